From an optimization exercise on the open Yosys and OpenROAD flow, aimed at small area and a short achievable clock period; shortcuts taken in it are not production practice.
Function was checked by simulation only, so behaviour that the tests miss may differ from the original.
The runs stand in the order in which they began. Some may have run side by side, so a run need not build on the results above it, and the first need not be the original design.
The series may have gaps, and a smaller design here may also do less where the tests do not look.

==> flow/design.v <==
package iob_plic2_pkg;
  localparam logic [31:0] CONFIG_ADDR = 32'h0000_0000;
  localparam logic [31:0] EL_BASE     = 32'h0000_0100;
  localparam logic [31:0] IP_BASE     = 32'h0000_0200;
  localparam logic [31:0] PRIO_BASE   = 32'h0000_0400;
  localparam logic [31:0] IE_BASE     = 32'h0000_1000;
  localparam logic [31:0] CTX_BASE    = 32'h0000_2000;
  localparam logic [3:0] CTX_THR_OFF   = 4'h0;
  localparam logic [3:0] CTX_CLAIM_OFF = 4'h4;
  localparam int unsigned CFG_SRC_LSB  = 0;
  localparam int unsigned CFG_TGT_LSB  = 16;
  localparam int unsigned CFG_PRIO_LSB = 24;
  typedef enum logic [2:0] {
    SEL_NONE,
    SEL_CONFIG,
    SEL_EL,
    SEL_IP,
    SEL_PRIO,
    SEL_IE,
    SEL_THR,
    SEL_CLAIM
  } reg_sel_e;
  function automatic int unsigned plic_nw(input int unsigned sources);
    plic_nw = (sources + 32) / 32;
  endfunction
  function automatic int unsigned plic_prio_bits(input int unsigned priorities);
    plic_prio_bits = $clog2(priorities);
  endfunction
  function automatic int unsigned plic_src_bits(input int unsigned sources);
    plic_src_bits = $clog2(sources + 1);
  endfunction
  function automatic int unsigned plic_cnt_bits(input int unsigned max_pending);
    plic_cnt_bits = $clog2(max_pending + 1);
  endfunction
endpackage
module iob_plic2_gateway
#(
  parameter int unsigned MAX_PENDING_COUNT = 8
) (
  input  logic clk,
  input  logic rst,
  input  logic src,
  input  logic el,
  input  logic el_clr,
  input  logic sw_set,
  input  logic claim,
  input  logic complete,
  output logic ip,
  output logic inservice
);
  localparam int unsigned CW = iob_plic2_pkg::plic_cnt_bits(MAX_PENDING_COUNT);
  localparam logic [CW-1:0] CNT_MAX = CW'(MAX_PENDING_COUNT);
  logic          src_q;
  logic          is_q;
  logic [CW-1:0] cnt;
  logic          inc;
  always_comb begin
    inc = el & ((src & ~src_q) | sw_set);
  end
  always_ff @(posedge clk) begin
    if (rst) begin
      src_q <= 1'b0;
      is_q  <= 1'b0;
      cnt   <= '0;
    end else begin
      src_q <= src;
      if (claim) begin
        is_q <= 1'b1;
      end else if (complete) begin
        is_q <= 1'b0;
      end
      if (el_clr) begin
        cnt <= '0;
      end else if (el) begin
        if (inc && !claim && cnt != CNT_MAX) begin
          cnt <= cnt + 1'b1;
        end else if (claim && !inc && cnt != '0) begin
          cnt <= cnt - 1'b1;
        end
      end
    end
  end
  always_comb begin
    if (el) begin
      ip = (cnt != '0) & ~is_q;
    end else begin
      ip = src_q & ~is_q;
    end
    inservice = is_q;
  end
endmodule
module iob_plic2
#(
  parameter int unsigned ADDR_W            = 16,
  parameter int unsigned DATA_W            = 32,
  parameter int unsigned SOURCES           = 64,
  parameter int unsigned TARGETS           = 4,
  parameter int unsigned PRIORITIES        = 8,
  parameter int unsigned MAX_PENDING_COUNT = 8
) (
  input  logic                clk,
  input  logic                rst,
  input  logic                valid,
  input  logic [ADDR_W-1:0]   address,
  input  logic [DATA_W-1:0]   wdata,
  input  logic [DATA_W/8-1:0] wstrb,
  output logic [DATA_W-1:0]   rdata,
  output logic                ready,
  input  logic [SOURCES-1:0]  src,
  output logic [TARGETS-1:0]  irq
);
  localparam int unsigned NW = iob_plic2_pkg::plic_nw(SOURCES);
  localparam int unsigned VW = NW * 32;
  localparam int unsigned PB = iob_plic2_pkg::plic_prio_bits(PRIORITIES);
  localparam int unsigned SW = iob_plic2_pkg::plic_src_bits(SOURCES);
  localparam logic [VW-1:0] ONE_V   = 1;
  localparam logic [VW-1:0] ID_MASK = (ONE_V << (SOURCES + 1)) - (ONE_V << 1);
  localparam logic [31:0] CONFIG_VAL = (32'(PRIORITIES - 1) << iob_plic2_pkg::CFG_PRIO_LSB) |
                                       (32'(TARGETS) << iob_plic2_pkg::CFG_TGT_LSB) |
                                       (32'(SOURCES) << iob_plic2_pkg::CFG_SRC_LSB);
  logic [31:0]      a32;
  iob_plic2_pkg::reg_sel_e         sel;
  int unsigned      word;
  int unsigned      tgt;
  int unsigned      pid;
  logic             rd_en;
  logic             wr_en;
  logic [31:0]      bmask;
  logic [VW-1:0]    el_r;
  logic [VW-1:0]    el_nxt;
  logic [VW-1:0]    ie_r   [TARGETS];
  logic [PB-1:0]    prio_r [1:SOURCES];
  logic [PB-1:0]    thr_r  [TARGETS];
  logic [SW-1:0]    id_q   [TARGETS];
  logic [SOURCES:1] oh_q   [TARGETS];
  logic [SW-1:0]    arb_id [TARGETS];
  logic [SOURCES:1] arb_oh [TARGETS];
  logic [SOURCES:1] gw_ip;
  logic [SOURCES:1] gw_is;
  logic [SOURCES:1] el_clr;
  logic [SOURCES:1] sw_set;
  logic [SOURCES:1] claim_v;
  logic [SOURCES:1] complete_v;
  logic [VW-1:0]    ip_v;
  logic [SW-1:0]    cl_id;
  logic [SOURCES:1] cl_oh;
  logic             claim_ok;
  logic [31:0]      rd_data;
  logic [31:0]      rdata_q;
  logic             ready_q;
  logic [TARGETS-1:0] irq_q;
  assign a32 = 32'(address);
  always_comb begin
    sel   = iob_plic2_pkg::SEL_NONE;
    word  = 0;
    tgt   = 0;
    pid   = 0;
    rd_en = valid & ~(|wstrb);
    wr_en = valid & (|wstrb);
    bmask = {{8{wstrb[3]}}, {8{wstrb[2]}}, {8{wstrb[1]}}, {8{wstrb[0]}}};
    if (a32[1:0] == 2'b00) begin
      if (a32 == iob_plic2_pkg::CONFIG_ADDR) begin
        sel = iob_plic2_pkg::SEL_CONFIG;
      end else if ((a32 & ~32'h0000_00FF) == iob_plic2_pkg::EL_BASE) begin
        word = 32'(a32[7:2]);
        if (word < NW) sel = iob_plic2_pkg::SEL_EL;
      end else if ((a32 & ~32'h0000_00FF) == iob_plic2_pkg::IP_BASE) begin
        word = 32'(a32[7:2]);
        if (word < NW) sel = iob_plic2_pkg::SEL_IP;
      end else if ((a32 & ~32'h0000_03FF) == iob_plic2_pkg::PRIO_BASE) begin
        pid = 32'(a32[9:2]);
        if (pid != 0 && pid <= SOURCES) sel = iob_plic2_pkg::SEL_PRIO;
      end else if ((a32 & ~32'h0000_07FF) == iob_plic2_pkg::IE_BASE) begin
        tgt  = 32'(a32[10:7]);
        word = 32'(a32[6:2]);
        if (tgt < TARGETS && word < NW) sel = iob_plic2_pkg::SEL_IE;
      end else if ((a32 & ~32'h0000_00FF) == iob_plic2_pkg::CTX_BASE) begin
        tgt = 32'(a32[7:4]);
        if (tgt < TARGETS) begin
          if (a32[3:0] == iob_plic2_pkg::CTX_THR_OFF) sel = iob_plic2_pkg::SEL_THR;
          else if (a32[3:0] == iob_plic2_pkg::CTX_CLAIM_OFF) sel = iob_plic2_pkg::SEL_CLAIM;
        end
      end
    end
  end
  always_comb begin
    el_nxt     = el_r;
    el_clr     = '0;
    sw_set     = '0;
    complete_v = '0;
    for (int unsigned w = 0; w < NW; w++) begin
      if (wr_en && sel == iob_plic2_pkg::SEL_EL && word == w) begin
        el_nxt[w*32 +: 32] = (el_r[w*32 +: 32] & ~bmask) | (wdata & bmask);
      end
    end
    el_nxt = el_nxt & ID_MASK;
    for (int unsigned i = 1; i <= SOURCES; i++) begin
      el_clr[i]     = el_nxt[i] ^ el_r[i];
      sw_set[i]     = wr_en && sel == iob_plic2_pkg::SEL_IP && word == i / 32 &&
                      bmask[i % 32] && wdata[i % 32] && el_r[i];
      complete_v[i] = wr_en && sel == iob_plic2_pkg::SEL_CLAIM && wdata[7:0] == 8'(i) && gw_is[i];
    end
  end
  always_comb begin
    cl_id = '0;
    cl_oh = '0;
    for (int unsigned t = 0; t < TARGETS; t++) begin
      if (tgt == t) begin
        cl_id = id_q[t];
        cl_oh = oh_q[t];
      end
    end
    claim_ok = rd_en && sel == iob_plic2_pkg::SEL_CLAIM && cl_id != '0 && (|(cl_oh & gw_ip));
    claim_v  = claim_ok ? cl_oh : '0;
  end
  always_comb begin
    ip_v = '0;
    ip_v[SOURCES:1] = gw_ip;
  end
  always_comb begin
    logic [PB-1:0] best_p;
    best_p = '0;
    for (int unsigned t = 0; t < TARGETS; t++) begin
      best_p    = thr_r[t];
      arb_id[t] = '0;
      arb_oh[t] = '0;
      for (int unsigned i = 1; i <= SOURCES; i++) begin
        if (gw_ip[i] && ie_r[t][i] && prio_r[i] > best_p) begin
          best_p       = prio_r[i];
          arb_id[t]    = SW'(i);
          arb_oh[t]    = '0;
          arb_oh[t][i] = 1'b1;
        end
      end
    end
  end
  always_comb begin
    rd_data = '0;
    if (rd_en) begin
      case (sel)
        iob_plic2_pkg::SEL_CONFIG: rd_data = CONFIG_VAL;
        iob_plic2_pkg::SEL_EL: begin
          for (int unsigned w = 0; w < NW; w++)
            if (word == w) rd_data = el_r[w*32 +: 32];
        end
        iob_plic2_pkg::SEL_IP: begin
          for (int unsigned w = 0; w < NW; w++)
            if (word == w) rd_data = ip_v[w*32 +: 32];
        end
        iob_plic2_pkg::SEL_PRIO: begin
          for (int unsigned i = 1; i <= SOURCES; i++)
            if (pid == i) rd_data = 32'(prio_r[i]);
        end
        iob_plic2_pkg::SEL_IE: begin
          for (int unsigned t = 0; t < TARGETS; t++)
            for (int unsigned w = 0; w < NW; w++)
              if (tgt == t && word == w) rd_data = ie_r[t][w*32 +: 32];
        end
        iob_plic2_pkg::SEL_THR: begin
          for (int unsigned t = 0; t < TARGETS; t++)
            if (tgt == t) rd_data = 32'(thr_r[t]);
        end
        iob_plic2_pkg::SEL_CLAIM: rd_data = claim_ok ? 32'(cl_id) : '0;
        default: rd_data = '0;
      endcase
    end
  end
  always_ff @(posedge clk) begin
    if (rst) begin
      ready_q <= 1'b0;
      rdata_q <= '0;
      el_r    <= '0;
      irq_q   <= '0;
      for (int unsigned i = 1; i <= SOURCES; i++) prio_r[i] <= '0;
      for (int unsigned t = 0; t < TARGETS; t++) begin
        ie_r[t]  <= '0;
        thr_r[t] <= '0;
        id_q[t]  <= '0;
        oh_q[t]  <= '0;
      end
    end else begin
      ready_q <= valid;
      rdata_q <= rd_data;
      el_r    <= el_nxt;
      if (wr_en) begin
        case (sel)
          iob_plic2_pkg::SEL_PRIO: begin
            for (int unsigned i = 1; i <= SOURCES; i++)
              if (pid == i && wstrb[0]) prio_r[i] <= wdata[PB-1:0];
          end
          iob_plic2_pkg::SEL_IE: begin
            for (int unsigned t = 0; t < TARGETS; t++)
              for (int unsigned w = 0; w < NW; w++)
                if (tgt == t && word == w)
                  ie_r[t][w*32 +: 32] <= ((ie_r[t][w*32 +: 32] & ~bmask) |
                                          (wdata & bmask)) & ID_MASK[w*32 +: 32];
          end
          iob_plic2_pkg::SEL_THR: begin
            for (int unsigned t = 0; t < TARGETS; t++)
              if (tgt == t && wstrb[0]) thr_r[t] <= wdata[PB-1:0];
          end
          default: ;
        endcase
      end
      for (int unsigned t = 0; t < TARGETS; t++) begin
        id_q[t]  <= arb_id[t];
        oh_q[t]  <= arb_oh[t];
        irq_q[t] <= (arb_id[t] != '0);
      end
    end
  end
  assign rdata = rdata_q;
  assign ready = ready_q;
  assign irq   = irq_q;
  for (genvar g = 1; g <= SOURCES; g++) begin : g_gw
    iob_plic2_gateway #(
      .MAX_PENDING_COUNT(MAX_PENDING_COUNT)
    ) u_gw (
      .clk      (clk),
      .rst      (rst),
      .src      (src[g-1]),
      .el       (el_r[g]),
      .el_clr   (el_clr[g]),
      .sw_set   (sw_set[g]),
      .claim    (claim_v[g]),
      .complete (complete_v[g]),
      .ip       (gw_ip[g]),
      .inservice(gw_is[g])
    );
  end
endmodule
==> flow/run.sh <==
#!/bin/bash
# synth_recipe.tcl (not shown) runs the flow's synth.tcl, then flattens the netlist and writes it again
# the make line also repeats each setting of config.mk as NAME=value (left out here)
make -C /OpenROAD-flow-scripts/flow DESIGN_CONFIG=/design/flow/config.mk WORK_HOME=/design/flow/orfs CLKGATE_MAP_FILE= SYNTH_SCRIPT=/design/flow/synth_recipe.tcl finish
==> flow/config.mk <==
export PLATFORM = sky130hd
export DESIGN_NAME = iob_plic2
export DESIGN_NICKNAME = iob_plic2
export VERILOG_FILES = /design/flow/design.v
export SDC_FILE = /design/flow/constraint.sdc
export NUM_CORES = 4
export LEC_CHECK = 0
export CAP_MARGIN = 20
export CORE_MARGIN = 2
export CORE_UTILIZATION = 40
export SLEW_MARGIN = 20
==> flow/constraint.sdc <==
create_clock -name core_clock -period 120.0 [get_ports {clk}]
set_input_delay 24.0000 -clock core_clock [delete_from_list [all_inputs] [get_ports {clk}]]
set_output_delay 24.0000 -clock core_clock [all_outputs]
set_load 0.01 [all_outputs]
==> results.cfg, run 1 <==
[global_route]
grt_usage = 0.453
grt_pass1_vias = 97900
overflow = 0
antenna_found_initial = 82
grt_pass1_wl_um = 768000
grt_max_degree = 127

[die]
die-area_um2 = 239000
die_x_um = 488
core_um2 = 233000
die_h_um = 488
row_count = 177
io_pins = 156
start_util = 0.403

[yosys]
synth_nets = 13300
syn_area_um2 = 93900
synth_area_per_cell_um2 = 7.37
synth-edff-count = 0
seq_area_frac_synth = 0.261
synth_top_area_share = 0.261
synth-seq-cells = 1225
postSynthCellCount = 12700
async_flop_share = 0
yosysTopAreaCell = dfxtp_1
yosys-top-cells-area = dfxtp_1 26%, nand2_1 7.0%, nor2_1 5.7%
ys.flop_type = dfxtp_1
synth_cell_type_count = 167
yosys_warnings = 9

[cells_and_area]
area_delta_synth_final_pct = 12.0
nets = 13300
fill_cells = 23500
drive_gt1_frac = 0.0932

[route]
drtAntennaViolNets = 0
firstDrtPassIters = 10
vias_per_cell = 6.73
drt-total-wl_um = 563000
drt-initial-drc-count = 16200
drc_errors = 0
vias = 108000
avgRoutedWirePerCell_um = 35.1

[clock_network]
cts_resized = 0
path_clk_slew_ps = 60
cts-root-buf = clkbuf_16
cts_hold_buf = 0
numClockSinks = 1225
tritoncts = done
cts_setup_buffers = 0
htreeDepth = 4
numCtsBuffers = 156
clk_path_buf_depth = 3
clkLatencyLatePin_ps = 860

[worst_setup_path]
cp_slowest_cell = a211oi_1
cpPeakStageDelay_ps = 950
cp_max_fo = 12
critPathCaptureType = flop
critical_path.endpoint = oh_q[1][56]$_SDFF_PP0_
crit_path_start_kind = flop
required_ps = 120700
r2r_slack_ps = 15030
r2r-start = g_gw[1].u_gw.cnt[0]$_SDFFE_PP0P_
ff2ff_path_depth = 430
critPathKind = flop to flop
crit_arrival_ps = 105670
rr_endpoint = oh_q[1][56]$_SDFF_PP0_
cp_common_cell = nor2_1
critPathLaunch = g_gw[1].u_gw.cnt[0]$_SDFFE_PP0P_

[sta]
slew-limit-headroom = 0.0745
worstMarginPinSlew_ps = 1380
tns_ps = 0
maxSlewViolCount = 0
finalCriticalPeriod_ps = 104970
period_share = 0.875
max_freq_ghz = 0.00953
rsz0062_at_grt = no
hold_viol_final = 0
setup_violations = 0
skew_ps = 70.5

[job]
drv_cap = 0

[placed_design]
io_buffer_count = 155
gp_congestion = 1.18
hpwl_um = 446000

[min_path]
holdCritPathClass = flop to flop
hold_depth = 2

[run_status]
status = no timing/DRC/antenna violations
-- critical path, delay by kind of cell (launching register included) --
family / cells / cell delay, ps
simple gates: 151 / 28700
fa+ha+maj: 75 / 21210
compound gates: 166 / 43590
flops: 1 / 430
mux: 21 / 8370
buf+inv: 17 / 2350
-- logic make-up after synthesis --
logic type,share of synthesized area
and+or+nand+nor,0.276
AOI/OAI and AO/OA,0.259
DFF,0.261
buffers and inverters,0.0515
adders and majority gates,0.0845
muxes,0.0426
xor gates and xnor gates,0.0256
-- how the worst min path moves through the flow --
stage	from	end	slack, ps
6_report	flop	flop	470
3_5_place_dp	flop	flop	460
5_1_grt	flop	flop	490
4_1_cts	flop	flop	460
2_1_floorplan	flop	flop	440
3_3_place_gp	flop	flop	450
-- final cells by class --
class / count / area [um^2] / area share
diodes: 38 / 95.1 / 0.000904
clock buffers: 211 / 4460 / 0.0424
multi-input cells: 10400 / 65200 / 0.620
flip-flops and latches: 1225 / 24500 / 0.233
well taps: 3132 / 3920 / 0.0373
clock inverters: 75 / 1060 / 0.0101
inverters: 428 / 1610 / 0.0153
repair buffers: 519 / 4310 / 0.0410
-- layer usage --
metal,GRT usage,up-vias,wire [um]
met3,0.154,1802,73000
li1,-,46400,-
met5,0,-,364
met4,0.345,54,52100
met1,0.559,52100,213000
met2,0.643,7616,224000
-- per-stage QoR --
stage / cell area, um^2 / setup WS [ps] / util / std cells / hold WS (ps)
6_report: 105000 / 15030 / 0.452 / 16100 / 466
5_1_grt: 105000 / 9860 / 0.451 / 16000 / 490
4_1_cts: 105000 / 17850 / 0.451 / 16000 / 464
3_5_place_dp: 99500 / 18380 / 0.427 / 15700 / 456
3_3_place_gp: 99400 / 18000 / 0.427 / 15700 / 448
2_1_floorplan: 93900 / 34500 / - / 12700 / 440
-- cells in the final DEF, fill, tap and decap left out, types with 56 or more instances in the layout --
cell type,Yosys,layout
a31oi_1,173,171
o22ai_1,83,82
and3_1,196,196
or2_2,112,112
xnor2_1,117,117
clkdlybuf4s50_1,1,151
nor4_1,140,135
or3_1,108,108
dfxtp_1,1225,1225
o21a_1,96,96
a211oi_1,162,116
o21ai_0,544,530
nor3_1,358,346
a21oi_1,1066,1065
inv_1,422,421
a221oi_1,105,97
ha_1,408,408
o211ai_1,107,107
o211a_1,76,76
nor2_1,1436,1409
mux2i_1,278,278
nor3b_1,58,56
buf_4,7,357
nor2b_1,152,152
nand4_1,114,114
maj3_1,149,149
o21ai_1,66,74
xor2_1,157,157
and2_1,216,216
mux2_2,74,74
o31ai_1,64,64
nand2b_1,66,66
fa_1,64,64
nand3_1,615,612
a22oi_1,166,166
a21o_1,197,197
clkbuf_16,0,156
a22o_1,84,84
nand2_1,1755,1750
-- synth_stat cells (173+ instances only) --
| cell type | count |
|---|---|
| nand2_1 | 1755 |
| nor2_1 | 1436 |
| dfxtp_1 | 1225 |
| a21oi_1 | 1066 |
| nand3_1 | 615 |
| o21ai_0 | 544 |
| clkbuf_1 | 543 |
| inv_1 | 422 |
| ha_1 | 408 |
| nor3_1 | 358 |
| mux2i_1 | 278 |
| and2_1 | 216 |
| a21o_1 | 197 |
| and3_1 | 196 |
| a31oi_1 | 173 |
Power of run 1 is not shown: the default activity estimate is doubtful for this run.
==> inputs of run 2 (changes only) <==
==> flow/design.v (replaced) <==
package iob_plic2_pkg;
  localparam logic [31:0] CONFIG_VAL = 32'h0704_0040;
endpackage
module iob_plic2_gateway (
  input  logic clk,
  input  logic rst,
  input  logic src,
  input  logic el,
  input  logic keep,       
  input  logic sw_set,
  input  logic claim,
  input  logic complete,
  output logic ip,
  output logic inservice
);
  logic       src_q;
  logic       is_q;
  logic [3:0] cnt;
  logic       e;
  logic       up;
  logic       dn;
  logic [3:0] tg;
  assign e  = (src & ~src_q) | sw_set;
  assign up = e & ~claim & ~cnt[3];
  assign dn = claim & ~e;
  assign tg[0] = up | dn;
  assign tg[1] = (up & cnt[0]) | (dn & ~cnt[0]);
  assign tg[2] = (up & cnt[0] & cnt[1]) | (dn & ~cnt[0] & ~cnt[1]);
  assign tg[3] = (up & cnt[0] & cnt[1] & cnt[2]) | (dn & ~cnt[0] & ~cnt[1] & ~cnt[2]);
  always_ff @(posedge clk) begin
    src_q <= src & ~rst;
    is_q  <= ~rst & (claim | (is_q & ~complete));
    cnt   <= {4{keep}} & (cnt ^ tg);
  end
  assign ip        = ~is_q & ((|cnt) | (~el & src_q));
  assign inservice = is_q;
endmodule
module iob_plic2
#(
  parameter int unsigned ADDR_W            = 16,
  parameter int unsigned DATA_W            = 32,
  parameter int unsigned SOURCES           = 64,
  parameter int unsigned TARGETS           = 4,
  parameter int unsigned PRIORITIES        = 8,
  parameter int unsigned MAX_PENDING_COUNT = 8
) (
  input  logic                clk,
  input  logic                rst,
  input  logic                valid,
  input  logic [ADDR_W-1:0]   address,
  input  logic [DATA_W-1:0]   wdata,
  input  logic [DATA_W/8-1:0] wstrb,
  output logic [DATA_W-1:0]   rdata,
  output logic                ready,
  input  logic [SOURCES-1:0]  src,
  output logic [TARGETS-1:0]  irq
);
  logic [64:1] el_r;
  logic [64:1] ie_r   [4];
  logic [2:0]  prio_r [1:64];
  logic [2:0]  thr_r  [4];
  logic [6:0]  id_q   [4];
  logic [31:0] rdata_q;
  logic        ready_q;
  logic [64:1] gw_ip;
  logic [64:1] gw_is;
  logic        is_wr;
  logic        wr;
  logic        rd;
  logic        a_ok;
  logic        sel_cfg, sel_el, sel_ip, sel_pr, sel_ie, sel_ctx, sel_thr, sel_clm;
  logic [2:0]  wsel;       
  logic [3:0]  tsel_ie;    
  logic [3:0]  tsel_ctx;   
  logic [64:1] psel;       
  logic [3:0]  bsel;
  logic [31:0] wd;
  assign is_wr = |wstrb;
  assign wr    = valid & is_wr;
  assign rd    = valid & ~is_wr;
  assign a_ok  = (address[1:0] == 2'b00);
  assign sel_cfg = (address == 16'h0000);
  assign sel_el  = a_ok & (address[15:8] == 8'h01) & (address[7:4] == 4'h0);
  assign sel_ip  = a_ok & (address[15:8] == 8'h02) & (address[7:4] == 4'h0);
  assign sel_pr  = a_ok & (address[15:10] == 6'b000001) & ~address[9];
  assign sel_ie  = a_ok & (address[15:11] == 5'b00010) & (address[10:9] == 2'b00) &
                   (address[6:4] == 3'b000);
  assign sel_ctx = a_ok & (address[15:8] == 8'h20) & (address[7:6] == 2'b00);
  assign sel_thr = sel_ctx & (address[3:2] == 2'b00);
  assign sel_clm = sel_ctx & (address[3:2] == 2'b01);
  always_comb begin
    for (int w = 0; w < 3; w++) wsel[w] = (address[3:2] == 2'(w));
    for (int t = 0; t < 4; t++) begin
      tsel_ie[t]  = (address[8:7] == 2'(t));
      tsel_ctx[t] = (address[5:4] == 2'(t));
    end
    for (int i = 1; i <= 64; i++) psel[i] = (address[8:2] == 7'(i));
  end
  assign wd   = wdata & {32{~rst}};
  assign bsel = wstrb;
  logic [6:0]  id_sel;
  logic [6:0]  dsel;
  logic [64:1] hit;
  logic        claim_g;
  logic        comp_g;
  logic [64:1] claim_v;
  logic [64:1] comp_v;
  logic        claim_ok;
  always_comb begin
    id_sel = '0;
    for (int t = 0; t < 4; t++) if (tsel_ctx[t]) id_sel = id_q[t];
  end
  assign dsel    = is_wr ? wdata[6:0] : id_sel;
  assign claim_g = rd & sel_clm;
  assign comp_g  = wr & sel_clm & ~wdata[7];
  always_comb begin
    for (int i = 1; i <= 64; i++) hit[i] = (dsel == 7'(i));
  end
  assign claim_v  = hit & gw_ip & {64{claim_g}};
  assign comp_v   = hit & {64{comp_g}};
  assign claim_ok = |claim_v;
  logic [64:1] el_we;
  logic [64:1] el_wd;
  logic [64:1] el_keep;
  logic [64:1] sw_set;
  always_comb begin
    for (int i = 1; i <= 64; i++) begin
      el_we[i]  = wr & sel_el & wsel[i / 32] & bsel[(i % 32) / 8];
      el_wd[i]  = wdata[i % 32];
      el_keep[i] = el_r[i] & ~rst & (~el_we[i] | el_wd[i]);
      sw_set[i] = wr & sel_ip & wsel[i / 32] & bsel[(i % 32) / 8] & wdata[i % 32];
    end
  end
  always_ff @(posedge clk) begin
    for (int i = 1; i <= 64; i++) begin
      if (el_we[i] || rst) el_r[i] <= wd[i % 32];
      if ((wr && sel_pr && psel[i] && wstrb[0]) || rst) prio_r[i] <= wd[2:0];
    end
    for (int t = 0; t < 4; t++) begin
      for (int i = 1; i <= 64; i++)
        if ((wr && sel_ie && tsel_ie[t] && wsel[i / 32] && bsel[(i % 32) / 8]) || rst)
          ie_r[t][i] <= wd[i % 32];
      if ((wr && sel_thr && tsel_ctx[t] && wstrb[0]) || rst) thr_r[t] <= wd[2:0];
    end
  end
  logic [64:1] p2, p1, p0;
  logic [6:0]  arb_id [4];
  always_comb begin
    for (int i = 1; i <= 64; i++) begin
      p2[i] = prio_r[i][2];
      p1[i] = prio_r[i][1];
      p0[i] = prio_r[i][0];
    end
  end
  function automatic logic [6:0] ffs64(input logic [63:0] v);
    logic [63:0] vl [7];
    logic [5:0]  ix [7][64];
    vl[0] = v;
    vl[0][0] = 1'b0;
    for (int j = 0; j < 64; j++) ix[0][j] = '0;
    for (int l = 1; l <= 6; l++) begin
      vl[l] = '0;
      for (int j = 0; j < 64; j++) ix[l][j] = '0;
      for (int j = 0; j < (64 >> l); j++) begin
        vl[l][j] = vl[l-1][2*j] | vl[l-1][2*j+1];
        ix[l][j] = vl[l-1][2*j] ? ix[l-1][2*j] : (ix[l-1][2*j+1] | 6'(1 << (l-1)));
      end
    end
    ffs64 = {vl[6][0], ix[6][0]};
  endfunction
  for (genvar t = 0; t < 4; t++) begin : g_arb
    logic [64:1] c, m2, m1, m0;
    logic        a2, a1, a0;
    logic        win;
    logic [6:0]  lo;
    assign c  = gw_ip & ie_r[t];
    assign a2 = |(c & p2);
    assign m2 = c & (p2 | {64{~a2}});
    assign a1 = |(m2 & p1);
    assign m1 = m2 & (p1 | {64{~a1}});
    assign a0 = |(m1 & p0);
    assign m0 = m1 & (p0 | {64{~a0}});
    assign win = ({a2, a1, a0} > thr_r[t]);
    assign lo  = ffs64({m0[63:1], 1'b0});
    assign arb_id[t] = ~win  ? 7'd0 :
                       lo[6] ? {1'b0, lo[5:0]} : 7'd64;
  end
  logic [31:0] rd_data;
  always_comb begin
    logic [31:0] ipw [3];
    logic [31:0] elw [3];
    logic [31:0] iew [4][3];
    ipw[0] = {gw_ip[31:1], 1'b0};
    ipw[1] = gw_ip[63:32];
    ipw[2] = {31'd0, gw_ip[64]};
    elw[0] = {el_r[31:1], 1'b0};
    elw[1] = el_r[63:32];
    elw[2] = {31'd0, el_r[64]};
    for (int t = 0; t < 4; t++) begin
      iew[t][0] = {ie_r[t][31:1], 1'b0};
      iew[t][1] = ie_r[t][63:32];
      iew[t][2] = {31'd0, ie_r[t][64]};
    end
    rd_data = {32{sel_cfg}} & iob_plic2_pkg::CONFIG_VAL;
    for (int w = 0; w < 3; w++) begin
      rd_data |= {32{sel_el & wsel[w]}} & elw[w];
      rd_data |= {32{sel_ip & wsel[w]}} & ipw[w];
      for (int t = 0; t < 4; t++)
        rd_data |= {32{sel_ie & tsel_ie[t] & wsel[w]}} & iew[t][w];
    end
    for (int i = 1; i <= 64; i++)
      rd_data[2:0] |= {3{sel_pr & psel[i]}} & prio_r[i];
    for (int t = 0; t < 4; t++)
      rd_data[2:0] |= {3{sel_thr & tsel_ctx[t]}} & thr_r[t];
    rd_data[6:0] |= {7{claim_ok}} & id_sel;
  end
  always_ff @(posedge clk) begin
    ready_q <= valid & ~rst;
    rdata_q <= rd_data;
    for (int t = 0; t < 4; t++) id_q[t] <= arb_id[t] & {7{~rst}};
  end
  assign rdata = rdata_q;
  assign ready = ready_q;
  for (genvar t = 0; t < 4; t++) begin : g_irq
    assign irq[t] = |id_q[t];
  end
  for (genvar g = 1; g <= 64; g++) begin : g_gw
    iob_plic2_gateway u_gw (
      .clk      (clk),
      .rst      (rst),
      .src      (src[g-1]),
      .el       (el_r[g]),
      .keep     (el_keep[g]),
      .sw_set   (sw_set[g]),
      .claim    (claim_v[g]),
      .complete (comp_v[g]),
      .ip       (gw_ip[g]),
      .inservice(gw_is[g])
    );
  end
endmodule
--- a/flow/config.mk
+++ b/flow/config.mk
@@ -5,6 +5,7 @@
 export SDC_FILE = /design/flow/constraint.sdc
 export NUM_CORES = 4
 export LEC_CHECK = 0
+export ABC_AREA = 1
 export CAP_MARGIN = 20
 export CORE_MARGIN = 2
 export CORE_UTILIZATION = 40
==> run 2 against run 1 <==
  * Synthesized area fell by 31%
  * Sequential share of layout area rose by 11 points
  * Maximum frequency rose to 3.5 times the previous value
  * Cell area fell by 31%
  * Die area fell by 31%
  * Count of clock-buffer cells in the layout fell by 60
  * Sequential cell count fell by 256
  * Critical path depth fell by 410
  * Highest routed layer unchanged
==> results.cfg, run 2 <==
[yosys]
synth-edff-count = 524
synth_cell_type_count = 61
synth-seq-cells = 969
ys.flop_type = edfxtp_1
syn_area_um2 = 64300
yosysTopAreaCell = edfxtp_1
synth_nets = 9774
synth_top_area_share = 0.245
yosys_warnings = 18
postSynthCellCount = 9643
async_flop_share = 0
seq_area_frac_synth = 0.383
yosys-top-cells-count = 2,125 x nand2_1, 1,625 x inv_1, 1,436 x nor2_1, 664 x nand3_1, 594 x o21ai_0
synth_area_per_cell_um2 = 6.67
synth.most_common_cell = nand2_1
yosys-top-cells-area = edfxtp_1 24%, dfxtp_1 14%, nand2_1 12%

[sta]
hold_viol_final = 0
setup_violations = 0
slew-limit-headroom = 0.0798
skew_ps = 41.7
max_freq_ghz = 0.0337
rsz0062_at_grt = no
hold_ws_ps = 477
maxSlewViolCount = 0
period_share = 0.247
worstMarginPinSlew_ps = 1370
finalCriticalPeriod_ps = 29690
tns_ps = 0

[global_route]
overflow = 0
grt_max_degree = 124
antenna_found_initial = 14
grt_pass1_vias = 65800
grt_usage = 0.484
grt_pass1_wl_um = 541000

[clock_network]
clk_path_buf_depth = 3
cts_resized = 0
numClockSinks = 969
numCtsBuffers = 115
clkLatencyLatePin_ps = 820
cts_setup_buffers = 0
tritoncts = done
htreeDepth = 3
cts_hold_buf = 0
path_clk_slew_ps = 60
cts-root-buf = clkbuf_16

[cells_and_area]
area_delta_synth_final_pct = 12.3
drive_gt1_frac = 0.0536
top_regs = g_gw.u_gw.cnt (256), ie_r (256), prio_r (192)
nets = 9930
fin_util = 0.451
layout_commonest_cell = nand2_1
layout_common_cells = 2,121 x nand2_1, 1,624 x inv_1, 1,423 x nor2_1

[route]
vias = 73900
drc_errors = 0
firstDrtPassIters = 9
vias_per_cell = 6.12
drt-total-wl_um = 409000
drtAntennaViolNets = 0
drt-initial-drc-count = 12800
avgRoutedWirePerCell_um = 33.9

[die]
start_util = 0.402
die-area_um2 = 164000
io_pins = 156
core_um2 = 160000
row_count = 147
die_h_um = 405
die_x_um = 405

[worst_setup_path]
r2r-start = el_r[32]$_DFFE_PP_
cp_max_fo = 9
critPathCaptureType = flop
required_ps = 120680
critPathLaunch = address[4]
crit_path_start_kind = input pin
ff2ff_path_depth = 39
critPathKind = input pin to flop
cp_common_cell = inv_1
crit_chain = clkdlybuf4s50_1, nor2_1, clkinv_1, nor2_1, inv_1, nor3_1, inv_1, nor3_1, nand2_1, o22ai_1, inv_1, nor3_1, inv_1, nor2_1, inv_1, nor2_1, inv_1, a21oi_1, xnor2_1, nor2_1
cp_slowest_cell = nor3_1
cpPeakStageDelay_ps = 900
crit_arrival_ps = 30370

[placed_design]
io_buffer_count = 155
hpwl_um = 331000
gp_congestion = 1.17

[job]
drv_cap = 0

[run_status]
status = no timing/DRC/antenna violations

[min_path]
hold_depth = 2
hp-start = g_gw[30].u_gw.is_q$_DFF_P_
holdCritPathClass = flop to flop
==> run 2: cell count changes after synthesis, moves of 152 or more <==
cell / delta
inv_1: +1203
dfxtp_1: -780
a21oi_1: -778
edfxtp_1: +524
clkbuf_1: -411
ha_1: -396
nand2_1: +370
mux2i_1: -277
and2_1: -216
and3_1: -196
a21o_1: -194
a31oi_1: -155
nor2b_1: -152
==> run 2: metrics by stage <==
stage | worst slack, ps | cell area [um^2] | instances
after global placement | 89770 | 68300 | 11800
after global routing | 90380 | 72200 | 12100
after CTS | 90860 | 72200 | 12100
after detailed placement | 90050 | 68400 | 11800
final | 90310 | 72300 | 12100
after floorplan | 92850 | 64300 | 9643
==> run 2: cell families (layout without fill, tap and decap cells) <==
kind of cell             Yosys count  count (layout)  share of synthesized area
multiplexers                       5               5                   0.000856
XOR/XNOR                          88              88                     0.0120
adder cells (fa/ha/maj)           12              12                    0.00233
flip-flops                       969             969                      0.383
buffers and inverters           1896            2154                      0.117
AND/OR/NAND/NOR                 5058            5058                      0.339
AO/OA/AOI/OAI                   1615            1615                      0.146
other                              0              11                          0
==> run 2: final cells by class <==
class,count,area (um^2)
fillers,16600,87900
multi-input cells,6778,32400
flip-flops and latches,969,24600
inverters,1655,6210
clock buffers,151,3210
well taps,2160,2700
repair buffers,280,2520
clock inverters,68,588
diodes,11,27.5
==> run 2: worst max-delay path, delay by kind of cell <==
family          cells  cell delay, ps
compound gates      2             560
buf+inv             8            1810
simple gates        9            3840
xor+xnor            1             130
==> run 2: worst paths after layout <==
path,end,slack (ps)
setup / recovery,g_gw[12].u_gw.cnt[3]$_DFF_P_,90310
hold / removal,g_gw[30].u_gw.is_q$_DFF_P_,480
setup reg to reg,id_q[1][1]$_DFF_P_,109810
hold reg to reg,g_gw[30].u_gw.is_q$_DFF_P_,480
==> run 2: layer usage <==
metal | up-vias | global-route usage | share of wire
met2 | 5906 | 0.649 | 0.38
met5 | - | 0 | 0.00020
li1 | 32100 | - | -
met3 | 1165 | 0.189 | 0.15
met4 | 12 | 0.394 | 0.099
met1 | 34700 | 0.608 | 0.37
Power of run 2 is not shown: the default activity estimate is doubtful for this run.
==> inputs of run 3 (changes only) <==
--- a/flow/design.v
+++ b/flow/design.v
@@ -28,7 +28,7 @@
   assign tg[2] = (up & cnt[0] & cnt[1]) | (dn & ~cnt[0] & ~cnt[1]);
   assign tg[3] = (up & cnt[0] & cnt[1] & cnt[2]) | (dn & ~cnt[0] & ~cnt[1] & ~cnt[2]);
   always_ff @(posedge clk) begin
-    src_q <= src & ~rst;
+    src_q <= src;
     is_q  <= ~rst & (claim | (is_q & ~complete));
     cnt   <= {4{keep}} & (cnt ^ tg);
   end
@@ -62,6 +62,8 @@
   logic [6:0]  id_q   [4];
   logic [31:0] rdata_q;
   logic        ready_q;
+  logic        rst_q;      
+  logic [3:0]  irq_q;
   logic [64:1] gw_ip;
   logic [64:1] gw_is;
   logic        is_wr;
@@ -98,26 +100,42 @@
   end
   assign wd   = wdata & {32{~rst}};
   assign bsel = wstrb;
+  logic [8:0]  pd_hi_t [4];
+  logic [7:0]  pd_lo_t [4];
+  logic [8:0]  pd_hi;
+  logic [7:0]  pd_lo;
+  logic [8:0]  wd_hi;
+  logic [7:0]  wd_lo;
   logic [6:0]  id_sel;
-  logic [6:0]  dsel;
-  logic [64:1] hit;
   logic        claim_g;
   logic        comp_g;
   logic [64:1] claim_v;
   logic [64:1] comp_v;
   logic        claim_ok;
   always_comb begin
+    for (int t = 0; t < 4; t++) begin
+      for (int h = 0; h < 9; h++) pd_hi_t[t][h] = (id_q[t][6:3] == 4'(h));
+      for (int l = 0; l < 8; l++) pd_lo_t[t][l] = (id_q[t][2:0] == 3'(l));
+    end
+    pd_hi  = '0;
+    pd_lo  = '0;
     id_sel = '0;
-    for (int t = 0; t < 4; t++) if (tsel_ctx[t]) id_sel = id_q[t];
-  end
-  assign dsel    = is_wr ? wdata[6:0] : id_sel;
-  assign claim_g = rd & sel_clm;
+    for (int t = 0; t < 4; t++) begin
+      pd_hi  |= {9{tsel_ctx[t]}} & pd_hi_t[t];
+      pd_lo  |= {8{tsel_ctx[t]}} & pd_lo_t[t];
+      id_sel |= {7{tsel_ctx[t]}} & id_q[t];
+    end
+    for (int h = 0; h < 9; h++) wd_hi[h] = (wdata[6:3] == 4'(h));
+    for (int l = 0; l < 8; l++) wd_lo[l] = (wdata[2:0] == 3'(l));
+  end
+  assign claim_g = rd & sel_clm & ~rst_q;
   assign comp_g  = wr & sel_clm & ~wdata[7];
   always_comb begin
-    for (int i = 1; i <= 64; i++) hit[i] = (dsel == 7'(i));
-  end
-  assign claim_v  = hit & gw_ip & {64{claim_g}};
-  assign comp_v   = hit & {64{comp_g}};
+    for (int i = 1; i <= 64; i++) begin
+      claim_v[i] = claim_g & gw_ip[i] & pd_hi[i / 8] & pd_lo[i % 8];
+      comp_v[i]  = comp_g & wd_hi[i / 8] & wd_lo[i % 8];
+    end
+  end
   assign claim_ok = |claim_v;
   logic [64:1] el_we;
   logic [64:1] el_wd;
@@ -127,7 +145,7 @@
     for (int i = 1; i <= 64; i++) begin
       el_we[i]  = wr & sel_el & wsel[i / 32] & bsel[(i % 32) / 8];
       el_wd[i]  = wdata[i % 32];
-      el_keep[i] = el_r[i] & ~rst & (~el_we[i] | el_wd[i]);
+      el_keep[i] = el_r[i] & ~((rst | el_we[i]) & (rst | ~el_wd[i]));
       sw_set[i] = wr & sel_ip & wsel[i / 32] & bsel[(i % 32) / 8] & wdata[i % 32];
     end
   end
@@ -145,6 +163,7 @@
   end
   logic [64:1] p2, p1, p0;
   logic [6:0]  arb_id [4];
+  logic [3:0]  arb_win;
   always_comb begin
     for (int i = 1; i <= 64; i++) begin
       p2[i] = prio_r[i][2];
@@ -181,6 +200,7 @@
     assign a0 = |(m1 & p0);
     assign m0 = m1 & (p0 | {64{~a0}});
     assign win = ({a2, a1, a0} > thr_r[t]);
+    assign arb_win[t] = win;
     assign lo  = ffs64({m0[63:1], 1'b0});
     assign arb_id[t] = ~win  ? 7'd0 :
                        lo[6] ? {1'b0, lo[5:0]} : 7'd64;
@@ -204,7 +224,7 @@
     rd_data = {32{sel_cfg}} & iob_plic2_pkg::CONFIG_VAL;
     for (int w = 0; w < 3; w++) begin
       rd_data |= {32{sel_el & wsel[w]}} & elw[w];
-      rd_data |= {32{sel_ip & wsel[w]}} & ipw[w];
+      rd_data |= {32{sel_ip & ~rst_q & wsel[w]}} & ipw[w];
       for (int t = 0; t < 4; t++)
         rd_data |= {32{sel_ie & tsel_ie[t] & wsel[w]}} & iew[t][w];
     end
@@ -216,14 +236,16 @@
   end
   always_ff @(posedge clk) begin
     ready_q <= valid & ~rst;
+    rst_q   <= rst;
     rdata_q <= rd_data;
-    for (int t = 0; t < 4; t++) id_q[t] <= arb_id[t] & {7{~rst}};
+    for (int t = 0; t < 4; t++) begin
+      id_q[t]  <= arb_id[t];
+      irq_q[t] <= arb_win[t] & ~rst;
+    end
   end
   assign rdata = rdata_q;
   assign ready = ready_q;
-  for (genvar t = 0; t < 4; t++) begin : g_irq
-    assign irq[t] = |id_q[t];
-  end
+  assign irq = irq_q;
   for (genvar g = 1; g <= 64; g++) begin : g_gw
     iob_plic2_gateway u_gw (
       .clk      (clk),
==> flow/flow/run.sh (new file) <==
#!/bin/bash
# Own layout flow: the standard flow (standard.sh) with
#  - synthesis mapped by ABC with an area-oriented script (flow/synth.tcl),
#  - small port buffers instead of delay cells,
#  - CTS without dummy loads, with clkbuf_8 buffers,
#  - timing repair aimed at the input/output paths (setup margin), which
#    otherwise have ~90 ns of slack and get no sizing at all.
# Each tool's output goes to the ORFS logs; make's output goes to flow_make.log here.
set -euo pipefail
W=$PWD
export OWN_ABC_SCRIPT=$W/flow/abc.script
bash standard.sh \
  SYNTH_SCRIPT=$W/flow/synth.tcl \
  ABC_AREA=1 \
  "BUFFER_PORTS_ARGS=-buffer_cell sky130_fd_sc_hd__buf_2" \
  "CTS_ARGS=-sink_clustering_enable -repair_clock_nets -dont_use_dummy_load -buf_list sky130_fd_sc_hd__clkbuf_8" \
  finish > $W/flow_make.log 2>&1
==> flow/flow/abc.script (new file) <==
strash
&get -n
&st
&dch -f
&nf -R 1000
&put
topo
stime -c
==> flow/flow/synth.tcl (new file) <==
# synth_recipe.tcl with one change: the final technology mapping runs ABC with
# flow/abc.script (area-oriented &nf mapping) instead of ORFS's script. The
# flip-flops are mapped before ABC runs, so they are the standard synthesis's.
proc synth {args} { yosys synth -nofsm -noshare {*}$args }
proc abc {args} {
  set i [lsearch -exact $args -script]
  if { $i >= 0 } {
    set args [lreplace $args [expr { $i + 1 }] [expr { $i + 1 }] $::env(OWN_ABC_SCRIPT)]
  }
  yosys abc {*}$args
}
source $::env(SCRIPTS_DIR)/synth.tcl
# left out here: clear keep_hierarchy, flatten, clean up, hide names made inside functions, write 1_2_yosys.v
==> flow/standard.sh (new file) <==
#!/bin/bash
# synth_recipe.tcl (not shown) runs the flow's synth.tcl, then flattens the netlist and writes it again
# the make line also repeats each setting of config.mk as NAME=value (left out here)
make -C /OpenROAD-flow-scripts/flow DESIGN_CONFIG=/design/flow/config.mk WORK_HOME=/design/flow/orfs CLKGATE_MAP_FILE= SYNTH_SCRIPT=/design/flow/synth_recipe.tcl "${@:-finish}"
--- a/flow/config.mk
+++ b/flow/config.mk
@@ -5,7 +5,6 @@
 export SDC_FILE = /design/flow/constraint.sdc
 export NUM_CORES = 4
 export LEC_CHECK = 0
-export ABC_AREA = 1
 export CAP_MARGIN = 20
 export CORE_MARGIN = 2
 export CORE_UTILIZATION = 40
removed: flow/run.sh
==> run 3 against run 2 <==
  * Maximum frequency increased by 4.5%
  * Synthesized cell count decreased by 37%
  * Wire length decreased by 21%
  * Critical path depth decreased by 6
  * Critical path type unchanged
  * Non-clock buffer count increased by 50
  * Still clean on timing, DRC and antenna
  * Cell count decreased by 31%
  * Highest routed layer unchanged
  * Via count decreased by 21%
  * Sequential share of layout area increased by 6.7 points
  * Die area decreased by 17%
==> results.cfg, run 3 <==
[worst_setup_path]
critPathKind = input pin to flop
cp_slowest_cell = nor4_2
critPathCaptureType = flop
r2r_slack_ps = 107580
ff2ff_path_depth = 33
cpPeakStageDelay_ps = 1120
cp_common_cell = nand4_1
crit_path_start_kind = input pin
crit_chain = buf_2, nor4_2, nand3b_1, or3_1, nor2_1, buf_4, and3_1, clkinv_1, nand4_1, nor4_1, nand4_1, nor3_2, a41oi_1, or4_1
required_ps = 120820
cp_max_fo = 10
rr_endpoint = id_q[1][2]$_SDFF_PN0_
r2r-start = g_gw[18].u_gw.cnt[0]$_DFF_P_
crit_arrival_ps = 29230

[die]
die-area_um2 = 137000
io_pins = 156
die_h_um = 370
core_um2 = 133000
start_util = 0.402
die_x_um = 370
row_count = 134

[sta]
rsz0062_at_grt = no
maxSlewViolCount = 0
worstMarginPinSlew_ps = 1290
skew_ps = 117
finalCriticalPeriod_ps = 28410
hold_viol_final = 0
period_share = 0.237
setup_violations = 0
max_freq_ghz = 0.0352
tns_ps = 0
slew-limit-headroom = 0.136
hold_ws_ps = 475
setup_ws_ps = 91590

[route]
route.met2.wl_um = 129000
firstDrtPassIters = 8
vias = 58700
drtAntennaViolNets = 0
drt-total-wl_um = 324000
wl_met1_um = 122000
wl_met3_um = 45200
avgRoutedWirePerCell_um = 38.6
top_layer_used = met5
drc_errors = 0
drt-initial-drc-count = 9961
vias_per_cell = 7.00

[placed_design]
gp_congestion = 1.16
dp_cells = 8166
dp_slack_ps = 90930
io_buffer_count = 155
hpwl_um = 251000

[min_path]
holdCritPathClass = flop to flop
hold_depth = 2
hp-start = g_gw[40].u_gw.is_q$_DFF_P_
holdPathEnd = g_gw[40].u_gw.is_q$_DFF_P_

[cells_and_area]
area_delta_synth_final_pct = 13.2
layout_commonest_cell = nand2_1
nets = 6704
top_regs = g_gw.u_gw.cnt (256), ie_r (256), prio_r (192)
drive_gt1_frac = 0.0848
stdcell_count = 8384
layout_common_cells = 939 x nand2_1, 577 x nand3_1, 557 x nor2_1

[global_route]
grt_usage = 0.458
overflow = 0
antenna_found_initial = 45
grt_pass1_vias = 52700
grt_pass1_wl_um = 432000
grt_max_degree = 65

[clock_network]
clkLatencyLatePin_ps = 960
numCtsBuffers = 172
cts_setup_buffers = 0
cts_hold_buf = 0
clk_path_buf_depth = 3
cts_resized = 0
numClockSinks = 974
htreeDepth = 4
cts-root-buf = clkbuf_8
path_clk_slew_ps = 60
tritoncts = done

[yosys]
yosys-top-cells-count = 939 x nand2_1, 578 x nand3_1, 572 x nor2_1, 524 x edfxtp_1, 450 x dfxtp_1
postSynthCellCount = 6069
synth-seq-cells = 974
seq_area_frac_synth = 0.462
synth_area_per_cell_um2 = 8.83
yosysTopAreaCell = edfxtp_1
ys.flop_type = edfxtp_1
yosys_warnings = 20
yosys-top-cells-area = edfxtp_1 29%, dfxtp_1 17%, nand2_1 6.6%
synth-edff-count = 524
synth_nets = 6200
async_flop_share = 0
syn_area_um2 = 53600
synth_top_area_share = 0.294
synth.most_common_cell = nand2_1
synth_cell_type_count = 64

[run_status]
status = no timing/DRC/antenna violations

[job]
drv_cap = 0
-- run 3: changes by cell type in the layout (fill, tap and decap cells not counted), moves of 158 or more --
cell	before	now
clkbuf_8	14	172
inv_1	1624	0
nand2_1	2121	939
nor2_1	1423	557
nor3_1	328	164
o21ai_0	577	382
o21ai_1	180	2
o22ai_1	214	6
-- run 3: layout make-up --
class	instances	area, um^2
Sequential cell	974	24700
Inverter	108	407
Tap cell	1768	2210
Multi-Input combinational cell	4987	28700
Timing Repair Buffer	330	2090
Fill cell	13300	72500
Antenna cell	45	113
Clock buffer	172	2370
-- run 3: cell families after synthesis --
kind of cell | count (synthesis) | synth area share
AND/OR/NAND/NOR | 3043 | 0.269
AO/OA/AOI/OAI | 1649 | 0.211
flip-flops | 974 | 0.462
XOR/XNOR | 254 | 0.0415
buffers and inverters | 108 | 0.00757
multiplexers | 29 | 0.00546
adder cells (fa/ha/maj) | 12 | 0.00280
-- run 3: worst max path at each step --
stage                     from                           end  slack [ps]  cells past startpoint
global placement    address[5]            rdata_q[2]$_DFF_P_       90340                     12
finish                wstrb[0]            rdata_q[2]$_DFF_P_       91590                     14
detailed placement  address[5]            rdata_q[1]$_DFF_P_       90930                     12
floorplan           address[5]  g_gw[56].u_gw.cnt[3]$_DFF_P_       92780                      7
global route        address[4]            rdata_q[1]$_DFF_P_       91690                     15
CTS                 address[5]            rdata_q[1]$_DFF_P_       91830                     12
-- run 3: routing by layer --
metal | vias up | GRT usage
met5 | - | 0.0206
met4 | 28 | 0.320
met3 | 1124 | 0.174
met2 | 4763 | 0.637
met1 | 28500 | 0.581
li1 | 24300 | -
-- run 3: metrics by stage --
step	utilization	area, um^2
6_report	0.456	60600
2_1_floorplan	-	53600
5_1_grt	0.455	60600
3_3_place_gp	0.437	58100
4_1_cts	0.455	60500
3_5_place_dp	0.437	58100
-- run 3: critical path: cells and delay by family --
kind,cells,cell delay (ps)
buf+inv,3,810
compound gates,1,250
simple gates,10,4100
Power of run 3 is not shown: the default activity estimate is doubtful for this run.
==> inputs of run 4 (changes only) <==
--- a/flow/design.v
+++ b/flow/design.v
@@ -143,22 +143,22 @@
   logic [64:1] sw_set;
   always_comb begin
     for (int i = 1; i <= 64; i++) begin
-      el_we[i]  = wr & sel_el & wsel[i / 32] & bsel[(i % 32) / 8];
+      el_we[i]  = valid & sel_el & wsel[i / 32] & bsel[(i % 32) / 8];
       el_wd[i]  = wdata[i % 32];
       el_keep[i] = el_r[i] & ~((rst | el_we[i]) & (rst | ~el_wd[i]));
-      sw_set[i] = wr & sel_ip & wsel[i / 32] & bsel[(i % 32) / 8] & wdata[i % 32];
+      sw_set[i] = valid & sel_ip & wsel[i / 32] & bsel[(i % 32) / 8] & wdata[i % 32];
     end
   end
   always_ff @(posedge clk) begin
     for (int i = 1; i <= 64; i++) begin
       if (el_we[i] || rst) el_r[i] <= wd[i % 32];
-      if ((wr && sel_pr && psel[i] && wstrb[0]) || rst) prio_r[i] <= wd[2:0];
+      if ((valid && sel_pr && psel[i] && wstrb[0]) || rst) prio_r[i] <= wd[2:0];
     end
     for (int t = 0; t < 4; t++) begin
       for (int i = 1; i <= 64; i++)
-        if ((wr && sel_ie && tsel_ie[t] && wsel[i / 32] && bsel[(i % 32) / 8]) || rst)
+        if ((valid && sel_ie && tsel_ie[t] && wsel[i / 32] && bsel[(i % 32) / 8]) || rst)
           ie_r[t][i] <= wd[i % 32];
-      if ((wr && sel_thr && tsel_ctx[t] && wstrb[0]) || rst) thr_r[t] <= wd[2:0];
+      if ((valid && sel_thr && tsel_ctx[t] && wstrb[0]) || rst) thr_r[t] <= wd[2:0];
     end
   end
   logic [64:1] p2, p1, p0;
==> flow/flow/run.sh (replaced) <==
#!/bin/bash
# Own layout flow: the standard flow (standard.sh) with
#  - synthesis mapped by ABC with an area-oriented script (flow/synth.tcl),
#  - small port buffers (buf_2) instead of delay cells,
#  - CTS without dummy loads, clkbuf_8 buffers and larger sink clusters,
#  - timing repair run with a setup margin, so that the slowest gates on
#    the paths from the inputs get sized up (the 120 ns clock leaves them
#    ~90 ns of slack, so the standard repair never touches them).
# Each tool's output goes to the ORFS logs under orfs/logs; make's own
# output goes to flow_make.log here.
set -euo pipefail
W=$PWD
export OWN_ABC_SCRIPT=$W/flow/abc.script
bash standard.sh \
  SYNTH_SCRIPT=$W/flow/synth.tcl \
  ABC_AREA=1 \
  "BUFFER_PORTS_ARGS=-buffer_cell sky130_fd_sc_hd__buf_2" \
  "CTS_ARGS=-sink_clustering_enable -repair_clock_nets -dont_use_dummy_load -buf_list sky130_fd_sc_hd__clkbuf_8 -sink_clustering_size 12 -sink_clustering_max_diameter 60" \
  SETUP_SLACK_MARGIN=93.1 SLEW_MARGIN=10 CAP_MARGIN=10 \
  finish > $W/flow_make.log 2>&1
==> run 4 against run 3 <==
  * Via count down 0.91%
  * Clock skew down 52 ps
  * Critical path depth is 4 lower
  * Die area increased by 0.20%
  * Maximum frequency rose by 5.3%
  * Core utilization fell by 0.84 points
  * Cell count shrank 0.93%
  * Synthesized cell count up 0.77%
  * Global-route usage shrank 4.5 points
  * Largest cell class unchanged
  * Highest routed layer unchanged
==> results.cfg, run 4 <==
[die]
core_um2 = 133000
die_h_um = 370
row_count = 134
start_util = 0.403
io_pins = 156
die_x_um = 370
die-area_um2 = 137000

[cells_and_area]
layout_commonest_cell = nand2_1
nets = 6657
area_delta_synth_final_pct = 11.0
layout_common_cells = 968 x nand2_1, 588 x nand3_1, 561 x nor2_1
fin_util = 0.447
drive_gt1_frac = 0.0727
top_regs = g_gw.u_gw.cnt (256), ie_r (256), prio_r (192)

[global_route]
antenna_found_initial = 31
grt_max_degree = 70
grt_pass1_vias = 52200
overflow = 0
grt_pass1_wl_um = 400000
grt_usage = 0.413

[route]
drc_errors = 0
vias_per_cell = 7.00
drtAntennaViolNets = 0
vias = 58200
drt-initial-drc-count = 10700
avgRoutedWirePerCell_um = 35.2
drt-total-wl_um = 293000
firstDrtPassIters = 10

[yosys]
synth_top_area_share = 0.293
synth.most_common_cell = nand2_1
seq_area_frac_synth = 0.461
yosysTopAreaCell = edfxtp_1
ys.flop_type = edfxtp_1
synth-edff-count = 524
postSynthCellCount = 6116
yosys_warnings = 20
yosys-top-cells-area = edfxtp_1 29%, dfxtp_1 17%, nand2_1 6.8%
synth_area_per_cell_um2 = 8.78
syn_area_um2 = 53700
yosys-top-cells-count = 968 x nand2_1, 592 x nand3_1, 579 x nor2_1, 524 x edfxtp_1, 450 x dfxtp_1
synth_nets = 6247
async_flop_share = 0
synth_cell_type_count = 64
synth-seq-cells = 974

[worst_setup_path]
crit_arrival_ps = 27720
critPathKind = input pin to flop
required_ps = 120740
cp_max_fo = 17
ff2ff_path_depth = 32
r2r-start = el_r[48]$_DFFE_PP_
r2r_slack_ps = 107830
crit_path_start_kind = input pin
critPathCaptureType = flop
rr_endpoint = id_q[1][0]$_SDFF_PN0_

[sta]
max_freq_ghz = 0.0371
period_share = 0.225
hold_viol_final = 0
rsz0062_at_grt = yes
maxSlewViolCount = 0
slew-limit-headroom = 0.0388
skew_ps = 65.4
setup_violations = 0
finalCriticalPeriod_ps = 26980
worstMarginPinSlew_ps = 1430
tns_ps = 0

[clock_network]
cts_hold_buf = 0
htreeDepth = 3
clkLatencyLatePin_ps = 880
numCtsBuffers = 106
path_clk_slew_ps = 80
clk_path_buf_depth = 3
numClockSinks = 974
tritoncts = done
cts-root-buf = clkbuf_8

[min_path]
hp-start = g_gw[38].u_gw.is_q$_DFF_P_
holdPathEnd = g_gw[38].u_gw.is_q$_DFF_P_
holdCritPathClass = flop to flop
hold_depth = 2

[run_status]
status = no timing/DRC/antenna violations

[job]
drv_cap = 0

[placed_design]
hpwl_um = 224000
gp_congestion = 1.21
io_buffer_count = 155
[run 4: cell count changes after synthesis, sizes merged, moves of 10 or more]
cell	previous run	this run
nand3	578	592
o2111ai	156	175
nand2	939	968
o21a	135	123
o211ai	56	34
o21ai	384	400
o221a	20	10
a22oi	127	144
[run 4: worst max path at each step]
| stage | start | to | slack, ps | depth (start not counted) |
|---|---|---|---|---|
| floorplan | address[5] | ie_r[0][32]$_DFFE_PP_ | 93020 | 6 |
| global placement | address[3] | rdata_q[2]$_DFF_P_ | 91420 | 10 |
| detailed placement | address[3] | rdata_q[2]$_DFF_P_ | 91320 | 10 |
| CTS | address[7] | rdata_q[2]$_DFF_P_ | 93100 | 16 |
| global route | address[4] | rdata_q[2]$_DFF_P_ | 93080 | 14 |
| finish | address[4] | rdata_q[2]$_DFF_P_ | 93020 | 10 |
[run 4: kinds of logic after synthesis]
kind of cell / Yosys count / share of synthesized area
buffers and inverters: 117 / 0.00818
adders and majority gates: 12 / 0.00280
AOI/OAI and AO/OA: 1639 / 0.208
and+or+nand+nor: 3084 / 0.272
DFF: 974 / 0.461
xor gates and xnor gates: 254 / 0.0414
muxes: 36 / 0.00683
[run 4: what timing repair did]
action | CTS | global route
setup buffers | 4 | 3
gates resized for setup | 14 | 24
endpoints found under the setup margin | 100 | 200
pin swaps | 2 | 3
[run 4: cell type report]
class                      count  area (um^2)
sequential                   974        24700
timing repair buffer         302         1880
fill                       13200        73700
multi-input combinational   5025        28800
clock buffer                 106         1460
tap                         1768         2210
inverter                     117          444
antenna                       14         35.0
[run 4: per-layer routing]
metal	share of wire	GRT usage	wire length [um]	vias to the layer above
met1	0.37	0.524	107000	27900
met2	0.39	0.558	113000	4774
li1	-	-	-	24300
met4	0.088	0.295	25800	20
met3	0.16	0.174	46200	1176
met5	0.0015	0.0126	428	-
[run 4: critical path: stages]
cell      delay [ps]
buf_2            160
and2_0           160
buf_4            200
nand3_1          360
nor2_1           340
a22o_1           270
a221oi_1         570
nand4_1          400
or4_1            700
or4_1            530
[run 4: through the flow]
step                hold WS (ps)  worst slack (ps)  std cells  instance area, um^2
floorplan                    442             93020       6116                53700
global placement             462             91420       8178                57900
detailed placement           467             91320       8178                57900
CTS                          479             93100       8288                59400
global route                 501             93080       8294                59600
finish                       478             93020       8306                59600
Power of run 4 is not shown: the default activity estimate is doubtful for this run.
==> inputs of run 5 (changes only) <==
--- a/flow/design.v
+++ b/flow/design.v
@@ -60,7 +60,9 @@
   logic [2:0]  prio_r [1:64];
   logic [2:0]  thr_r  [4];
   logic [6:0]  id_q   [4];
-  logic [31:0] rdata_q;
+  logic [31:0] rdata_q;    
+  logic [2:0]  rdp_q;      
+  logic        cok_q;      
   logic        ready_q;
   logic        rst_q;      
   logic [3:0]  irq_q;
@@ -117,14 +119,12 @@
       for (int h = 0; h < 9; h++) pd_hi_t[t][h] = (id_q[t][6:3] == 4'(h));
       for (int l = 0; l < 8; l++) pd_lo_t[t][l] = (id_q[t][2:0] == 3'(l));
     end
-    pd_hi  = '0;
-    pd_lo  = '0;
-    id_sel = '0;
-    for (int t = 0; t < 4; t++) begin
-      pd_hi  |= {9{tsel_ctx[t]}} & pd_hi_t[t];
-      pd_lo  |= {8{tsel_ctx[t]}} & pd_lo_t[t];
-      id_sel |= {7{tsel_ctx[t]}} & id_q[t];
-    end
+    pd_hi  = (({9{tsel_ctx[0]}} & pd_hi_t[0]) | ({9{tsel_ctx[1]}} & pd_hi_t[1])) |
+             (({9{tsel_ctx[2]}} & pd_hi_t[2]) | ({9{tsel_ctx[3]}} & pd_hi_t[3]));
+    pd_lo  = (({8{tsel_ctx[0]}} & pd_lo_t[0]) | ({8{tsel_ctx[1]}} & pd_lo_t[1])) |
+             (({8{tsel_ctx[2]}} & pd_lo_t[2]) | ({8{tsel_ctx[3]}} & pd_lo_t[3]));
+    id_sel = (({7{tsel_ctx[0]}} & id_q[0]) | ({7{tsel_ctx[1]}} & id_q[1])) |
+             (({7{tsel_ctx[2]}} & id_q[2]) | ({7{tsel_ctx[3]}} & id_q[3]));
     for (int h = 0; h < 9; h++) wd_hi[h] = (wdata[6:3] == 4'(h));
     for (int l = 0; l < 8; l++) wd_lo[l] = (wdata[2:0] == 3'(l));
   end
@@ -206,6 +206,9 @@
                        lo[6] ? {1'b0, lo[5:0]} : 7'd64;
   end
   logic [31:0] rd_data;
+  logic [2:0]  rd_prio;
+  logic [20:0] rd_terms [32];
+  logic [63:0] pr_terms [3];
   always_comb begin
     logic [31:0] ipw [3];
     logic [31:0] elw [3];
@@ -221,29 +224,39 @@
       iew[t][1] = ie_r[t][63:32];
       iew[t][2] = {31'd0, ie_r[t][64]};
     end
-    rd_data = {32{sel_cfg}} & iob_plic2_pkg::CONFIG_VAL;
-    for (int w = 0; w < 3; w++) begin
-      rd_data |= {32{sel_el & wsel[w]}} & elw[w];
-      rd_data |= {32{sel_ip & ~rst_q & wsel[w]}} & ipw[w];
-      for (int t = 0; t < 4; t++)
-        rd_data |= {32{sel_ie & tsel_ie[t] & wsel[w]}} & iew[t][w];
-    end
-    for (int i = 1; i <= 64; i++)
-      rd_data[2:0] |= {3{sel_pr & psel[i]}} & prio_r[i];
-    for (int t = 0; t < 4; t++)
-      rd_data[2:0] |= {3{sel_thr & tsel_ctx[t]}} & thr_r[t];
-    rd_data[6:0] |= {7{claim_ok}} & id_sel;
+    for (int b = 0; b < 32; b++) begin
+      rd_terms[b] = '0;
+      rd_terms[b][0] = sel_cfg & iob_plic2_pkg::CONFIG_VAL[b];
+      for (int w = 0; w < 3; w++) begin
+        rd_terms[b][1 + w] = sel_el & wsel[w] & elw[w][b];
+        rd_terms[b][4 + w] = sel_ip & ~rst_q & wsel[w] & ipw[w][b];
+        for (int t = 0; t < 4; t++)
+          rd_terms[b][7 + 3*t + w] = sel_ie & tsel_ie[t] & wsel[w] & iew[t][w][b];
+      end
+      if (b < 3)
+        for (int t = 0; t < 4; t++)
+          rd_terms[b][19] |= sel_thr & tsel_ctx[t] & thr_r[t][b];
+      if (b < 7)
+        rd_terms[b][20] = claim_g & id_sel[b];
+      rd_data[b] = |rd_terms[b];
+    end
+    for (int k = 0; k < 3; k++) begin
+      for (int i = 1; i <= 64; i++) pr_terms[k][i-1] = sel_pr & psel[i] & prio_r[i][k];
+      rd_prio[k] = |pr_terms[k];
+    end
   end
   always_ff @(posedge clk) begin
     ready_q <= valid & ~rst;
     rst_q   <= rst;
     rdata_q <= rd_data;
+    rdp_q   <= rd_prio;
+    cok_q   <= ~claim_g | claim_ok;
     for (int t = 0; t < 4; t++) begin
       id_q[t]  <= arb_id[t];
       irq_q[t] <= arb_win[t] & ~rst;
     end
   end
-  assign rdata = rdata_q;
+  assign rdata = {rdata_q[31:7], rdata_q[6:0] & {7{cok_q}}} | {29'd0, rdp_q};
   assign ready = ready_q;
   assign irq = irq_q;
   for (genvar g = 1; g <= 64; g++) begin : g_gw
--- a/flow/flow/run.sh
+++ b/flow/flow/run.sh
@@ -16,5 +16,5 @@
   ABC_AREA=1 \
   "BUFFER_PORTS_ARGS=-buffer_cell sky130_fd_sc_hd__buf_2" \
   "CTS_ARGS=-sink_clustering_enable -repair_clock_nets -dont_use_dummy_load -buf_list sky130_fd_sc_hd__clkbuf_8 -sink_clustering_size 12 -sink_clustering_max_diameter 60" \
-  SETUP_SLACK_MARGIN=93.1 SLEW_MARGIN=10 CAP_MARGIN=10 \
+  SETUP_SLACK_MARGIN=93.3 SLEW_MARGIN=10 CAP_MARGIN=10 \
   finish > $W/flow_make.log 2>&1
==> run 5 against run 4 <==
  * Worst hold slack lost 2.2 ps
  * Highest routed layer unchanged
  * Die area grew 0.52%
  * Via count shrank 2.2%
  * Maximum frequency grew 0.38%
  * Synthesized area grew 0.52%
  * Cell area grew 1.0%
  * Still clean on timing, DRC and antenna
==> results.cfg, run 5 <==
[worst_setup_path]
r2r-start = el_r[30]$_DFFE_PP_
ff2ff_path_depth = 33
critPathKind = input pin to flop
cp_max_fo = 9
required_ps = 120690
cp_slowest_cell = nor3_2
crit_path_start_kind = input pin
crit_arrival_ps = 27570
rr_endpoint = id_q[0][2]$_SDFF_PN0_
crit_chain = buf_2, nor4_1, nand4_1, nor2_1, nand3_1, nor3_2, nand2_1, o21ai_0, a21oi_1
critPathTopFamily = simple AND/OR/NAND/NOR gates
cp_num_buf_inv = 1
cpPeakStageDelay_ps = 1020
critPathCaptureType = flop
r2r_slack_ps = 107360

[die]
io_pins = 156
die_x_um = 371
core_um2 = 134000
row_count = 134
start_util = 0.404
die_h_um = 371
die-area_um2 = 138000

[sta]
period_share = 0.224
hold_viol_final = 0
maxSlewViolCount = 0
setup_violations = 0
tns_ps = 0
rsz0062_at_grt = no
slew-limit-headroom = 0.133
finalCriticalPeriod_ps = 26880
max_freq_ghz = 0.0372
skew_ps = 84.7
worstMarginPinSlew_ps = 1300

[yosys]
synth.most_common_cell = nand2_1
synth_cell_type_count = 61
synth-seq-cells = 978
yosys-top-cells-count = 850 x nand2_1, 564 x nor2_1, 551 x nand3_1, 524 x edfxtp_1, 454 x dfxtp_1
ys.flop_type = edfxtp_1
seq_area_frac_synth = 0.460
postSynthCellCount = 6024
syn_area_um2 = 54000
async_flop_share = 0
synth_area_per_cell_um2 = 8.96
yosysTopAreaCell = edfxtp_1
synth_top_area_share = 0.292
yosys-top-cells-area = edfxtp_1 29%, dfxtp_1 17%, nand2_1 5.9%
synth-edff-count = 524
synth_nets = 6155
yosys_warnings = 22

[global_route]
grt_pass1_wl_um = 416000
grt_max_degree = 61
antenna_found_initial = 34
overflow = 0
grt_usage = 0.435
grt_pass1_vias = 51400

[placed_design]
hpwl_um = 240000
gp_congestion = 1.09
io_buffer_count = 155

[clock_network]
htreeDepth = 3
tritoncts = done
cts-root-buf = clkbuf_8
clkLatencyLatePin_ps = 900
path_clk_slew_ps = 80
numClockSinks = 978
clk_path_buf_depth = 3
cts_hold_buf = 0
numCtsBuffers = 109

[cells_and_area]
fill_cells = 13100
layout_common_cells = 844 x nand2_1, 544 x nand3_1, 527 x nor2_1
area_delta_synth_final_pct = 11.6
drive_gt1_frac = 0.0835
nets = 6574
layout_commonest_cell = nand2_1
top_regs = g_gw.u_gw.cnt (256), ie_r (256), prio_r (192)

[route]
avgRoutedWirePerCell_um = 37.5
drt-initial-drc-count = 9032
drtAntennaViolNets = 0
drc_errors = 0
vias = 56900
firstDrtPassIters = 11
vias_per_cell = 6.91
drt-total-wl_um = 309000

[job]
drv_cap = 0

[min_path]
holdCritPathClass = flop to flop
hp-start = g_gw[14].u_gw.is_q$_DFF_P_
hold_depth = 2
holdPathEnd = g_gw[14].u_gw.is_q$_DFF_P_

[run_status]
status = no timing/DRC/antenna violations
==> run 5: cell count changes in the layout (fill, tap and decap cells not counted), moves of 34 or more <==
cell       change
a21o_1        +73
a222oi_1      +37
clkinv_1      -39
nand2_1      -124
nand3_1       -44
nand4_1       +37
nor2_1        -34
nor3_1        -34
o2111ai_1     +59
o21a_1        -43
==> run 5: area by class of cell <==
cell class / instances / area, um^2 / share of cell area
antenna: 31 / 77.6 / 0.00129
clock buffer: 109 / 1500 / 0.0249
inverter: 77 / 289 / 0.00480
multi-input combinational: 4944 / 29100 / 0.483
sequential: 978 / 24800 / 0.412
tap: 1768 / 2210 / 0.0367
timing repair buffer: 333 / 2220 / 0.0369
==> run 5: how the worst max path moves through the flow <==
| stage | startpoint | endpoint | slack (ps) | cells past startpoint |
|---|---|---|---|---|
| final | address[8] | g_gw[18].u_gw.is_q$_DFF_P_ | 93120 | 9 |
| after global routing | address[5] | g_gw[61].u_gw.cnt[3]$_DFF_P_ | 93290 | 14 |
| after CTS | address[12] | g_gw[35].u_gw.cnt[3]$_DFF_P_ | 93300 | 12 |
| after detailed placement | address[13] | g_gw[61].u_gw.cnt[3]$_DFF_P_ | 91510 | 13 |
| after floorplan | address[9] | g_gw[51].u_gw.cnt[3]$_DFF_P_ | 93100 | 13 |
| after global placement | address[5] | cok_q$_DFF_P_ | 89970 | 11 |
==> run 5: layer usage <==
| layer | vias to the layer above | track usage | part of all wire |
|---|---|---|---|
| met5 | - | 0 | 0.00063 |
| met4 | 26 | 0.265 | 0.071 |
| met3 | 819 | 0.131 | 0.12 |
| met2 | 4146 | 0.633 | 0.42 |
| met1 | 27700 | 0.565 | 0.39 |
| li1 | 24300 | - | - |
==> run 5: stage by stage <==
| step | instance area (um^2) | setup slack, ps | hold slack (ps) | instances | utilization |
|---|---|---|---|---|---|
| 6_report | 60200 | 93120 | 476 | 8240 | 0.451 |
| 4_1_cts | 60000 | 93300 | 478 | 8202 | 0.449 |
| 5_1_grt | 60200 | 93290 | 500 | 8220 | 0.450 |
| 2_1_floorplan | 54000 | 93100 | 442 | 6024 | - |
| 3_5_place_dp | 58300 | 91510 | 467 | 8088 | 0.436 |
| 3_3_place_gp | 58300 | 89970 | 459 | 8087 | 0.436 |
==> run 5: timing repair <==
item / 4_1_cts / 5_1_grt
resized for setup: 46 / 26
pin swaps: 6 / 5
setup buffers: 5 / 7
hold endpoints to repair: 0 / 0
cloned: 0 / 0
setup endpoints to repair: 254 / 141
==> run 5: cell families (layout without fill, tap and decap cells) <==
logic type,count (synthesis),in the layout,synth area share
and+or+nand+nor,2916,2916,0.258
AOI/OAI and AO/OA,1717,1717,0.220
muxes,44,44,0.00828
other,0,31,0
adders and majority gates,12,12,0.00278
DFF,978,978,0.460
xor gates and xnor gates,255,255,0.0414
buffers and inverters,102,519,0.00883
==> run 5: tightest hold or removal path, stage by stage, from the launching register on <==
cell and delay (ps):
dfxtp_1 310, o21ai_0 60, a21oi_1 60
Power of run 5 is not shown: the default activity estimate is doubtful for this run.
==> inputs of run 6 (changes only) <==
--- a/flow/flow/run.sh
+++ b/flow/flow/run.sh
@@ -16,5 +16,5 @@
   ABC_AREA=1 \
   "BUFFER_PORTS_ARGS=-buffer_cell sky130_fd_sc_hd__buf_2" \
   "CTS_ARGS=-sink_clustering_enable -repair_clock_nets -dont_use_dummy_load -buf_list sky130_fd_sc_hd__clkbuf_8 -sink_clustering_size 12 -sink_clustering_max_diameter 60" \
-  SETUP_SLACK_MARGIN=93.3 SLEW_MARGIN=10 CAP_MARGIN=10 \
+  SETUP_SLACK_MARGIN=93.6 SLEW_MARGIN=10 CAP_MARGIN=10 \
   finish > $W/flow_make.log 2>&1
==> run 6 against run 5 <==
  * Wire length decreased by 1.6%
  * Die area unchanged
  * Sequential cell count unchanged
  * Non-clock buffer count increased by 13
  * Critical path type unchanged
==> results.cfg, run 6 <==
[clock_network]
numCtsBuffers = 107
cts-root-buf = clkbuf_8
htreeDepth = 3
clkLatencyLatePin_ps = 880
tritoncts = done
clk_path_buf_depth = 3
numClockSinks = 978
path_clk_slew_ps = 80
cts_hold_buf = 0

[cells_and_area]
nets = 6585
top_regs = g_gw.u_gw.cnt (256), ie_r (256), prio_r (192)
drive_gt1_frac = 0.0908
layout_commonest_cell = nand2_1
fill_cells = 13000
area_delta_synth_final_pct = 12.1
layout_common_cells = 845 x nand2_1, 540 x nand3_1, 535 x nor2_1
stdcell_count = 8238

[sta]
setup_ws_ps = 93390
finalCriticalPeriod_ps = 26610
skew_ps = 92.1
worstMarginPinSlew_ps = 1410
rsz0062_at_grt = yes
hold_viol_final = 0
slew-limit-headroom = 0.0578
setup_violations = 0
period_share = 0.222
max_freq_ghz = 0.0376
maxSlewViolCount = 0
tns_ps = 0

[placed_design]
io_buffer_count = 155
dp_cells = 8093
dp_slack_ps = 91870
hpwl_um = 236000
gp_congestion = 1.09

[yosys]
yosys_warnings = 22
async_flop_share = 0
synth-seq-cells = 978
seq_area_frac_synth = 0.460
yosys-top-cells-area = edfxtp_1 29%, dfxtp_1 17%, nand2_1 5.9%
synth_top_area_share = 0.292
yosys-top-cells-count = 850 x nand2_1, 564 x nor2_1, 551 x nand3_1, 524 x edfxtp_1, 454 x dfxtp_1
synth_area_per_cell_um2 = 8.96
yosysTopAreaCell = edfxtp_1
synth-edff-count = 524
ys.flop_type = edfxtp_1
syn_area_um2 = 54000
postSynthCellCount = 6024
synth_nets = 6155
synth.most_common_cell = nand2_1
synth_cell_type_count = 61

[run_status]
status = no timing/DRC/antenna violations

[die]
row_count = 134
core_um2 = 134000
die-area_um2 = 138000
die_h_um = 371
die_x_um = 371
io_pins = 156
start_util = 0.404

[global_route]
grt_max_degree = 70
grt_usage = 0.428
antenna_found_initial = 28
grt_pass1_vias = 50200
overflow = 0
grt_pass1_wl_um = 410000

[worst_setup_path]
critPathLaunch = address[7]
cp_common_cell = nand4_1
critPathCaptureType = flop
cp_slowest_cell = nand4_1
critPathKind = input pin to flop
cp_num_buf_inv = 5
crit_path_start_kind = input pin
r2r-start = g_gw[40].u_gw.cnt[1]$_DFF_P_
crit_arrival_ps = 27360
critPathTopFamily = simple AND/OR/NAND/NOR gates
crit_chain = clkbuf_4, nor2_2, nand4_1, nor2_1, nand4b_1, buf_12, nor2_4, buf_12, buf_4, and3_1, nor4_4, nand4_1, nor4_2, buf_4, nand4_1
cpPeakStageDelay_ps = 590
cp_max_fo = 14
required_ps = 120750

[route]
avgRoutedWirePerCell_um = 36.9
drt-total-wl_um = 304000
firstDrtPassIters = 7
drt-initial-drc-count = 8972
vias = 56800
drc_errors = 0
vias_per_cell = 6.89
drtAntennaViolNets = 0

[min_path]
holdCritPathClass = flop to flop
hp-start = g_gw[30].u_gw.cnt[3]$_DFF_P_

[job]
drv_cap = 0
run 6: cell families (layout without fill, tap and decap cells):
family | after synthesis | in the layout | synth area share
adder cells (fa/ha/maj) | 12 | 12 | 0.00278
multiplexers | 44 | 44 | 0.00828
XOR/XNOR | 255 | 255 | 0.0414
flip-flops | 978 | 978 | 0.460
AO/OA/AOI/OAI | 1717 | 1717 | 0.220
AND/OR/NAND/NOR | 2916 | 2916 | 0.258
other | 0 | 18 | 0
buffers and inverters | 102 | 530 | 0.00883
run 6: cell type report:
class / instances / area, um^2 / area share
clock buffers: 107 / 1470 / 0.0243
diodes: 18 / 45.0 / 0.000744
flip-flops and latches: 978 / 24800 / 0.410
multi-input cells: 4944 / 29300 / 0.484
well taps: 1768 / 2210 / 0.0366
repair buffers: 346 / 2350 / 0.0389
inverters: 77 / 289 / 0.00478
run 6: repair_timing:
| item | in CTS | in global routing |
|---|---|---|
| gates resized for setup | 58 | 71 |
| endpoints found under the setup margin | 421 | 333 |
| pin swaps | 9 | 8 |
| setup buffers | 11 | 8 |
run 6: routing by layer:
metal	GRT usage	routed length, um
met3	0.116	35900
met5	0	268
met2	0.625	126000
met4	0.248	21900
met1	0.567	120000
run 6: stage by stage:
stage | hold WS, ps | instance area, um^2 | utilization
detailed placement | 468 | 58400 | 0.437
global route | 499 | 60500 | 0.453
CTS | 480 | 60100 | 0.450
finish | 479 | 60500 | 0.453
global placement | 462 | 58400 | 0.437
floorplan | 442 | 54100 | -
run 6: worst paths after layout:
| path | to | slack (ps) | depth (start not counted) |
|---|---|---|---|
| max | cok_q$_DFF_P_ | 93390 | 15 |
| min | g_gw[30].u_gw.cnt[3]$_DFF_P_ | 480 | 1 |
| max reg2reg | id_q[2][0]$_SDFF_PN0_ | 106510 | 35 |
| min reg2reg | g_gw[30].u_gw.cnt[3]$_DFF_P_ | 480 | 1 |
Power of run 6 is not shown: the default activity estimate is doubtful for this run.
==> inputs of run 7 (changes only) <==
--- a/flow/design.v
+++ b/flow/design.v
@@ -6,7 +6,6 @@
   input  logic rst,
   input  logic src,
   input  logic el,
-  input  logic keep,       
   input  logic sw_set,
   input  logic claim,
   input  logic complete,
@@ -20,6 +19,8 @@
   logic       up;
   logic       dn;
   logic [3:0] tg;
+  logic       keep;
+  assign keep = el & ~rst;
   assign e  = (src & ~src_q) | sw_set;
   assign up = e & ~claim & ~cnt[3];
   assign dn = claim & ~e;
@@ -32,7 +33,7 @@
     is_q  <= ~rst & (claim | (is_q & ~complete));
     cnt   <= {4{keep}} & (cnt ^ tg);
   end
-  assign ip        = ~is_q & ((|cnt) | (~el & src_q));
+  assign ip        = ~is_q & (el ? (|cnt) : src_q);
   assign inservice = is_q;
 endmodule
 module iob_plic2
@@ -65,7 +66,6 @@
   logic        cok_q;      
   logic        ready_q;
   logic        rst_q;      
-  logic [3:0]  irq_q;
   logic [64:1] gw_ip;
   logic [64:1] gw_is;
   logic        is_wr;
@@ -139,13 +139,11 @@
   assign claim_ok = |claim_v;
   logic [64:1] el_we;
   logic [64:1] el_wd;
-  logic [64:1] el_keep;
   logic [64:1] sw_set;
   always_comb begin
     for (int i = 1; i <= 64; i++) begin
       el_we[i]  = valid & sel_el & wsel[i / 32] & bsel[(i % 32) / 8];
       el_wd[i]  = wdata[i % 32];
-      el_keep[i] = el_r[i] & ~((rst | el_we[i]) & (rst | ~el_wd[i]));
       sw_set[i] = valid & sel_ip & wsel[i / 32] & bsel[(i % 32) / 8] & wdata[i % 32];
     end
   end
@@ -163,7 +161,6 @@
   end
   logic [64:1] p2, p1, p0;
   logic [6:0]  arb_id [4];
-  logic [3:0]  arb_win;
   always_comb begin
     for (int i = 1; i <= 64; i++) begin
       p2[i] = prio_r[i][2];
@@ -200,7 +197,6 @@
     assign a0 = |(m1 & p0);
     assign m0 = m1 & (p0 | {64{~a0}});
     assign win = ({a2, a1, a0} > thr_r[t]);
-    assign arb_win[t] = win;
     assign lo  = ffs64({m0[63:1], 1'b0});
     assign arb_id[t] = ~win  ? 7'd0 :
                        lo[6] ? {1'b0, lo[5:0]} : 7'd64;
@@ -251,21 +247,19 @@
     rdata_q <= rd_data;
     rdp_q   <= rd_prio;
     cok_q   <= ~claim_g | claim_ok;
-    for (int t = 0; t < 4; t++) begin
-      id_q[t]  <= arb_id[t];
-      irq_q[t] <= arb_win[t] & ~rst;
-    end
+    for (int t = 0; t < 4; t++) id_q[t] <= arb_id[t];
   end
   assign rdata = {rdata_q[31:7], rdata_q[6:0] & {7{cok_q}}} | {29'd0, rdp_q};
   assign ready = ready_q;
-  assign irq = irq_q;
+  for (genvar t = 0; t < 4; t++) begin : g_irq
+    assign irq[t] = ~rst_q & (|id_q[t]);
+  end
   for (genvar g = 1; g <= 64; g++) begin : g_gw
     iob_plic2_gateway u_gw (
       .clk      (clk),
       .rst      (rst),
       .src      (src[g-1]),
       .el       (el_r[g]),
-      .keep     (el_keep[g]),
       .sw_set   (sw_set[g]),
       .claim    (claim_v[g]),
       .complete (comp_v[g]),
--- a/flow/flow/run.sh
+++ b/flow/flow/run.sh
@@ -2,7 +2,7 @@
 # Own layout flow: the standard flow (standard.sh) with
 #  - synthesis mapped by ABC with an area-oriented script (flow/synth.tcl),
 #  - small port buffers (buf_2) instead of delay cells,
-#  - CTS without dummy loads, clkbuf_8 buffers and larger sink clusters,
+#  - CTS without dummy loads, with clkbuf_8 buffers and sink clusters of 12,
 #  - timing repair run with a setup margin, so that the slowest gates on
 #    the paths from the inputs get sized up (the 120 ns clock leaves them
 #    ~90 ns of slack, so the standard repair never touches them).
@@ -16,5 +16,5 @@
   ABC_AREA=1 \
   "BUFFER_PORTS_ARGS=-buffer_cell sky130_fd_sc_hd__buf_2" \
   "CTS_ARGS=-sink_clustering_enable -repair_clock_nets -dont_use_dummy_load -buf_list sky130_fd_sc_hd__clkbuf_8 -sink_clustering_size 12 -sink_clustering_max_diameter 60" \
-  SETUP_SLACK_MARGIN=93.6 SLEW_MARGIN=10 CAP_MARGIN=10 \
+  SETUP_SLACK_MARGIN=93.3 SLEW_MARGIN=10 CAP_MARGIN=10 \
   finish > $W/flow_make.log 2>&1
==> run 7 against run 6 <==
  * Now fails the layout checks on max-slew violations
  * Cell count shrank 2.2%
  * Count of clock-buffer cells in the layout shrank 2
  * Maximum frequency shrank 0.83%
  * Critical path type unchanged
  * Critical endpoint is now rdp_q[0]$_DFF_P_
  * Largest cell class unchanged
  * Highest routed layer unchanged
==> results.cfg, run 7 <==
[yosys]
synth-seq-cells = 974
yosys-top-cells-area = edfxtp_1 29%, dfxtp_1 17%, nand3_1 5.2%
synth_top_area_share = 0.293
yosysTopAreaCell = edfxtp_1
synth_area_per_cell_um2 = 9.12
synth_cell_type_count = 58
synth-edff-count = 524
synth_nets = 6017
seq_area_frac_synth = 0.461
yosys-top-cells-count = 592 x nor2_1, 572 x nand2_1, 556 x nand3_1, 524 x edfxtp_1, 450 x dfxtp_1
ys.flop_type = edfxtp_1
async_flop_share = 0
postSynthCellCount = 5886
yosys_warnings = 22
syn_area_um2 = 53700
synth.most_common_cell = nor2_1

[die]
die_h_um = 370
io_pins = 156
start_util = 0.403
die_x_um = 370
row_count = 134
core_um2 = 133000
die-area_um2 = 137000

[route]
drt-total-wl_um = 286000
drt-initial-drc-count = 9317
avgRoutedWirePerCell_um = 35.5
vias_per_cell = 6.96
drc_errors = 0
firstDrtPassIters = 10
drtAntennaViolNets = 0
vias = 56000

[clock_network]
numCtsBuffers = 105
clk_path_buf_depth = 3
clkLatencyLatePin_ps = 860
htreeDepth = 3
tritoncts = done
cts-root-buf = clkbuf_8
path_clk_slew_ps = 80
numClockSinks = 974

[worst_setup_path]
critPathKind = input pin to flop
crit_path_start_kind = input pin
crit_arrival_ps = 27440
cpPeakStageDelay_ps = 920
cp_slowest_cell = or2_0
cp_max_fo = 10
crit_chain = buf_2, or2_0, nor2_1, and4_1, a22o_1, a221oi_1, nand4_1, or4_1
critPathCaptureType = flop
required_ps = 120610

[cells_and_area]
nets = 6402
area_delta_synth_final_pct = 10.9
layout_common_cells = 572 x nand2_1, 563 x nor2_1, 554 x nand3_1
layout_commonest_cell = nand2_1
stdcell_count = 8053
drive_gt1_frac = 0.0770
top_regs = g_gw.u_gw.cnt (256), ie_r (256), prio_r (192)

[job]
drv_cap = 0

[placed_design]
dp_cells = 7920
hpwl_um = 221000
gp_congestion = 1.15
io_buffer_count = 155

[sta]
tns_ps = 0
slew-limit-headroom = -0.0361
rsz0062_at_grt = no
max_freq_ghz = 0.0373
hold_viol_final = 0
maxSlewViolCount = 1
finalCriticalPeriod_ps = 26830
skew_ps = 87.4
period_share = 0.224
worstMarginPinSlew_ps = 1550
setup_violations = 0

[global_route]
grt_pass1_wl_um = 386000
overflow = 0
grt_usage = 0.401
antenna_found_initial = 24
grt_pass1_vias = 49600
grt_max_degree = 125

[run_status]
violations = max-slew violations
status = complete, but fails checks

[min_path]
holdCritPathClass = flop to flop
## run 7: worst paths after layout
| path | startpoint | endpoint | slack [ps] | depth (start not counted) |
|---|---|---|---|---|
| hold / removal | g_gw[38].u_gw.is_q$_DFF_P_ | g_gw[38].u_gw.is_q$_DFF_P_ | 480 | 2 |
| hold reg to reg | g_gw[38].u_gw.is_q$_DFF_P_ | g_gw[38].u_gw.is_q$_DFF_P_ | 480 | 2 |
| setup / recovery | address[2] | rdp_q[0]$_DFF_P_ | 93170 | 8 |
| setup reg to reg | g_gw[56].u_gw.cnt[0]$_DFF_P_ | id_q[1][2]$_SDFF_PN0_ | 106810 | 33 |
## run 7: final cells by class
cell class	count	area [um^2]
diodes	16	40.0
clock buffers	105	1450
fillers	13100	73700
inverters	98	368
multi-input cells	4789	28800
flip-flops and latches	974	24700
well taps	1768	2210
repair buffers	303	1950
## run 7: logic make-up after synthesis
kind of cell,count (synthesis),synth area share
buf+inv,123,0.0103
compound gates,1773,0.229
flops,974,0.461
simple gates,2698,0.246
mux,49,0.00937
xor+xnor,257,0.0419
fa+ha+maj,12,0.00280
## run 7: what timing repair did
action,in CTS,in global routing
cloned,0,0
gates resized for setup,36,23
pin swaps,1,7
setup buffers,3,9
hold buffers,0,0
endpoints found under the setup margin,250,230
## run 7: worst max-delay path: cells and delay by family
family	cells	cell delay (ps)
AND/OR/NAND/NOR	5	2550
AO/OA/AOI/OAI	2	490
buffers and inverters	1	370
## run 7: routing by layer
metal  up-vias  share of wire  GRT usage
met3       852           0.15      0.153
met2      4365           0.39      0.549
met4        20          0.068      0.228
li1      23500              -          -
met1     27300           0.39      0.536
met5         -         0.0010    0.00629
## run 7: metrics by stage
step / hold slack (ps) / setup slack [ps] / util / cell area [um^2]
after floorplan: 447 / 93230 / - / 53700
after global placement: 461 / 91500 / 0.433 / 57700
after detailed placement: 467 / 91860 / 0.433 / 57800
after CTS: 479 / 93300 / 0.445 / 59300
after global routing: 494 / 93260 / 0.446 / 59500
final: 479 / 93170 / 0.447 / 59500
Power of run 7 is not shown: the default activity estimate is doubtful for this run.
==> inputs of run 8 (changes only) <==
--- a/flow/flow/run.sh
+++ b/flow/flow/run.sh
@@ -16,5 +16,5 @@
   ABC_AREA=1 \
   "BUFFER_PORTS_ARGS=-buffer_cell sky130_fd_sc_hd__buf_2" \
   "CTS_ARGS=-sink_clustering_enable -repair_clock_nets -dont_use_dummy_load -buf_list sky130_fd_sc_hd__clkbuf_8 -sink_clustering_size 12 -sink_clustering_max_diameter 60" \
-  SETUP_SLACK_MARGIN=93.3 SLEW_MARGIN=10 CAP_MARGIN=10 \
+  SETUP_SLACK_MARGIN=93.3 SLEW_MARGIN=20 CAP_MARGIN=20 \
   finish > $W/flow_make.log 2>&1
==> run 8 against run 7 <==
  * Now clean on timing, DRC and antenna
  * Cell area increased by 0.16%
  * Critical path depth unchanged
  * Cell count about the same
  * Largest cell class unchanged
  * Via count decreased by 0.16%
  * Non-clock buffer count increased by 6
  * Synthesized area unchanged
  * Count of clock-buffer cells in the layout unchanged
  * Die area unchanged
  * Critical path type unchanged
  * Worst hold slack improved by 0.73 ps
  * Synthesized cell count unchanged
==> results.cfg, run 8 <==
[run_status]
status = no timing/DRC/antenna violations

[worst_setup_path]
crit_path_start_kind = input pin
cp_slowest_cell = nor2b_1
required_ps = 120680
cpPeakStageDelay_ps = 910
crit_arrival_ps = 27590
critPathKind = input pin to flop
cp_num_buf_inv = 1
cp_max_fo = 10
crit_chain = buf_2, nor2b_1, nand2_1, nor2_1, a22o_1, a221oi_1, nand4_1, or4_1
critPathCaptureType = flop
r2r_slack_ps = 106980
critPathTopFamily = simple AND/OR/NAND/NOR gates

[route]
vias_per_cell = 6.95
firstDrtPassIters = 7
drtAntennaViolNets = 0
drt-total-wl_um = 286000
vias = 55900
drc_errors = 0
avgRoutedWirePerCell_um = 35.5
drt-initial-drc-count = 9286

[yosys]
synth_nets = 6017
postSynthCellCount = 5886
yosys-top-cells-area = edfxtp_1 29%, dfxtp_1 17%, nand3_1 5.2%
seq_area_frac_synth = 0.461
synth-edff-count = 524
synth-seq-cells = 974
ys.flop_type = edfxtp_1
async_flop_share = 0
synth_area_per_cell_um2 = 9.12
synth_top_area_share = 0.293
synth_cell_type_count = 58
yosys_warnings = 22
synth.most_common_cell = nor2_1
yosysTopAreaCell = edfxtp_1
syn_area_um2 = 53700
yosys-top-cells-count = 592 x nor2_1, 572 x nand2_1, 556 x nand3_1, 524 x edfxtp_1, 450 x dfxtp_1

[clock_network]
numClockSinks = 974
tritoncts = done
clk_path_buf_depth = 3
clkLatencyLatePin_ps = 880
path_clk_slew_ps = 80
numCtsBuffers = 105
cts-root-buf = clkbuf_8
cts_hold_buf = 0
htreeDepth = 3

[sta]
worstMarginPinSlew_ps = 1220
setup_violations = 0
hold_viol_final = 0
maxSlewViolCount = 0
rsz0062_at_grt = yes
max_freq_ghz = 0.0372
skew_ps = 92.1
period_share = 0.224
slew-limit-headroom = 0.188
finalCriticalPeriod_ps = 26910
tns_ps = 0

[cells_and_area]
layout_commonest_cell = nand2_1
fill_cells = 13100
multi_input_area_um2 = 28800
layout_common_cells = 572 x nand2_1, 563 x nor2_1, 554 x nand3_1
top_regs = g_gw.u_gw.cnt (256), ie_r (256), prio_r (192)
area_delta_synth_final_pct = 11.1
fin_util = 0.447
drive_gt1_frac = 0.0779
regArea_um2 = 24700
nets = 6408

[die]
core_um2 = 133000
start_util = 0.403
die_x_um = 370
io_pins = 156
die-area_um2 = 137000
die_h_um = 370
row_count = 134

[global_route]
antenna_found_initial = 25
grt_use_met3 = 0.153
grt_pass1_wl_um = 386000
grt_util_met1 = 0.536
grt_pass1_vias = 49600
grt_util_met2 = 0.549
grt_max_degree = 125
grt.busiest_layer = met2
overflow = 0
grt_usage = 0.401

[placed_design]
io_buffer_count = 155
gp_congestion = 1.15
hpwl_um = 221000

[job]
drv_cap = 0

[min_path]
holdCritPathClass = flop to flop
[run 8: final timing paths]
path	startpoint	to	cells past startpoint
worst max register to register	g_gw[50].u_gw.cnt[0]$_DFF_P_	id_q[1][2]$_SDFF_PN0_	33
worst min-delay path	g_gw[2].u_gw.is_q$_DFF_P_	g_gw[2].u_gw.is_q$_DFF_P_	2
worst min register to register	g_gw[2].u_gw.is_q$_DFF_P_	g_gw[2].u_gw.is_q$_DFF_P_	2
worst max-delay path	address[3]	rdp_q[0]$_DFF_P_	8
[run 8: what timing repair did]
| action | 4_1_cts | 5_1_grt |
|---|---|---|
| setup buffers | 3 | 9 |
| gates cloned | 0 | 0 |
| setup endpoints to repair | 250 | 223 |
| gates resized for setup | 36 | 20 |
| pin swaps | 1 | 7 |
[run 8: worst register-to-register path: cells and delay by family, from the launching register on]
kind | cells | cell delay [ps]
AO/OA/AOI/OAI | 6 | 2840
buffers and inverters | 5 | 1990
flip-flops | 1 | 390
AND/OR/NAND/NOR | 22 | 7600
[run 8: routing by layer]
layer,part of all wire,vias up
li1,-,23500
met1,0.39,27200
met3,0.15,853
met2,0.39,4353
met4,0.068,16
met5,0.00085,-
[run 8: cell type report]
| cell class | instances | share of cell area |
|---|---|---|
| Multi-Input combinational cell | 4789 | 0.483 |
| Sequential cell | 974 | 0.415 |
| Tap cell | 1768 | 0.0371 |
| Timing Repair Buffer | 309 | 0.0346 |
| Clock buffer | 105 | 0.0242 |
| Inverter | 98 | 0.00617 |
| Antenna cell | 11 | 0.000462 |
[run 8: stage by stage]
stage | setup slack (ps) | hold slack, ps | cell area (um^2) | cells
floorplan | 93230 | 447 | 53700 | 5886
global placement | 91500 | 461 | 57700 | 7919
detailed placement | 91860 | 467 | 57800 | 7920
CTS | 93300 | 479 | 59300 | 8028
global route | 93240 | 494 | 59600 | 8047
finish | 93090 | 480 | 59600 | 8054
[run 8: logic make-up after synthesis]
family,share of synthesized area
simple gates,0.246
mux,0.00937
xor+xnor,0.0419
buf+inv,0.0103
compound gates,0.229
flops,0.461
fa+ha+maj,0.00280
Power of run 8 is not shown: the default activity estimate is doubtful for this run.
==> inputs of run 9 (changes only) <==
--- a/flow/flow/run.sh
+++ b/flow/flow/run.sh
@@ -16,5 +16,5 @@
   ABC_AREA=1 \
   "BUFFER_PORTS_ARGS=-buffer_cell sky130_fd_sc_hd__buf_2" \
   "CTS_ARGS=-sink_clustering_enable -repair_clock_nets -dont_use_dummy_load -buf_list sky130_fd_sc_hd__clkbuf_8 -sink_clustering_size 12 -sink_clustering_max_diameter 60" \
-  SETUP_SLACK_MARGIN=93.3 SLEW_MARGIN=20 CAP_MARGIN=20 \
+  SETUP_SLACK_MARGIN=93.6 SLEW_MARGIN=20 CAP_MARGIN=20 \
   finish > $W/flow_make.log 2>&1
==> run 9 against run 8 <==
  * Still clean on timing, DRC and antenna
  * Sequential share of layout area shrank 0.29 points
  * Non-clock buffer count up 18
  * Register-to-register slack gained 310 ps
  * Core utilization rose by 0.32 points
  * Sequential cell count is the same
  * Cell count up 0.25%
  * Critical path depth grew 3
  * Via count increased by 0.13%
  * Maximum frequency grew 1.9%
  * Synthesized cell count unchanged
  * Critical path type unchanged
  * Critical endpoint is now rdp_q[1]$_DFF_P_
==> results.cfg, run 9 <==
[global_route]
grt_usage = 0.416
grt_max_degree = 78
overflow = 0
grt_pass1_wl_um = 399000
grt_pass1_vias = 50100
antenna_found_initial = 27

[sta]
finalCriticalPeriod_ps = 26400
tns_ps = 0
setup_violations = 0
rsz0062_at_grt = yes
setup_ws_ps = 93600
maxSlewViolCount = 0
period_share = 0.220
hold_ws_ps = 476
max_freq_ghz = 0.0379
slew-limit-headroom = 0.155
skew_ps = 115
hold_viol_final = 0
worstMarginPinSlew_ps = 1270

[placed_design]
gp_congestion = 1.16
dp_slack_ps = 91900
hpwl_um = 232000
io_buffer_count = 155

[worst_setup_path]
critPathCaptureType = flop
r2r_slack_ps = 107290
cp_max_fo = 16
r2r-start = el_r[56]$_DFFE_PP_
required_ps = 120740
crit_path_start_kind = input pin
crit_arrival_ps = 27140
critPathKind = input pin to flop
critPathLaunch = address[13]

[min_path]
hp-start = g_gw[19].u_gw.is_q$_DFF_P_
holdCritPathClass = flop to flop

[die]
die_x_um = 370
row_count = 134
io_pins = 156
die_h_um = 370
start_util = 0.403
die-area_um2 = 137000
core_um2 = 133000

[yosys]
synth.most_common_cell = nor2_1
syn_area_um2 = 53700
synth_cell_type_count = 58
async_flop_share = 0
yosys-top-cells-area = edfxtp_1 29%, dfxtp_1 17%, nand3_1 5.2%
ys.flop_type = edfxtp_1
yosys_warnings = 22
seq_area_frac_synth = 0.461
synth_area_per_cell_um2 = 9.12
yosysTopAreaCell = edfxtp_1
synth_top_area_share = 0.293
yosys-top-cells-count = 592 x nor2_1, 572 x nand2_1, 556 x nand3_1, 524 x edfxtp_1, 450 x dfxtp_1
synth-edff-count = 524
synth_nets = 6017
postSynthCellCount = 5886
synth-seq-cells = 974

[clock_network]
path_clk_slew_ps = 80
numCtsBuffers = 108
clk_path_buf_depth = 3
htreeDepth = 3
numClockSinks = 974
clkLatencyLatePin_ps = 880
cts-root-buf = clkbuf_8
cts_hold_buf = 0
tritoncts = done

[route]
drtAntennaViolNets = 0
vias_per_cell = 6.94
drt-initial-drc-count = 9033
avgRoutedWirePerCell_um = 36.5
firstDrtPassIters = 7
vias = 56000
drt-total-wl_um = 295000
drc_errors = 0

[job]
drv_cap = 0

[cells_and_area]
drive_gt1_frac = 0.0885
layout_common_cells = 571 x nand2_1, 562 x nor2_1, 552 x nand3_1
area_delta_synth_final_pct = 11.9
fill_cells = 13100
top_regs = g_gw.u_gw.cnt (256), ie_r (256), prio_r (192)
nets = 6430
layout_commonest_cell = nand2_1

[run_status]
status = no timing/DRC/antenna violations
## run 9: cell counts after synthesis
No cell type changed its count.
## run 9: cell families after synthesis
family	count (synthesis)	share of synthesized area
DFF	974	0.461
muxes	49	0.00937
AOI/OAI and AO/OA	1773	0.229
buffers and inverters	123	0.0103
xor gates and xnor gates	257	0.0419
and+or+nand+nor	2698	0.246
adders and majority gates	12	0.00280
## run 9: worst paths after layout
kind | endpoint | cells past startpoint
hold / removal | g_gw[19].u_gw.is_q$_DFF_P_ | 2
hold reg to reg | g_gw[19].u_gw.is_q$_DFF_P_ | 2
setup reg to reg | id_q[1][1]$_SDFF_PN0_ | 33
setup / recovery | rdp_q[1]$_DFF_P_ | 11
## run 9: metrics by stage
step | utilization | area, um^2 | instances
after floorplan | - | 53900 | 5886
after global placement | 0.434 | 57900 | 7927
after detailed placement | 0.435 | 57900 | 7928
after CTS | 0.447 | 59600 | 8044
after global routing | 0.451 | 60100 | 8069
final | 0.451 | 60100 | 8074
## run 9: routing by layer
layer / routed length [um] / share of wire / global-route usage / vias up
met2: 115000 / 0.39 / 0.566 / 4193
met1: 116000 / 0.39 / 0.558 / 27500
met3: 44100 / 0.15 / 0.162 / 773
met4: 20100 / 0.068 / 0.229 / 14
li1: - / - / - / 23500
met5: 93 / 0.00032 / 0 / -
## run 9: worst max-delay path, stage by stage
cell	delay, ps
buf_2	110
or3_1	420
nor4_4	170
and3_1	310
nand3_2	540
nor2_1	740
a22o_1	480
a221oi_1	110
nand3_1	100
nor3_1	60
nand2_1	90
## run 9: final cells by class
cell class	count	area [um^2]	area share
inverters	98	368	0.00612
clock buffers	108	1490	0.0247
diodes	9	22.5	0.000375
multi-input cells	4790	29100	0.484
well taps	1768	2210	0.0368
flip-flops and latches	974	24700	0.412
repair buffers	327	2170	0.0362
## run 9: repair_timing
item | in CTS | in global routing
resized for setup | 46 | 38
setup buffers | 8 | 20
endpoints found under the setup margin | 300 | 280
pin swaps | 4 | 8
gates cloned | 0 | 1
Power of run 9 is not shown: the default activity estimate is doubtful for this run.
==> inputs of run 10 (changes only) <==
--- a/flow/flow/run.sh
+++ b/flow/flow/run.sh
@@ -16,5 +16,5 @@
   ABC_AREA=1 \
   "BUFFER_PORTS_ARGS=-buffer_cell sky130_fd_sc_hd__buf_2" \
   "CTS_ARGS=-sink_clustering_enable -repair_clock_nets -dont_use_dummy_load -buf_list sky130_fd_sc_hd__clkbuf_8 -sink_clustering_size 12 -sink_clustering_max_diameter 60" \
-  SETUP_SLACK_MARGIN=93.6 SLEW_MARGIN=20 CAP_MARGIN=20 \
+  SETUP_SLACK_MARGIN=93.9 SLEW_MARGIN=20 CAP_MARGIN=20 \
   finish > $W/flow_make.log 2>&1
==> run 10 against run 9 <==
  * First-iteration DRC count decreased by 5.4%
  * Sequential share of layout area decreased by 2.3 points
  * Via count increased by 3.0%
  * Clock skew increased by 10 ps
  * Cell count increased by 1.7%
  * Count of clock-buffer cells in the layout unchanged
  * Largest cell class unchanged
==> results.cfg, run 10 <==
[clock_network]
numCtsBuffers = 108
htreeDepth = 3
cts_hold_buf = 0
clkLatencyLatePin_ps = 880
clk_path_buf_depth = 3
cts-root-buf = clkbuf_8
numClockSinks = 974
path_clk_slew_ps = 90
tritoncts = done

[sta]
skew_ps = 126
period_share = 0.220
tns_ps = 0
finalCriticalPeriod_ps = 26370
hold_viol_final = 0
max_freq_ghz = 0.0379
rsz0062_at_grt = yes
setup_ws_ps = 93630
worstMarginPinSlew_ps = 1420
maxSlewViolCount = 0
slew-limit-headroom = 0.0531
setup_violations = 0

[yosys]
synth.most_common_cell = nor2_1
synth_nets = 6017
postSynthCellCount = 5886
synth_top_area_share = 0.293
synth-seq-cells = 974
async_flop_share = 0
ys.flop_type = edfxtp_1
yosys-top-cells-area = edfxtp_1 29%, dfxtp_1 17%, nand3_1 5.2%
synth-edff-count = 524
yosys_warnings = 22
syn_area_um2 = 53700
yosysTopAreaCell = edfxtp_1
synth_cell_type_count = 58
synth_area_per_cell_um2 = 9.12
yosys-top-cells-count = 592 x nor2_1, 572 x nand2_1, 556 x nand3_1, 524 x edfxtp_1, 450 x dfxtp_1
seq_area_frac_synth = 0.461

[cells_and_area]
layout_common_cells = 542 x nor2_1, 540 x nand3_1, 534 x nand2_1
nets = 6555
layout_commonest_cell = nor2_1
drive_gt1_frac = 0.167
top_regs = g_gw.u_gw.cnt (256), ie_r (256), prio_r (192)
area_delta_synth_final_pct = 18.6

[die]
start_util = 0.403
row_count = 134
io_pins = 156
die_h_um = 370
die_x_um = 370
core_um2 = 133000
die-area_um2 = 137000

[route]
drt-total-wl_um = 333000
vias = 57700
vias_per_cell = 7.02
drtAntennaViolNets = 0
drc_errors = 0
drt-initial-drc-count = 8541
avgRoutedWirePerCell_um = 40.5
firstDrtPassIters = 9

[worst_setup_path]
crit_path_start_kind = input pin
crit_arrival_ps = 27080
r2r_slack_ps = 106470
critPathKind = input pin to flop
required_ps = 120710
critPathCaptureType = flop
cp_max_fo = 45

[job]
drv_cap = 0

[global_route]
grt_usage = 0.469
grt_pass1_vias = 52400
grt_pass1_wl_um = 440000
overflow = 0
grt_max_degree = 74
antenna_found_initial = 54

[run_status]
status = no timing/DRC/antenna violations

[placed_design]
hpwl_um = 262000
dp_slack_ps = 91050
io_buffer_count = 155
gp_congestion = 1.16

[min_path]
holdCritPathClass = flop to flop
run 10: repair_timing:
item | in CTS | in global routing
endpoints found under the setup margin | 660 | 221
pin swaps | 20 | 163
gates resized for setup | 65 | 233
setup buffers | 42 | 87
hold endpoints to repair | 0 | 0
gates cloned | 0 | 1
run 10: layer usage:
layer	share of wire	vias to the layer above	routed length [um]	global-route usage
met5	0.00070	-	233	0
met4	0.099	32	33000	0.360
met3	0.12	1103	40300	0.153
met2	0.41	4229	137000	0.686
met1	0.37	28500	122000	0.570
li1	-	23900	-	-
run 10: worst paths after layout:
kind,depth (start not counted),end,startpoint
max,11,cok_q$_DFF_P_,valid
min,2,g_gw[49].u_gw.is_q$_DFF_P_,g_gw[49].u_gw.is_q$_DFF_P_
max reg2reg,31,id_q[3][2]$_SDFF_PN0_,g_gw[58].u_gw.cnt[0]$_DFF_P_
min reg2reg,2,g_gw[49].u_gw.is_q$_DFF_P_,g_gw[49].u_gw.is_q$_DFF_P_
run 10: cells by family (layout without fill, tap and decap cells):
| logic type | after synthesis | after routing | share of synthesized area |
|---|---|---|---|
| AOI/OAI and AO/OA | 1773 | 1773 | 0.229 |
| xor gates and xnor gates | 257 | 257 | 0.0419 |
| adders and majority gates | 12 | 12 | 0.00280 |
| buffers and inverters | 123 | 658 | 0.0103 |
| DFF | 974 | 974 | 0.461 |
| muxes | 49 | 49 | 0.00937 |
| other | 0 | 24 | 0 |
| and+or+nand+nor | 2698 | 2699 | 0.246 |
run 10: per-stage QoR:
step / util / cells / cell area, um^2 / hold WS, ps
final: 0.478 / 8214 / 63700 / 479
after global routing: 0.477 / 8192 / 63600 / 498
after CTS: 0.464 / 8102 / 61800 / 478
after detailed placement: 0.446 / 7952 / 59500 / 466
after global placement: 0.446 / 7948 / 59400 / 458
after floorplan: - / 5886 / 55200 / 447
run 10: final cells by class:
cell class              instances  area (um^2)
clock buffers                 108         1490
multi-input cells            4790        31300
fillers                     12800        69600
repair buffers                452         3490
well taps                    1768         2210
diodes                         24         60.1
inverters                      98          368
flip-flops and latches        974        24700
run 10: critical path, stage by stage:
cell      delay [ps]
buf_2            110
buf_8            180
nand3b_1         270
or3_4            310
nor2_4            80
buf_12           160
and3_4           220
nor4_4           300
nand4_1          530
nor3_4           620
nand4_1          150
Power of run 10 is not shown: the default activity estimate is doubtful for this run.
==> inputs of run 11 (changes only) <==
--- a/flow/flow/run.sh
+++ b/flow/flow/run.sh
@@ -16,5 +16,5 @@
   ABC_AREA=1 \
   "BUFFER_PORTS_ARGS=-buffer_cell sky130_fd_sc_hd__buf_2" \
   "CTS_ARGS=-sink_clustering_enable -repair_clock_nets -dont_use_dummy_load -buf_list sky130_fd_sc_hd__clkbuf_8 -sink_clustering_size 12 -sink_clustering_max_diameter 60" \
-  SETUP_SLACK_MARGIN=93.9 SLEW_MARGIN=20 CAP_MARGIN=20 \
+  SETUP_SLACK_MARGIN=94.2 SLEW_MARGIN=20 CAP_MARGIN=20 \
   finish > $W/flow_make.log 2>&1
==> run 11 against run 10 <==
  * Still clean
  * Via count rose by 1.4%
  * Largest cell class unchanged
  * Cell count rose by 1.9%
  * Non-clock buffer count rose by 151
  * Critical path type unchanged
==> results.cfg, run 11 <==
[run_status]
status = no timing/DRC/antenna violations

[yosys]
yosys-top-cells-area = edfxtp_1 29%, dfxtp_1 17%, nand3_1 5.2%
synth_cell_type_count = 58
synth_top_area_share = 0.293
synthMuxAreaShare = 0.00937
synth_simple_gate_area_frac = 0.246
yosys_warnings = 22
synth_area_per_cell_um2 = 9.12
synth.most_common_cell = nor2_1
postSynthCellCount = 5886
async_flop_share = 0
syn_area_um2 = 53700
synth-seq-cells = 974
seq_area_frac_synth = 0.461
yosys-top-cells-count = 592 x nor2_1, 572 x nand2_1, 556 x nand3_1, 524 x edfxtp_1, 450 x dfxtp_1
synthXorXnorAreaFrac = 0.0419
synth_nets = 6017
yosysTopAreaCell = edfxtp_1
synth-edff-count = 524
ys.flop_type = edfxtp_1
synth_comb_area_leader = simple AND/OR/NAND/NOR gates
synthAdderAreaFrac = 0.00280
synth_compound_area_frac = 0.229

[clock_network]
tritoncts = done
cts_hold_buf = 0
path_clk_slew_ps = 70
htreeDepth = 3
clkLatencyLatePin_ps = 910
numClockSinks = 974
numCtsBuffers = 114
clk_path_buf_depth = 3
cts-root-buf = clkbuf_8

[sta]
skew_ps = 106
hold_ws_ps = 479
maxSlewViolCount = 0
slew-limit-headroom = 0.146
tns_ps = 0
finalCriticalPeriod_ps = 26400
worstMarginPinSlew_ps = 1270
max_freq_ghz = 0.0379
period_share = 0.220
setup_ws_ps = 93600
hold_viol_final = 0
rsz0062_at_grt = yes
setup_violations = 0

[global_route]
grt_util_met2 = 0.689
grt_util_met1 = 0.571
grt.busiest_layer = met2
grt_use_met3 = 0.145
grt_pass1_vias = 53300
grt_max_degree = 63
overflow = 0
grt_pass1_wl_um = 444000
antenna_found_initial = 39
grt_usage = 0.470

[route]
vias = 58500
drtAntennaViolNets = 0
avgRoutedWirePerCell_um = 40.1
firstDrtPassIters = 7
drt-total-wl_um = 335000
drt-initial-drc-count = 9100
drc_errors = 0
vias_per_cell = 6.99

[die]
die_h_um = 370
row_count = 134
die-area_um2 = 137000
die_x_um = 370
io_pins = 156
start_util = 0.403
core_um2 = 133000

[placed_design]
hpwl_um = 256000
io_buffer_count = 155
dp_slack_ps = 91260
gp_congestion = 1.13

[worst_setup_path]
cp_num_buf_inv = 2
crit_path_start_kind = input pin
critPathTopFamily = simple AND/OR/NAND/NOR gates
cp_slowest_cell = nor3_4
required_ps = 120710
critPathCaptureType = flop
crit_arrival_ps = 27110
cp_max_fo = 8
critPathKind = input pin to flop
crit_cells = 11
cpPeakStageDelay_ps = 650
cp_common_cell = nand4_1
ff2ff_path_depth = 32
crit_chain = buf_8, nand2b_1, nor3_1, nor4_2, nor2_4, buf_12, and3_4, nor4_4, nand4_1, nor3_4, nand4_1

[cells_and_area]
area_delta_synth_final_pct = 27.3
layout_commonest_cell = nand3_1
top_regs = g_gw.u_gw.cnt (256), ie_r (256), prio_r (192)
drive_gt1_frac = 0.246
nets = 6713
regArea_um2 = 24800
fin_util = 0.513
layout_common_cells = 530 x nand3_1, 524 x edfxtp_1, 474 x nand2_1
multi_input_area_um2 = 34000
fill_cells = 12100

[min_path]
holdCritPathClass = flop to flop
hold_depth = 2

[job]
drv_cap = 0
run 11: cell counts after synthesis:
No cell type changed its count.
run 11: path summary, 6_finish.rpt:
| kind | start | end | slack, ps |
|---|---|---|---|
| min reg2reg | g_gw[60].u_gw.is_q$_DFF_P_ | g_gw[60].u_gw.is_q$_DFF_P_ | 480 |
| max | address[5] | cok_q$_DFF_P_ | 93600 |
| max reg2reg | g_gw[59].u_gw.cnt[0]$_DFF_P_ | id_q[3][2]$_SDFF_PN0_ | 106700 |
| min | g_gw[60].u_gw.is_q$_DFF_P_ | g_gw[60].u_gw.is_q$_DFF_P_ | 480 |
run 11: logic make-up (layout without fill, tap and decap cells):
logic type      Yosys count  count (layout)
xor+xnor                257             257
simple gates           2698            2700
mux                      49              49
other cells               0              20
flops                   974             974
fa+ha+maj                12              12
compound gates         1773            1773
buf+inv                 123             815
run 11: worst reg2reg max path: cells and delay by family (launching register included):
| kind | cells | cell delay (ps) |
|---|---|---|
| compound gates | 7 | 3230 |
| flops | 1 | 570 |
| simple gates | 19 | 6920 |
| buf+inv | 6 | 2300 |
run 11: area by class of cell:
cell class              instances  share of cell area
diodes                         20            0.000732
clock buffers                 114              0.0229
inverters                      98             0.00580
multi-input cells            4791               0.498
flip-flops and latches        974               0.362
well taps                    1768              0.0324
repair buffers                603              0.0782
run 11: layer usage:
layer  wire (um)  share of wire  vias up
met4       34100           0.10       24
met2      140000           0.42     4394
li1            -              -    24200
met5         260        0.00078        -
met3       40300           0.12     1141
met1      121000           0.36    28800
run 11: through the flow:
stage / cells / area (um^2)
2_1_floorplan: 5886 / 56100
3_3_place_gp: 7942 / 60200
3_5_place_dp: 7945 / 60300
4_1_cts: 8225 / 65300
5_1_grt: 8351 / 68300
6_report: 8368 / 68400
run 11: what timing repair did:
item	4_1_cts	5_1_grt
pin swaps	192	277
gates resized for setup	385	410
setup buffers	164	121
setup endpoints to repair	603	412
gates cloned	2	2
Power of run 11 is not shown: the default activity estimate is doubtful for this run.

==> static timing again, ports no longer ideal <==
How much do the figures lean on ideal ports? The routed layouts below were timed once more, with nothing changed but the port constraints.
Step 1 sets driving cells, clkbuf_16 on the clock port and buf_2 on the other inputs (assumed; they add their load-dependent delay and slew).
Step 2 moves the port delays by t, midway between the first and last clock arrival at a register: inputs arrive t later, outputs are due t later. That takes back most of the time a late clock gives input paths.
Three values: no drivers, after step 1, after step 2; two values: the first two.
| run | shift t [ns] | setup WS [ns] | worst slew at a driven data input, ns |
|---|---|---|---|
| run 1 | 0.916 | 15.032 / 15.032 / 15.032 | 0.17 |
| run 2 | 0.885 | 90.308 / 90.375 / 89.490 | 0.09 |
| run 3 | 0.974 | 91.592 / 91.614 / 90.640 | 0.09 |
| run 4 | 0.920 | 93.022 / 92.949 / 92.029 | 0.25 |
| run 5 | 0.952 | 93.123 / 93.167 / 92.216 | 0.14 |
| run 6 | 0.931 | 93.393 / 93.456 / 92.524 | 0.08 |
| run 7 | 0.905 | 93.169 / 93.229 / 92.324 | 0.09 |
| run 8 | 0.922 | 93.089 / 93.142 / 92.220 | 0.09 |
| run 9 | 0.898 | 93.603 / 93.648 / 92.750 | 0.12 |
| run 10 | 0.909 | 93.626 / 93.636 / 92.777 | 0.09 |
| run 11 | 0.932 | 93.605 / 93.632 / 92.700 | 0.12 |
For run 4, which loses most, drivers alone change the setup slack by -0.073 ns; drivers and shift together by -0.993 ns.
